Source: an optimization exercise on an open RTL-to-GDS flow (aim: small area and few clock cycles per item). Production flows keep margins and buffers that such runs may drop. The RTL was checked by simulation tests, not by an equivalence proof against the original design. Order is by start time. A run may have started before the one above it ended, and the first run may already hold edits. The series may have gaps, and a smaller design here may also do less where the tests do not look. Power is estimated from default activity; no workload was simulated.

**design/flow/run.sh**
```bash
#!/bin/bash
# synth_recipe.tcl (not shown) runs the flow's synth.tcl, then flattens the netlist and writes it again
# the make line also repeats each setting of config.mk as NAME=value (left out here)
make -C /OpenROAD-flow-scripts/flow DESIGN_CONFIG=/design/flow/config.mk WORK_HOME=/design/flow/orfs CLKGATE_MAP_FILE= SYNTH_SCRIPT=/design/flow/synth_recipe.tcl finish
```
**design/flow/config.mk**
```make
export PLATFORM = sky130hd
export DESIGN_NAME = datapath_top
export DESIGN_NICKNAME = datapath_top
export VERILOG_FILES = /design/flow/design.v
export SDC_FILE = /design/flow/constraint.sdc
export NUM_CORES = 4
export LEC_CHECK = 0
export ABC_AREA = 1
export CAP_MARGIN = 20
export CORE_MARGIN = 2
export CORE_UTILIZATION = 40
export SETUP_SLACK_MARGIN = 0.5
export SLEW_MARGIN = 20
```
**design/flow/constraint.sdc**
```tcl
create_clock -name core_clock -period 12.0 [get_ports {clk}]
set_input_delay 2.4000 -clock core_clock [delete_from_list [all_inputs] [get_ports {clk}]]
set_output_delay 2.4000 -clock core_clock [all_outputs]
set_load 0.01 [all_outputs]
```
**design/flow/design.v**
```verilog
package isa_pkg;
	localparam int data_w = 32;
	localparam int reg_count = 16;
	localparam int reg_idx_w = 4;
	localparam int imm_w = 19;
	localparam int opcode_w = 5;
	localparam int sh_w = 5;         
	localparam int opcode_lsb = 27;
	localparam int ra_lsb = 23;
	localparam int rb_lsb = 19;
	localparam int rc_lsb = 15;
	typedef enum logic [opcode_w-1:0] {
		op_add  = 5'b00101,
		op_sub  = 5'b00110,
		op_and  = 5'b00111,
		op_or   = 5'b01000,
		op_shr  = 5'b01001,
		op_shl  = 5'b01010,
		op_ror  = 5'b01011,
		op_rol  = 5'b01100,
		op_addi = 5'b01101,
		op_andi = 5'b01110,
		op_ori  = 5'b01111,
		op_mul  = 5'b10000,
		op_neg  = 5'b10010,
		op_not  = 5'b10011
	} opcode_t;
	typedef struct packed {
		opcode_t opcode;
		logic [reg_idx_w-1:0] dest;      
		logic [reg_idx_w-1:0] src_a;     
		logic [reg_idx_w-1:0] src_b;     
		logic is_imm;
		logic [data_w-1:0] imm;          
	} decoded_op_t;
	localparam int decoded_op_w = opcode_w + 3*reg_idx_w + 1 + data_w;
endpackage
package flow_pkg;
	localparam int queue_depth = 4;
	localparam int ptr_w = 2;
	localparam int credit_w = 3;
endpackage
`timescale 1ns/1ps
import isa_pkg::*;
module register_file (
	input  logic clk,
	input  logic reset,
	input  logic [reg_idx_w-1:0] rd_a_idx,
	input  logic [reg_idx_w-1:0] rd_b_idx,
	input  logic wr_en,
	input  logic [reg_idx_w-1:0] wr_idx,
	input  logic [data_w-1:0] wr_data,
	output logic [data_w-1:0] rd_a,
	output logic [data_w-1:0] rd_b
);
	logic [data_w-1:0] regs [reg_count];
	logic [data_w-1:0] wd;
	logic [reg_count-1:0] we;
	logic [reg_count-1:0] sel_a;
	logic [reg_count-1:0] sel_b;
	assign wd = reset ? '0 : wr_data;
	always_comb begin
		for (int i = 0; i < reg_count; i++) begin
			we[i] = reset | (wr_en & (wr_idx == reg_idx_w'(i)));
			sel_a[i] = (rd_a_idx == reg_idx_w'(i));
			sel_b[i] = (rd_b_idx == reg_idx_w'(i));
		end
	end
	always_comb begin
		rd_a = '0;
		rd_b = '0;
		for (int i = 0; i < reg_count; i++) begin
			rd_a = rd_a | (regs[i] & {data_w{sel_a[i]}});
			rd_b = rd_b | (regs[i] & {data_w{sel_b[i]}});
		end
	end
	always_ff @(posedge clk) begin
		for (int i = 0; i < reg_count; i++)
			if (we[i])
				regs[i] <= wd;
	end
endmodule
`timescale 1ns/1ps
import isa_pkg::*;
module alu (
	input  logic [opcode_w-1:0] op,
	input  logic [data_w-1:0] a,
	input  logic [data_w-1:0] b,
	output logic [data_w-1:0] result
);
	logic is_sub;
	logic is_neg;
	logic is_add;
	logic is_and;
	logic is_or;
	logic is_shr;
	logic is_shl;
	logic is_rot;
	logic is_not;
	logic invert;
	logic [data_w-1:0] x;
	logic [data_w-1:0] y;
	logic [data_w-1:0] sum;
	logic [sh_w-1:0] amount;
	logic [sh_w-1:0] rot_by;
	logic too_far;
	logic [2*data_w-1:0] doubled;
	logic [data_w-1:0] rotated;
	logic [data_w-1:0] mask_r;
	logic [data_w-1:0] mask_l;
	logic [data_w-1:0] shifted;
	assign is_add = (op == op_add) | (op == op_addi);
	assign is_sub = (op == op_sub);
	assign is_neg = (op == op_neg);
	assign is_and = (op == op_and) | (op == op_andi);
	assign is_or = (op == op_or) | (op == op_ori);
	assign is_shr = (op == op_shr);
	assign is_shl = (op == op_shl);
	assign is_rot = (op == op_ror) | (op == op_rol);
	assign is_not = (op == op_not);
	assign invert = is_sub | is_neg;
	assign x = is_neg ? '0 : a;
	assign y = (is_neg ? a : b) ^ {data_w{invert}};
	assign sum = x + y + data_w'(invert);
	assign amount = b[sh_w-1:0];
	assign too_far = |b[data_w-1:sh_w];
	assign rot_by = ((op == op_rol) | is_shl) ? sh_w'(-amount) : amount;
	assign doubled = {a, a};
	assign rotated = data_w'(doubled >> rot_by);
	assign mask_r = {data_w{1'b1}} >> amount;
	always_comb
		for (int i = 0; i < data_w; i++)
			mask_l[i] = mask_r[data_w-1-i];
	assign shifted = rotated & (is_shr ? mask_r : is_shl ? mask_l : {data_w{1'b1}})
		& {data_w{~(too_far & ~is_rot)}};
	always_comb begin
		result = '0;
		if (is_add | is_sub | is_neg)
			result = result | sum;
		if (is_and)
			result = result | (a & b);
		if (is_or)
			result = result | (a | b);
		if (is_shr | is_shl | is_rot)
			result = result | shifted;
		if (is_not)
			result = result | ~a;
	end
endmodule
`timescale 1ns/1ps
import isa_pkg::*;
module datapath_top (
	input  logic clk,
	input  logic reset,
	input  logic in_valid,
	input  logic [data_w-1:0] in_instr,
	input  logic res_ready,
	output logic in_ready,
	output logic res_valid,
	output logic [reg_idx_w-1:0] res_dest,
	output logic [2*data_w-1:0] res_z
);
	localparam int mul_w = 8;
	localparam int mul_steps = data_w / mul_w;
	localparam int step_w = 2;     
	logic [opcode_w-1:0] opcode;
	logic [reg_idx_w-1:0] ra;
	logic [data_w-1:0] imm;
	logic legal;
	logic is_imm;
	logic is_mul;
	logic out_free;
	logic last_step;
	logic take;
	logic mul_step;
	logic [step_w-1:0] step;
	logic [data_w-1:0] rd_a;
	logic [data_w-1:0] rd_b;
	logic [data_w-1:0] operand_b;
	logic [data_w-1:0] result;
	logic [mul_w-1:0] b_part;
	logic [data_w-1:0] acc_hi;
	logic [data_w+mul_w-1:0] mul_sum;
	assign opcode = in_instr[opcode_lsb +: opcode_w];
	assign ra = in_instr[ra_lsb +: reg_idx_w];
	assign imm = {{(data_w-imm_w){in_instr[imm_w-1]}}, in_instr[imm_w-1:0]};
	always_comb begin
		case (opcode)
			op_add, op_sub, op_and, op_or,
			op_shr, op_shl, op_ror, op_rol,
			op_addi, op_andi, op_ori,
			op_mul, op_neg, op_not: legal = 1'b1;
			default: legal = 1'b0;
		endcase
	end
	assign is_imm = (opcode == op_addi) || (opcode == op_andi) || (opcode == op_ori);
	assign is_mul = (opcode == op_mul);
	assign out_free = ~res_valid | res_ready;
	assign last_step = (step == step_w'(mul_steps - 1));
	assign in_ready = ~legal | (out_free & (~is_mul | last_step));
	assign take = in_valid & legal & in_ready;
	assign mul_step = in_valid & is_mul & out_free;
	register_file register_file_inst (
		.clk(clk),
		.reset(reset),
		.rd_a_idx(in_instr[rb_lsb +: reg_idx_w]),
		.rd_b_idx(in_instr[rc_lsb +: reg_idx_w]),
		.wr_en(take & ~is_mul),
		.wr_idx(ra),
		.wr_data(result),
		.rd_a(rd_a),
		.rd_b(rd_b)
	);
	assign operand_b = is_imm ? imm : rd_b;
	alu alu_inst (
		.op(opcode),
		.a(rd_a),
		.b(operand_b),
		.result(result)
	);
	assign b_part = rd_b[step*mul_w +: mul_w];
	assign acc_hi = (step == '0) ? '0 : res_z[2*data_w-1:data_w];
	assign mul_sum = acc_hi + rd_a * b_part;
	always_ff @(posedge clk) begin
		if (reset) begin
			step <= '0;
			res_valid <= 1'b0;
		end else begin
			if (mul_step)
				step <= last_step ? '0 : step + 1'b1;
			if (take)
				res_valid <= 1'b1;
			else if (res_ready)
				res_valid <= 1'b0;
		end
	end
	always_ff @(posedge clk) begin
		if (mul_step)
			res_z <= {mul_sum, res_z[data_w-1:mul_w]};
		else if (take)
			res_z <= {{data_w{1'b0}}, result};
		if (take)
			res_dest <= ra;
	end
endmodule
```
==> flow_metrics.tcl, run 1 <==
set metrics [dict create \
    hold_path.class "reg2reg" \
    routed_wl_um 194000 \
    grt_pass1_vias 38500 \
    syn_inst 5359 \
    die_y_um 328 \
    cts.htree.levels 3 \
    nNetsFinal 5840 \
    clock.fmax_mhz 95.5 \
    finalCritPeriodShare_pct 87.3 \
    gp_congestion 1.02 \
    fillers 10300 \
    async_flop_share_pct 0 \
    synth-simple-area-share_pct 27.4 \
    antenna_found_initial 10 \
    ios 106 \
    min_period_ps 10470 \
    cts_tree "done" \
    ctsResizeCount 0 \
    synth_area_per_cell_um2 7.82 \
    post-cts-setup-buffers 0 \
    wire_per_inst_um 28.0 \
    crit_start "in_instr[16]" \
    worst_pin_slew_ps 1210 \
    run_status "complete, no violations" \
    peakVddDrop_mv 0.106 \
    cp-end-kind "register" \
    worst-path-buf-inv 9 \
    slew_headroom_pct 19.1 \
    slowest_stage "inv_2" \
    drt_pass1_iterations 7 \
    clk_latency_ps 670 \
    grt_max_degree 57 \
    synth_top_cell_by_area "edfxtp_1" \
    syn-cell-area_um2 41900 \
    dp_hpwl_um 137000 \
    hold_buffers 0 \
    drc 0 \
    drv_slew 0 \
    yosys_most_used_dff "edfxtp_1" \
    synth_compound_area_share_pct 9.81 \
    finalHoldViolCount 0 \
    dieArea_um2 107000 \
    synthAdderAreaFrac_pct 13.0 \
    cpMostUsedCell "inv_1" \
    r2r_start "register_file_inst.regs[13][10]$_DFFE_PP_" \
    cp_top_family "simple AND/OR/NAND/NOR gates" \
    ys_warn_count 4 \
    fin_tns_setup_ps 0 \
    grt-ovfl-total 0 \
    via_per_inst 5.87 \
    most-common-layout-cells "1767 x nand2_1, 672 x nor2_1, 583 x inv_1" \
    rsz0062_at_grt "no" \
    synth_xor_area_share_pct 0.606 \
    core_area_um2 104000 \
    finalSetupViolations 0 \
    rows 118 \
    cts_max_path_buffers 3 \
    cts_root_buffer "clkbuf_16" \
    layout_commonest_cell "nand2_1" \
    whs_ps 579 \
    synthTopCellsByArea "edfxtp_1 42%, nand2_1 16%, fa_1 10%, nor2_1 6.3%, inv_1 5.2%" \
    numCtsBuffers 70 \
    crit_type "in2reg" \
    fin_worst_skew_ps 45.1 \
    required_ps 12400 \
    muxShareOfSynthArea_pct 0 \
    synth_comb_area_leader "simple AND/OR/NAND/NOR gates" \
    die_x_um 328 \
    critPathMaxFanout 26 \
    ys_types 52 \
    synth-edff-count 580 \
    crit_path_max_incr_delay_ps 640 \
    syn2layout_area_growth_pct 14.4 \
    track_usage_pct 35.8 \
    synth_seq_cells 583 \
    total_leakage_power_uw 0.0215 \
    syn-num-nets 5704 \
    layout-drive-gt1-share_pct 6.92 \
    cts.sinks 583 \
    startpoint_type "input port" \
    vias 40700 \
    clk_pin_slew_worst_paths_ps 60 \
    drv_cap 0 \
    initial_utilization_pct 40.4 \
    crit_arrival_ps 10880 \
    io_buffers 105 \
    holdCritStartpoint "res_z[31]$_DFFE_PP_" \
    drt_iter0_markers 6592 \
    ys_seq_area_share_pct 41.7 \
    power-per-cell-area_nw_per_um2 174 \
    grt_pass1_wl_um 275000 \
    yosysTopAreaCellShare_pct 41.6 \
    antenna_left 0 \
]
==> per-layer routing <==
layer	vias up	global-route usage, %	wire length [um]
met1	19300	47.2	73400
met3	635	10.3	26800
met2	3034	52.3	80300
met4	6	21.7	13800
met5	-	0	49
li1	17700	-	-
==> synth_stat cells (49+ instances only) <==
cell      count
inv_1       584
nand2_1    1768
o22ai_1      53
nand4_1      57
buf_2        49
nor2_1      706
fa_1        213
ha_1         96
nand3_1     255
a21oi_1     190
o21ai_1      49
clkbuf_1    134
o21ai_0     341
edfxtp_1    580
==> power breakdown <==
group	switching [uW]	internal, uW
Sequential	99.7	2500
Combinational	2430	1010
Clock	947	1350
Total	3480	4860
==> logic make-up (layout without fill, tap and decap cells) <==
logic type	count (synthesis)	count (layout)
fa+ha+maj	309	309
flops	583	583
compound gates	750	750
simple gates	2882	2882
buf+inv	806	995
xor+xnor	29	29
other cells	0	5
==> worst register-to-register path: cells and delay by family, from the launching register on <==
family                     cells  cell delay, ps
buffers and inverters          5             690
adders and majority gates      5            2350
DFF                            1             410
and+or+nand+nor               13            2500
AOI/OAI and AO/OA              8            1550
==> cell type report <==
cell class	instances	area, um2	area share (%)
antenna	5	12.5	0.0261
inverter	611	2290	4.79
multi-input combinational	3970	21700	45.3
clock inverter	47	654	1.37
sequential	583	17500	36.5
tap	1380	1730	3.60
clock buffer	78	1790	3.74
timing repair buffer	259	2260	4.71
==> worst paths after layout <==
| path | endpoint | slack, ps | cells after the start |
|---|---|---|---|
| setup / recovery | res_z[58]$_SDFFCE_PN0P_ | 1530 | 35 |
| setup reg to reg | res_z[58]$_SDFFCE_PN0P_ | 4240 | 31 |
| hold / removal | res_z[23]$_DFFE_PP_ | 580 | 2 |
| hold reg to reg | res_z[23]$_DFFE_PP_ | 580 | 2 |
==> through the flow <==
| stage | worst slack [ps] | util, % | area, um2 | total power, uW | cells |
|---|---|---|---|---|---|
| 3_3_place_gp | 1310 | 43.9 | 45500 | 5960 | 6803 |
| 4_1_cts | 1770 | 46.2 | 47900 | 8250 | 6928 |
| 6_report | 1530 | 46.2 | 47900 | 8330 | 6933 |
| 5_1_grt | 1080 | 46.2 | 47900 | 8760 | 6928 |
| 3_5_place_dp | 1120 | 43.9 | 45500 | 5970 | 6803 |
| 2_1_floorplan | 3610 | - | 41900 | 4740 | 5359 |
==> sequential cells by signal, summed over array words and instances, names as in the netlist <==
| register | cells |
|---|---|
| res_valid | 1 |
| res_dest | 4 |
| register_file_inst.regs | 512 |
| res_z | 64 |
| step | 2 |
Testbench counts, summed over its fixed seeds: cycles 19,218, items 16,000.
==> run 2, diff against run 1 <==
--- a/design/flow/design.v
+++ b/design/flow/design.v
@@ -86,21 +86,16 @@
 	input  logic [opcode_w-1:0] op,
 	input  logic [data_w-1:0] a,
 	input  logic [data_w-1:0] b,
+	input  logic [data_w-1:0] sum,
 	output logic [data_w-1:0] result
 );
-	logic is_sub;
-	logic is_neg;
-	logic is_add;
+	logic is_sum;
 	logic is_and;
 	logic is_or;
 	logic is_shr;
 	logic is_shl;
 	logic is_rot;
 	logic is_not;
-	logic invert;
-	logic [data_w-1:0] x;
-	logic [data_w-1:0] y;
-	logic [data_w-1:0] sum;
 	logic [sh_w-1:0] amount;
 	logic [sh_w-1:0] rot_by;
 	logic too_far;
@@ -109,19 +104,13 @@
 	logic [data_w-1:0] mask_r;
 	logic [data_w-1:0] mask_l;
 	logic [data_w-1:0] shifted;
-	assign is_add = (op == op_add) | (op == op_addi);
-	assign is_sub = (op == op_sub);
-	assign is_neg = (op == op_neg);
+	assign is_sum = (op == op_add) | (op == op_addi) | (op == op_sub) | (op == op_neg) | (op == op_mul);
 	assign is_and = (op == op_and) | (op == op_andi);
 	assign is_or = (op == op_or) | (op == op_ori);
 	assign is_shr = (op == op_shr);
 	assign is_shl = (op == op_shl);
 	assign is_rot = (op == op_ror) | (op == op_rol);
 	assign is_not = (op == op_not);
-	assign invert = is_sub | is_neg;
-	assign x = is_neg ? '0 : a;
-	assign y = (is_neg ? a : b) ^ {data_w{invert}};
-	assign sum = x + y + data_w'(invert);
 	assign amount = b[sh_w-1:0];
 	assign too_far = |b[data_w-1:sh_w];
 	assign rot_by = ((op == op_rol) | is_shl) ? sh_w'(-amount) : amount;
@@ -135,7 +124,7 @@
 		& {data_w{~(too_far & ~is_rot)}};
 	always_comb begin
 		result = '0;
-		if (is_add | is_sub | is_neg)
+		if (is_sum)
 			result = result | sum;
 		if (is_and)
 			result = result | (a & b);
@@ -149,6 +138,997 @@
 endmodule
 `timescale 1ns/1ps
 import isa_pkg::*;
+module mul_array (
+	input  logic [data_w-1:0] a,
+	input  logic [7:0] b,
+	input  logic [data_w-1:0] h,
+	input  logic cin,
+	output logic [data_w+7:0] s
+);
+	logic [data_w-1:0] pp [8];
+	logic ha0_s;
+	logic ha0_c;
+	logic fa0_s;
+	logic fa0_c;
+	logic ha1_s;
+	logic ha1_c;
+	logic fa1_s;
+	logic fa1_c;
+	logic fa2_s;
+	logic fa2_c;
+	logic ha2_s;
+	logic ha2_c;
+	logic fa3_s;
+	logic fa3_c;
+	logic fa4_s;
+	logic fa4_c;
+	logic fa5_s;
+	logic fa5_c;
+	logic fa6_s;
+	logic fa6_c;
+	logic fa7_s;
+	logic fa7_c;
+	logic fa8_s;
+	logic fa8_c;
+	logic fa9_s;
+	logic fa9_c;
+	logic fa10_s;
+	logic fa10_c;
+	logic fa11_s;
+	logic fa11_c;
+	logic fa12_s;
+	logic fa12_c;
+	logic fa13_s;
+	logic fa13_c;
+	logic fa14_s;
+	logic fa14_c;
+	logic fa15_s;
+	logic fa15_c;
+	logic fa16_s;
+	logic fa16_c;
+	logic fa17_s;
+	logic fa17_c;
+	logic fa18_s;
+	logic fa18_c;
+	logic fa19_s;
+	logic fa19_c;
+	logic fa20_s;
+	logic fa20_c;
+	logic fa21_s;
+	logic fa21_c;
+	logic fa22_s;
+	logic fa22_c;
+	logic fa23_s;
+	logic fa23_c;
+	logic fa24_s;
+	logic fa24_c;
+	logic fa25_s;
+	logic fa25_c;
+	logic fa26_s;
+	logic fa26_c;
+	logic fa27_s;
+	logic fa27_c;
+	logic fa28_s;
+	logic fa28_c;
+	logic fa29_s;
+	logic fa29_c;
+	logic fa30_s;
+	logic fa30_c;
+	logic fa31_s;
+	logic fa31_c;
+	logic fa32_s;
+	logic fa32_c;
+	logic fa33_s;
+	logic fa33_c;
+	logic fa34_s;
+	logic fa34_c;
+	logic fa35_s;
+	logic fa35_c;
+	logic fa36_s;
+	logic fa36_c;
+	logic fa37_s;
+	logic fa37_c;
+	logic fa38_s;
+	logic fa38_c;
+	logic fa39_s;
+	logic fa39_c;
+	logic fa40_s;
+	logic fa40_c;
+	logic fa41_s;
+	logic fa41_c;
+	logic fa42_s;
+	logic fa42_c;
+	logic fa43_s;
+	logic fa43_c;
+	logic fa44_s;
+	logic fa44_c;
+	logic fa45_s;
+	logic fa45_c;
+	logic fa46_s;
+	logic fa46_c;
+	logic fa47_s;
+	logic fa47_c;
+	logic fa48_s;
+	logic fa48_c;
+	logic fa49_s;
+	logic fa49_c;
+	logic fa50_s;
+	logic fa50_c;
+	logic fa51_s;
+	logic fa51_c;
+	logic fa52_s;
+	logic fa52_c;
+	logic fa53_s;
+	logic fa53_c;
+	logic fa54_s;
+	logic fa54_c;
+	logic fa55_s;
+	logic fa55_c;
+	logic fa56_s;
+	logic fa56_c;
+	logic fa57_s;
+	logic fa57_c;
+	logic fa58_s;
+	logic fa58_c;
+	logic fa59_s;
+	logic fa59_c;
+	logic fa60_s;
+	logic fa60_c;
+	logic fa61_s;
+	logic fa61_c;
+	logic fa62_s;
+	logic fa62_c;
+	logic fa63_s;
+	logic fa63_c;
+	logic fa64_s;
+	logic fa64_c;
+	logic fa65_s;
+	logic fa65_c;
+	logic fa66_s;
+	logic fa66_c;
+	logic fa67_s;
+	logic fa67_c;
+	logic fa68_s;
+	logic fa68_c;
+	logic fa69_s;
+	logic fa69_c;
+	logic fa70_s;
+	logic fa70_c;
+	logic fa71_s;
+	logic fa71_c;
+	logic fa72_s;
+	logic fa72_c;
+	logic fa73_s;
+	logic fa73_c;
+	logic fa74_s;
+	logic fa74_c;
+	logic fa75_s;
+	logic fa75_c;
+	logic fa76_s;
+	logic fa76_c;
+	logic fa77_s;
+	logic fa77_c;
+	logic ha3_s;
+	logic ha3_c;
+	logic fa78_s;
+	logic fa78_c;
+	logic ha4_s;
+	logic ha4_c;
+	logic fa79_s;
+	logic fa79_c;
+	logic fa80_s;
+	logic fa80_c;
+	logic fa81_s;
+	logic fa81_c;
+	logic fa82_s;
+	logic fa82_c;
+	logic fa83_s;
+	logic fa83_c;
+	logic fa84_s;
+	logic fa84_c;
+	logic fa85_s;
+	logic fa85_c;
+	logic fa86_s;
+	logic fa86_c;
+	logic fa87_s;
+	logic fa87_c;
+	logic fa88_s;
+	logic fa88_c;
+	logic fa89_s;
+	logic fa89_c;
+	logic fa90_s;
+	logic fa90_c;
+	logic fa91_s;
+	logic fa91_c;
+	logic fa92_s;
+	logic fa92_c;
+	logic fa93_s;
+	logic fa93_c;
+	logic fa94_s;
+	logic fa94_c;
+	logic fa95_s;
+	logic fa95_c;
+	logic fa96_s;
+	logic fa96_c;
+	logic fa97_s;
+	logic fa97_c;
+	logic fa98_s;
+	logic fa98_c;
+	logic fa99_s;
+	logic fa99_c;
+	logic fa100_s;
+	logic fa100_c;
+	logic fa101_s;
+	logic fa101_c;
+	logic fa102_s;
+	logic fa102_c;
+	logic fa103_s;
+	logic fa103_c;
+	logic fa104_s;
+	logic fa104_c;
+	logic fa105_s;
+	logic fa105_c;
+	logic fa106_s;
+	logic fa106_c;
+	logic fa107_s;
+	logic fa107_c;
+	logic fa108_s;
+	logic fa108_c;
+	logic fa109_s;
+	logic fa109_c;
+	logic fa110_s;
+	logic fa110_c;
+	logic fa111_s;
+	logic fa111_c;
+	logic fa112_s;
+	logic fa112_c;
+	logic fa113_s;
+	logic fa113_c;
+	logic fa114_s;
+	logic fa114_c;
+	logic fa115_s;
+	logic fa115_c;
+	logic fa116_s;
+	logic fa116_c;
+	logic fa117_s;
+	logic fa117_c;
+	logic fa118_s;
+	logic fa118_c;
+	logic fa119_s;
+	logic fa119_c;
+	logic fa120_s;
+	logic fa120_c;
+	logic fa121_s;
+	logic fa121_c;
+	logic fa122_s;
+	logic fa122_c;
+	logic fa123_s;
+	logic fa123_c;
+	logic fa124_s;
+	logic fa124_c;
+	logic fa125_s;
+	logic fa125_c;
+	logic fa126_s;
+	logic fa126_c;
+	logic fa127_s;
+	logic fa127_c;
+	logic fa128_s;
+	logic fa128_c;
+	logic fa129_s;
+	logic fa129_c;
+	logic fa130_s;
+	logic fa130_c;
+	logic fa131_s;
+	logic fa131_c;
+	logic fa132_s;
+	logic fa132_c;
+	logic fa133_s;
+	logic fa133_c;
+	logic fa134_s;
+	logic fa134_c;
+	logic fa135_s;
+	logic fa135_c;
+	logic fa136_s;
+	logic fa136_c;
+	logic fa137_s;
+	logic fa137_c;
+	logic fa138_s;
+	logic fa138_c;
+	logic fa139_s;
+	logic fa139_c;
+	logic ha5_s;
+	logic ha5_c;
+	logic fa140_s;
+	logic fa140_c;
+	logic fa141_s;
+	logic fa141_c;
+	logic fa142_s;
+	logic fa142_c;
+	logic fa143_s;
+	logic fa143_c;
+	logic fa144_s;
+	logic fa144_c;
+	logic fa145_s;
+	logic fa145_c;
+	logic fa146_s;
+	logic fa146_c;
+	logic fa147_s;
+	logic fa147_c;
+	logic fa148_s;
+	logic fa148_c;
+	logic fa149_s;
+	logic fa149_c;
+	logic fa150_s;
+	logic fa150_c;
+	logic fa151_s;
+	logic fa151_c;
+	logic fa152_s;
+	logic fa152_c;
+	logic fa153_s;
+	logic fa153_c;
+	logic fa154_s;
+	logic fa154_c;
+	logic fa155_s;
+	logic fa155_c;
+	logic fa156_s;
+	logic fa156_c;
+	logic fa157_s;
+	logic fa157_c;
+	logic fa158_s;
+	logic fa158_c;
+	logic fa159_s;
+	logic fa159_c;
+	logic fa160_s;
+	logic fa160_c;
+	logic fa161_s;
+	logic fa161_c;
+	logic fa162_s;
+	logic fa162_c;
+	logic fa163_s;
+	logic fa163_c;
+	logic fa164_s;
+	logic fa164_c;
+	logic fa165_s;
+	logic fa165_c;
+	logic fa166_s;
+	logic fa166_c;
+	logic fa167_s;
+	logic fa167_c;
+	logic fa168_s;
+	logic fa168_c;
+	logic fa169_s;
+	logic fa169_c;
+	logic fa170_s;
+	logic fa170_c;
+	logic fa171_s;
+	logic fa171_c;
+	logic fa172_s;
+	logic fa172_c;
+	logic fa173_s;
+	logic fa173_c;
+	logic ha6_s;
+	logic ha6_c;
+	logic fa174_s;
+	logic fa174_c;
+	logic fa175_s;
+	logic fa175_c;
+	logic fa176_s;
+	logic fa176_c;
+	logic fa177_s;
+	logic fa177_c;
+	logic fa178_s;
+	logic fa178_c;
+	logic fa179_s;
+	logic fa179_c;
+	logic fa180_s;
+	logic fa180_c;
+	logic fa181_s;
+	logic fa181_c;
+	logic fa182_s;
+	logic fa182_c;
+	logic fa183_s;
+	logic fa183_c;
+	logic fa184_s;
+	logic fa184_c;
+	logic fa185_s;
+	logic fa185_c;
+	logic fa186_s;
+	logic fa186_c;
+	logic fa187_s;
+	logic fa187_c;
+	logic fa188_s;
+	logic fa188_c;
+	logic fa189_s;
+	logic fa189_c;
+	logic fa190_s;
+	logic fa190_c;
+	logic fa191_s;
+	logic fa191_c;
+	logic fa192_s;
+	logic fa192_c;
+	logic fa193_s;
+	logic fa193_c;
+	logic fa194_s;
+	logic fa194_c;
+	logic fa195_s;
+	logic fa195_c;
+	logic fa196_s;
+	logic fa196_c;
+	logic fa197_s;
+	logic fa197_c;
+	logic fa198_s;
+	logic fa198_c;
+	logic fa199_s;
+	logic fa199_c;
+	logic fa200_s;
+	logic fa200_c;
+	logic fa201_s;
+	logic fa201_c;
+	logic fa202_s;
+	logic fa202_c;
+	logic fa203_s;
+	logic fa203_c;
+	logic fa204_s;
+	logic fa204_c;
+	logic fa205_s;
+	logic fa205_c;
+	logic fa206_s;
+	logic fa206_c;
+	logic fa207_s;
+	logic fa207_c;
+	logic fa208_s;
+	logic fa208_c;
+	logic fa209_s;
+	logic fa209_c;
+	logic fa210_s;
+	logic fa210_c;
+	logic [39:0] x;
+	logic [39:0] y;
+	always_comb
+		for (int j = 0; j < 8; j++)
+			pp[j] = a & {data_w{b[j]}};
+	assign ha0_s = pp[0][5] ^ pp[1][4];
+	assign ha0_c = pp[0][5] & pp[1][4];
+	assign fa0_s = pp[0][6] ^ pp[1][5] ^ pp[2][4];
+	assign fa0_c = (pp[0][6] & pp[1][5]) | (pp[0][6] & pp[2][4]) | (pp[1][5] & pp[2][4]);
+	assign ha1_s = pp[3][3] ^ pp[4][2];
+	assign ha1_c = pp[3][3] & pp[4][2];
+	assign fa1_s = pp[0][7] ^ pp[1][6] ^ pp[2][5];
+	assign fa1_c = (pp[0][7] & pp[1][6]) | (pp[0][7] & pp[2][5]) | (pp[1][6] & pp[2][5]);
+	assign fa2_s = pp[3][4] ^ pp[4][3] ^ pp[5][2];
+	assign fa2_c = (pp[3][4] & pp[4][3]) | (pp[3][4] & pp[5][2]) | (pp[4][3] & pp[5][2]);
+	assign ha2_s = pp[6][1] ^ pp[7][0];
+	assign ha2_c = pp[6][1] & pp[7][0];
+	assign fa3_s = pp[0][8] ^ pp[1][7] ^ pp[2][6];
+	assign fa3_c = (pp[0][8] & pp[1][7]) | (pp[0][8] & pp[2][6]) | (pp[1][7] & pp[2][6]);
+	assign fa4_s = pp[3][5] ^ pp[4][4] ^ pp[5][3];
+	assign fa4_c = (pp[3][5] & pp[4][4]) | (pp[3][5] & pp[5][3]) | (pp[4][4] & pp[5][3]);
+	assign fa5_s = pp[6][2] ^ pp[7][1] ^ h[8];
+	assign fa5_c = (pp[6][2] & pp[7][1]) | (pp[6][2] & h[8]) | (pp[7][1] & h[8]);
+	assign fa6_s = pp[0][9] ^ pp[1][8] ^ pp[2][7];
+	assign fa6_c = (pp[0][9] & pp[1][8]) | (pp[0][9] & pp[2][7]) | (pp[1][8] & pp[2][7]);
+	assign fa7_s = pp[3][6] ^ pp[4][5] ^ pp[5][4];
+	assign fa7_c = (pp[3][6] & pp[4][5]) | (pp[3][6] & pp[5][4]) | (pp[4][5] & pp[5][4]);
+	assign fa8_s = pp[6][3] ^ pp[7][2] ^ h[9];
+	assign fa8_c = (pp[6][3] & pp[7][2]) | (pp[6][3] & h[9]) | (pp[7][2] & h[9]);
+	assign fa9_s = pp[0][10] ^ pp[1][9] ^ pp[2][8];
+	assign fa9_c = (pp[0][10] & pp[1][9]) | (pp[0][10] & pp[2][8]) | (pp[1][9] & pp[2][8]);
+	assign fa10_s = pp[3][7] ^ pp[4][6] ^ pp[5][5];
+	assign fa10_c = (pp[3][7] & pp[4][6]) | (pp[3][7] & pp[5][5]) | (pp[4][6] & pp[5][5]);
+	assign fa11_s = pp[6][4] ^ pp[7][3] ^ h[10];
+	assign fa11_c = (pp[6][4] & pp[7][3]) | (pp[6][4] & h[10]) | (pp[7][3] & h[10]);
+	assign fa12_s = pp[0][11] ^ pp[1][10] ^ pp[2][9];
+	assign fa12_c = (pp[0][11] & pp[1][10]) | (pp[0][11] & pp[2][9]) | (pp[1][10] & pp[2][9]);
+	assign fa13_s = pp[3][8] ^ pp[4][7] ^ pp[5][6];
+	assign fa13_c = (pp[3][8] & pp[4][7]) | (pp[3][8] & pp[5][6]) | (pp[4][7] & pp[5][6]);
+	assign fa14_s = pp[6][5] ^ pp[7][4] ^ h[11];
+	assign fa14_c = (pp[6][5] & pp[7][4]) | (pp[6][5] & h[11]) | (pp[7][4] & h[11]);
+	assign fa15_s = pp[0][12] ^ pp[1][11] ^ pp[2][10];
+	assign fa15_c = (pp[0][12] & pp[1][11]) | (pp[0][12] & pp[2][10]) | (pp[1][11] & pp[2][10]);
+	assign fa16_s = pp[3][9] ^ pp[4][8] ^ pp[5][7];
+	assign fa16_c = (pp[3][9] & pp[4][8]) | (pp[3][9] & pp[5][7]) | (pp[4][8] & pp[5][7]);
+	assign fa17_s = pp[6][6] ^ pp[7][5] ^ h[12];
+	assign fa17_c = (pp[6][6] & pp[7][5]) | (pp[6][6] & h[12]) | (pp[7][5] & h[12]);
+	assign fa18_s = pp[0][13] ^ pp[1][12] ^ pp[2][11];
+	assign fa18_c = (pp[0][13] & pp[1][12]) | (pp[0][13] & pp[2][11]) | (pp[1][12] & pp[2][11]);
+	assign fa19_s = pp[3][10] ^ pp[4][9] ^ pp[5][8];
+	assign fa19_c = (pp[3][10] & pp[4][9]) | (pp[3][10] & pp[5][8]) | (pp[4][9] & pp[5][8]);
+	assign fa20_s = pp[6][7] ^ pp[7][6] ^ h[13];
+	assign fa20_c = (pp[6][7] & pp[7][6]) | (pp[6][7] & h[13]) | (pp[7][6] & h[13]);
+	assign fa21_s = pp[0][14] ^ pp[1][13] ^ pp[2][12];
+	assign fa21_c = (pp[0][14] & pp[1][13]) | (pp[0][14] & pp[2][12]) | (pp[1][13] & pp[2][12]);
+	assign fa22_s = pp[3][11] ^ pp[4][10] ^ pp[5][9];
+	assign fa22_c = (pp[3][11] & pp[4][10]) | (pp[3][11] & pp[5][9]) | (pp[4][10] & pp[5][9]);
+	assign fa23_s = pp[6][8] ^ pp[7][7] ^ h[14];
+	assign fa23_c = (pp[6][8] & pp[7][7]) | (pp[6][8] & h[14]) | (pp[7][7] & h[14]);
+	assign fa24_s = pp[0][15] ^ pp[1][14] ^ pp[2][13];
+	assign fa24_c = (pp[0][15] & pp[1][14]) | (pp[0][15] & pp[2][13]) | (pp[1][14] & pp[2][13]);
+	assign fa25_s = pp[3][12] ^ pp[4][11] ^ pp[5][10];
+	assign fa25_c = (pp[3][12] & pp[4][11]) | (pp[3][12] & pp[5][10]) | (pp[4][11] & pp[5][10]);
+	assign fa26_s = pp[6][9] ^ pp[7][8] ^ h[15];
+	assign fa26_c = (pp[6][9] & pp[7][8]) | (pp[6][9] & h[15]) | (pp[7][8] & h[15]);
+	assign fa27_s = pp[0][16] ^ pp[1][15] ^ pp[2][14];
+	assign fa27_c = (pp[0][16] & pp[1][15]) | (pp[0][16] & pp[2][14]) | (pp[1][15] & pp[2][14]);
+	assign fa28_s = pp[3][13] ^ pp[4][12] ^ pp[5][11];
+	assign fa28_c = (pp[3][13] & pp[4][12]) | (pp[3][13] & pp[5][11]) | (pp[4][12] & pp[5][11]);
+	assign fa29_s = pp[6][10] ^ pp[7][9] ^ h[16];
+	assign fa29_c = (pp[6][10] & pp[7][9]) | (pp[6][10] & h[16]) | (pp[7][9] & h[16]);
+	assign fa30_s = pp[0][17] ^ pp[1][16] ^ pp[2][15];
+	assign fa30_c = (pp[0][17] & pp[1][16]) | (pp[0][17] & pp[2][15]) | (pp[1][16] & pp[2][15]);
+	assign fa31_s = pp[3][14] ^ pp[4][13] ^ pp[5][12];
+	assign fa31_c = (pp[3][14] & pp[4][13]) | (pp[3][14] & pp[5][12]) | (pp[4][13] & pp[5][12]);
+	assign fa32_s = pp[6][11] ^ pp[7][10] ^ h[17];
+	assign fa32_c = (pp[6][11] & pp[7][10]) | (pp[6][11] & h[17]) | (pp[7][10] & h[17]);
+	assign fa33_s = pp[0][18] ^ pp[1][17] ^ pp[2][16];
+	assign fa33_c = (pp[0][18] & pp[1][17]) | (pp[0][18] & pp[2][16]) | (pp[1][17] & pp[2][16]);
+	assign fa34_s = pp[3][15] ^ pp[4][14] ^ pp[5][13];
+	assign fa34_c = (pp[3][15] & pp[4][14]) | (pp[3][15] & pp[5][13]) | (pp[4][14] & pp[5][13]);
+	assign fa35_s = pp[6][12] ^ pp[7][11] ^ h[18];
+	assign fa35_c = (pp[6][12] & pp[7][11]) | (pp[6][12] & h[18]) | (pp[7][11] & h[18]);
+	assign fa36_s = pp[0][19] ^ pp[1][18] ^ pp[2][17];
+	assign fa36_c = (pp[0][19] & pp[1][18]) | (pp[0][19] & pp[2][17]) | (pp[1][18] & pp[2][17]);
+	assign fa37_s = pp[3][16] ^ pp[4][15] ^ pp[5][14];
+	assign fa37_c = (pp[3][16] & pp[4][15]) | (pp[3][16] & pp[5][14]) | (pp[4][15] & pp[5][14]);
+	assign fa38_s = pp[6][13] ^ pp[7][12] ^ h[19];
+	assign fa38_c = (pp[6][13] & pp[7][12]) | (pp[6][13] & h[19]) | (pp[7][12] & h[19]);
+	assign fa39_s = pp[0][20] ^ pp[1][19] ^ pp[2][18];
+	assign fa39_c = (pp[0][20] & pp[1][19]) | (pp[0][20] & pp[2][18]) | (pp[1][19] & pp[2][18]);
+	assign fa40_s = pp[3][17] ^ pp[4][16] ^ pp[5][15];
+	assign fa40_c = (pp[3][17] & pp[4][16]) | (pp[3][17] & pp[5][15]) | (pp[4][16] & pp[5][15]);
+	assign fa41_s = pp[6][14] ^ pp[7][13] ^ h[20];
+	assign fa41_c = (pp[6][14] & pp[7][13]) | (pp[6][14] & h[20]) | (pp[7][13] & h[20]);
+	assign fa42_s = pp[0][21] ^ pp[1][20] ^ pp[2][19];
+	assign fa42_c = (pp[0][21] & pp[1][20]) | (pp[0][21] & pp[2][19]) | (pp[1][20] & pp[2][19]);
+	assign fa43_s = pp[3][18] ^ pp[4][17] ^ pp[5][16];
+	assign fa43_c = (pp[3][18] & pp[4][17]) | (pp[3][18] & pp[5][16]) | (pp[4][17] & pp[5][16]);
+	assign fa44_s = pp[6][15] ^ pp[7][14] ^ h[21];
+	assign fa44_c = (pp[6][15] & pp[7][14]) | (pp[6][15] & h[21]) | (pp[7][14] & h[21]);
+	assign fa45_s = pp[0][22] ^ pp[1][21] ^ pp[2][20];
+	assign fa45_c = (pp[0][22] & pp[1][21]) | (pp[0][22] & pp[2][20]) | (pp[1][21] & pp[2][20]);
+	assign fa46_s = pp[3][19] ^ pp[4][18] ^ pp[5][17];
+	assign fa46_c = (pp[3][19] & pp[4][18]) | (pp[3][19] & pp[5][17]) | (pp[4][18] & pp[5][17]);
+	assign fa47_s = pp[6][16] ^ pp[7][15] ^ h[22];
+	assign fa47_c = (pp[6][16] & pp[7][15]) | (pp[6][16] & h[22]) | (pp[7][15] & h[22]);
+	assign fa48_s = pp[0][23] ^ pp[1][22] ^ pp[2][21];
+	assign fa48_c = (pp[0][23] & pp[1][22]) | (pp[0][23] & pp[2][21]) | (pp[1][22] & pp[2][21]);
+	assign fa49_s = pp[3][20] ^ pp[4][19] ^ pp[5][18];
+	assign fa49_c = (pp[3][20] & pp[4][19]) | (pp[3][20] & pp[5][18]) | (pp[4][19] & pp[5][18]);
+	assign fa50_s = pp[6][17] ^ pp[7][16] ^ h[23];
+	assign fa50_c = (pp[6][17] & pp[7][16]) | (pp[6][17] & h[23]) | (pp[7][16] & h[23]);
+	assign fa51_s = pp[0][24] ^ pp[1][23] ^ pp[2][22];
+	assign fa51_c = (pp[0][24] & pp[1][23]) | (pp[0][24] & pp[2][22]) | (pp[1][23] & pp[2][22]);
+	assign fa52_s = pp[3][21] ^ pp[4][20] ^ pp[5][19];
+	assign fa52_c = (pp[3][21] & pp[4][20]) | (pp[3][21] & pp[5][19]) | (pp[4][20] & pp[5][19]);
+	assign fa53_s = pp[6][18] ^ pp[7][17] ^ h[24];
+	assign fa53_c = (pp[6][18] & pp[7][17]) | (pp[6][18] & h[24]) | (pp[7][17] & h[24]);
+	assign fa54_s = pp[0][25] ^ pp[1][24] ^ pp[2][23];
+	assign fa54_c = (pp[0][25] & pp[1][24]) | (pp[0][25] & pp[2][23]) | (pp[1][24] & pp[2][23]);
+	assign fa55_s = pp[3][22] ^ pp[4][21] ^ pp[5][20];
+	assign fa55_c = (pp[3][22] & pp[4][21]) | (pp[3][22] & pp[5][20]) | (pp[4][21] & pp[5][20]);
+	assign fa56_s = pp[6][19] ^ pp[7][18] ^ h[25];
+	assign fa56_c = (pp[6][19] & pp[7][18]) | (pp[6][19] & h[25]) | (pp[7][18] & h[25]);
+	assign fa57_s = pp[0][26] ^ pp[1][25] ^ pp[2][24];
+	assign fa57_c = (pp[0][26] & pp[1][25]) | (pp[0][26] & pp[2][24]) | (pp[1][25] & pp[2][24]);
+	assign fa58_s = pp[3][23] ^ pp[4][22] ^ pp[5][21];
+	assign fa58_c = (pp[3][23] & pp[4][22]) | (pp[3][23] & pp[5][21]) | (pp[4][22] & pp[5][21]);
+	assign fa59_s = pp[6][20] ^ pp[7][19] ^ h[26];
+	assign fa59_c = (pp[6][20] & pp[7][19]) | (pp[6][20] & h[26]) | (pp[7][19] & h[26]);
+	assign fa60_s = pp[0][27] ^ pp[1][26] ^ pp[2][25];
+	assign fa60_c = (pp[0][27] & pp[1][26]) | (pp[0][27] & pp[2][25]) | (pp[1][26] & pp[2][25]);
+	assign fa61_s = pp[3][24] ^ pp[4][23] ^ pp[5][22];
+	assign fa61_c = (pp[3][24] & pp[4][23]) | (pp[3][24] & pp[5][22]) | (pp[4][23] & pp[5][22]);
+	assign fa62_s = pp[6][21] ^ pp[7][20] ^ h[27];
+	assign fa62_c = (pp[6][21] & pp[7][20]) | (pp[6][21] & h[27]) | (pp[7][20] & h[27]);
+	assign fa63_s = pp[0][28] ^ pp[1][27] ^ pp[2][26];
+	assign fa63_c = (pp[0][28] & pp[1][27]) | (pp[0][28] & pp[2][26]) | (pp[1][27] & pp[2][26]);
+	assign fa64_s = pp[3][25] ^ pp[4][24] ^ pp[5][23];
+	assign fa64_c = (pp[3][25] & pp[4][24]) | (pp[3][25] & pp[5][23]) | (pp[4][24] & pp[5][23]);
+	assign fa65_s = pp[6][22] ^ pp[7][21] ^ h[28];
+	assign fa65_c = (pp[6][22] & pp[7][21]) | (pp[6][22] & h[28]) | (pp[7][21] & h[28]);
+	assign fa66_s = pp[0][29] ^ pp[1][28] ^ pp[2][27];
+	assign fa66_c = (pp[0][29] & pp[1][28]) | (pp[0][29] & pp[2][27]) | (pp[1][28] & pp[2][27]);
+	assign fa67_s = pp[3][26] ^ pp[4][25] ^ pp[5][24];
+	assign fa67_c = (pp[3][26] & pp[4][25]) | (pp[3][26] & pp[5][24]) | (pp[4][25] & pp[5][24]);
+	assign fa68_s = pp[6][23] ^ pp[7][22] ^ h[29];
+	assign fa68_c = (pp[6][23] & pp[7][22]) | (pp[6][23] & h[29]) | (pp[7][22] & h[29]);
+	assign fa69_s = pp[0][30] ^ pp[1][29] ^ pp[2][28];
+	assign fa69_c = (pp[0][30] & pp[1][29]) | (pp[0][30] & pp[2][28]) | (pp[1][29] & pp[2][28]);
+	assign fa70_s = pp[3][27] ^ pp[4][26] ^ pp[5][25];
+	assign fa70_c = (pp[3][27] & pp[4][26]) | (pp[3][27] & pp[5][25]) | (pp[4][26] & pp[5][25]);
+	assign fa71_s = pp[6][24] ^ pp[7][23] ^ h[30];
+	assign fa71_c = (pp[6][24] & pp[7][23]) | (pp[6][24] & h[30]) | (pp[7][23] & h[30]);
+	assign fa72_s = pp[0][31] ^ pp[1][30] ^ pp[2][29];
+	assign fa72_c = (pp[0][31] & pp[1][30]) | (pp[0][31] & pp[2][29]) | (pp[1][30] & pp[2][29]);
+	assign fa73_s = pp[3][28] ^ pp[4][27] ^ pp[5][26];
+	assign fa73_c = (pp[3][28] & pp[4][27]) | (pp[3][28] & pp[5][26]) | (pp[4][27] & pp[5][26]);
+	assign fa74_s = pp[6][25] ^ pp[7][24] ^ h[31];
+	assign fa74_c = (pp[6][25] & pp[7][24]) | (pp[6][25] & h[31]) | (pp[7][24] & h[31]);
+	assign fa75_s = pp[1][31] ^ pp[2][30] ^ pp[3][29];
+	assign fa75_c = (pp[1][31] & pp[2][30]) | (pp[1][31] & pp[3][29]) | (pp[2][30] & pp[3][29]);
+	assign fa76_s = pp[4][28] ^ pp[5][27] ^ pp[6][26];
+	assign fa76_c = (pp[4][28] & pp[5][27]) | (pp[4][28] & pp[6][26]) | (pp[5][27] & pp[6][26]);
+	assign fa77_s = pp[2][31] ^ pp[3][30] ^ pp[4][29];
+	assign fa77_c = (pp[2][31] & pp[3][30]) | (pp[2][31] & pp[4][29]) | (pp[3][30] & pp[4][29]);
+	assign ha3_s = pp[0][3] ^ pp[1][2];
+	assign ha3_c = pp[0][3] & pp[1][2];
+	assign fa78_s = pp[0][4] ^ pp[1][3] ^ pp[2][2];
+	assign fa78_c = (pp[0][4] & pp[1][3]) | (pp[0][4] & pp[2][2]) | (pp[1][3] & pp[2][2]);
+	assign ha4_s = pp[3][1] ^ pp[4][0];
+	assign ha4_c = pp[3][1] & pp[4][0];
+	assign fa79_s = ha0_s ^ pp[2][3] ^ pp[3][2];
+	assign fa79_c = (ha0_s & pp[2][3]) | (ha0_s & pp[3][2]) | (pp[2][3] & pp[3][2]);
+	assign fa80_s = pp[4][1] ^ pp[5][0] ^ h[5];
+	assign fa80_c = (pp[4][1] & pp[5][0]) | (pp[4][1] & h[5]) | (pp[5][0] & h[5]);
+	assign fa81_s = ha0_c ^ fa0_s ^ ha1_s;
+	assign fa81_c = (ha0_c & fa0_s) | (ha0_c & ha1_s) | (fa0_s & ha1_s);
+	assign fa82_s = pp[5][1] ^ pp[6][0] ^ h[6];
+	assign fa82_c = (pp[5][1] & pp[6][0]) | (pp[5][1] & h[6]) | (pp[6][0] & h[6]);
+	assign fa83_s = fa0_c ^ ha1_c ^ fa1_s;
+	assign fa83_c = (fa0_c & ha1_c) | (fa0_c & fa1_s) | (ha1_c & fa1_s);
+	assign fa84_s = fa2_s ^ ha2_s ^ h[7];
+	assign fa84_c = (fa2_s & ha2_s) | (fa2_s & h[7]) | (ha2_s & h[7]);
+	assign fa85_s = fa1_c ^ fa2_c ^ ha2_c;
+	assign fa85_c = (fa1_c & fa2_c) | (fa1_c & ha2_c) | (fa2_c & ha2_c);
+	assign fa86_s = fa3_s ^ fa4_s ^ fa5_s;
+	assign fa86_c = (fa3_s & fa4_s) | (fa3_s & fa5_s) | (fa4_s & fa5_s);
+	assign fa87_s = fa3_c ^ fa4_c ^ fa5_c;
+	assign fa87_c = (fa3_c & fa4_c) | (fa3_c & fa5_c) | (fa4_c & fa5_c);
+	assign fa88_s = fa6_s ^ fa7_s ^ fa8_s;
+	assign fa88_c = (fa6_s & fa7_s) | (fa6_s & fa8_s) | (fa7_s & fa8_s);
+	assign fa89_s = fa6_c ^ fa7_c ^ fa8_c;
+	assign fa89_c = (fa6_c & fa7_c) | (fa6_c & fa8_c) | (fa7_c & fa8_c);
+	assign fa90_s = fa9_s ^ fa10_s ^ fa11_s;
+	assign fa90_c = (fa9_s & fa10_s) | (fa9_s & fa11_s) | (fa10_s & fa11_s);
+	assign fa91_s = fa9_c ^ fa10_c ^ fa11_c;
+	assign fa91_c = (fa9_c & fa10_c) | (fa9_c & fa11_c) | (fa10_c & fa11_c);
+	assign fa92_s = fa12_s ^ fa13_s ^ fa14_s;
+	assign fa92_c = (fa12_s & fa13_s) | (fa12_s & fa14_s) | (fa13_s & fa14_s);
+	assign fa93_s = fa12_c ^ fa13_c ^ fa14_c;
+	assign fa93_c = (fa12_c & fa13_c) | (fa12_c & fa14_c) | (fa13_c & fa14_c);
+	assign fa94_s = fa15_s ^ fa16_s ^ fa17_s;
+	assign fa94_c = (fa15_s & fa16_s) | (fa15_s & fa17_s) | (fa16_s & fa17_s);
+	assign fa95_s = fa15_c ^ fa16_c ^ fa17_c;
+	assign fa95_c = (fa15_c & fa16_c) | (fa15_c & fa17_c) | (fa16_c & fa17_c);
+	assign fa96_s = fa18_s ^ fa19_s ^ fa20_s;
+	assign fa96_c = (fa18_s & fa19_s) | (fa18_s & fa20_s) | (fa19_s & fa20_s);
+	assign fa97_s = fa18_c ^ fa19_c ^ fa20_c;
+	assign fa97_c = (fa18_c & fa19_c) | (fa18_c & fa20_c) | (fa19_c & fa20_c);
+	assign fa98_s = fa21_s ^ fa22_s ^ fa23_s;
+	assign fa98_c = (fa21_s & fa22_s) | (fa21_s & fa23_s) | (fa22_s & fa23_s);
+	assign fa99_s = fa21_c ^ fa22_c ^ fa23_c;
+	assign fa99_c = (fa21_c & fa22_c) | (fa21_c & fa23_c) | (fa22_c & fa23_c);
+	assign fa100_s = fa24_s ^ fa25_s ^ fa26_s;
+	assign fa100_c = (fa24_s & fa25_s) | (fa24_s & fa26_s) | (fa25_s & fa26_s);
+	assign fa101_s = fa24_c ^ fa25_c ^ fa26_c;
+	assign fa101_c = (fa24_c & fa25_c) | (fa24_c & fa26_c) | (fa25_c & fa26_c);
+	assign fa102_s = fa27_s ^ fa28_s ^ fa29_s;
+	assign fa102_c = (fa27_s & fa28_s) | (fa27_s & fa29_s) | (fa28_s & fa29_s);
+	assign fa103_s = fa27_c ^ fa28_c ^ fa29_c;
+	assign fa103_c = (fa27_c & fa28_c) | (fa27_c & fa29_c) | (fa28_c & fa29_c);
+	assign fa104_s = fa30_s ^ fa31_s ^ fa32_s;
+	assign fa104_c = (fa30_s & fa31_s) | (fa30_s & fa32_s) | (fa31_s & fa32_s);
+	assign fa105_s = fa30_c ^ fa31_c ^ fa32_c;
+	assign fa105_c = (fa30_c & fa31_c) | (fa30_c & fa32_c) | (fa31_c & fa32_c);
+	assign fa106_s = fa33_s ^ fa34_s ^ fa35_s;
+	assign fa106_c = (fa33_s & fa34_s) | (fa33_s & fa35_s) | (fa34_s & fa35_s);
+	assign fa107_s = fa33_c ^ fa34_c ^ fa35_c;
+	assign fa107_c = (fa33_c & fa34_c) | (fa33_c & fa35_c) | (fa34_c & fa35_c);
+	assign fa108_s = fa36_s ^ fa37_s ^ fa38_s;
+	assign fa108_c = (fa36_s & fa37_s) | (fa36_s & fa38_s) | (fa37_s & fa38_s);
+	assign fa109_s = fa36_c ^ fa37_c ^ fa38_c;
+	assign fa109_c = (fa36_c & fa37_c) | (fa36_c & fa38_c) | (fa37_c & fa38_c);
+	assign fa110_s = fa39_s ^ fa40_s ^ fa41_s;
+	assign fa110_c = (fa39_s & fa40_s) | (fa39_s & fa41_s) | (fa40_s & fa41_s);
+	assign fa111_s = fa39_c ^ fa40_c ^ fa41_c;
+	assign fa111_c = (fa39_c & fa40_c) | (fa39_c & fa41_c) | (fa40_c & fa41_c);
+	assign fa112_s = fa42_s ^ fa43_s ^ fa44_s;
+	assign fa112_c = (fa42_s & fa43_s) | (fa42_s & fa44_s) | (fa43_s & fa44_s);
+	assign fa113_s = fa42_c ^ fa43_c ^ fa44_c;
+	assign fa113_c = (fa42_c & fa43_c) | (fa42_c & fa44_c) | (fa43_c & fa44_c);
+	assign fa114_s = fa45_s ^ fa46_s ^ fa47_s;
+	assign fa114_c = (fa45_s & fa46_s) | (fa45_s & fa47_s) | (fa46_s & fa47_s);
+	assign fa115_s = fa45_c ^ fa46_c ^ fa47_c;
+	assign fa115_c = (fa45_c & fa46_c) | (fa45_c & fa47_c) | (fa46_c & fa47_c);
+	assign fa116_s = fa48_s ^ fa49_s ^ fa50_s;
+	assign fa116_c = (fa48_s & fa49_s) | (fa48_s & fa50_s) | (fa49_s & fa50_s);
+	assign fa117_s = fa48_c ^ fa49_c ^ fa50_c;
+	assign fa117_c = (fa48_c & fa49_c) | (fa48_c & fa50_c) | (fa49_c & fa50_c);
+	assign fa118_s = fa51_s ^ fa52_s ^ fa53_s;
+	assign fa118_c = (fa51_s & fa52_s) | (fa51_s & fa53_s) | (fa52_s & fa53_s);
+	assign fa119_s = fa51_c ^ fa52_c ^ fa53_c;
+	assign fa119_c = (fa51_c & fa52_c) | (fa51_c & fa53_c) | (fa52_c & fa53_c);
+	assign fa120_s = fa54_s ^ fa55_s ^ fa56_s;
+	assign fa120_c = (fa54_s & fa55_s) | (fa54_s & fa56_s) | (fa55_s & fa56_s);
+	assign fa121_s = fa54_c ^ fa55_c ^ fa56_c;
+	assign fa121_c = (fa54_c & fa55_c) | (fa54_c & fa56_c) | (fa55_c & fa56_c);
+	assign fa122_s = fa57_s ^ fa58_s ^ fa59_s;
+	assign fa122_c = (fa57_s & fa58_s) | (fa57_s & fa59_s) | (fa58_s & fa59_s);
+	assign fa123_s = fa57_c ^ fa58_c ^ fa59_c;
+	assign fa123_c = (fa57_c & fa58_c) | (fa57_c & fa59_c) | (fa58_c & fa59_c);
+	assign fa124_s = fa60_s ^ fa61_s ^ fa62_s;
+	assign fa124_c = (fa60_s & fa61_s) | (fa60_s & fa62_s) | (fa61_s & fa62_s);
+	assign fa125_s = fa60_c ^ fa61_c ^ fa62_c;
+	assign fa125_c = (fa60_c & fa61_c) | (fa60_c & fa62_c) | (fa61_c & fa62_c);
+	assign fa126_s = fa63_s ^ fa64_s ^ fa65_s;
+	assign fa126_c = (fa63_s & fa64_s) | (fa63_s & fa65_s) | (fa64_s & fa65_s);
+	assign fa127_s = fa63_c ^ fa64_c ^ fa65_c;
+	assign fa127_c = (fa63_c & fa64_c) | (fa63_c & fa65_c) | (fa64_c & fa65_c);
+	assign fa128_s = fa66_s ^ fa67_s ^ fa68_s;
+	assign fa128_c = (fa66_s & fa67_s) | (fa66_s & fa68_s) | (fa67_s & fa68_s);
+	assign fa129_s = fa66_c ^ fa67_c ^ fa68_c;
+	assign fa129_c = (fa66_c & fa67_c) | (fa66_c & fa68_c) | (fa67_c & fa68_c);
+	assign fa130_s = fa69_s ^ fa70_s ^ fa71_s;
+	assign fa130_c = (fa69_s & fa70_s) | (fa69_s & fa71_s) | (fa70_s & fa71_s);
+	assign fa131_s = fa69_c ^ fa70_c ^ fa71_c;
+	assign fa131_c = (fa69_c & fa70_c) | (fa69_c & fa71_c) | (fa70_c & fa71_c);
+	assign fa132_s = fa72_s ^ fa73_s ^ fa74_s;
+	assign fa132_c = (fa72_s & fa73_s) | (fa72_s & fa74_s) | (fa73_s & fa74_s);
+	assign fa133_s = fa72_c ^ fa73_c ^ fa74_c;
+	assign fa133_c = (fa72_c & fa73_c) | (fa72_c & fa74_c) | (fa73_c & fa74_c);
+	assign fa134_s = fa75_s ^ fa76_s ^ pp[7][25];
+	assign fa134_c = (fa75_s & fa76_s) | (fa75_s & pp[7][25]) | (fa76_s & pp[7][25]);
+	assign fa135_s = fa75_c ^ fa76_c ^ fa77_s;
+	assign fa135_c = (fa75_c & fa76_c) | (fa75_c & fa77_s) | (fa76_c & fa77_s);
+	assign fa136_s = pp[5][28] ^ pp[6][27] ^ pp[7][26];
+	assign fa136_c = (pp[5][28] & pp[6][27]) | (pp[5][28] & pp[7][26]) | (pp[6][27] & pp[7][26]);
+	assign fa137_s = fa77_c ^ pp[3][31] ^ pp[4][30];
+	assign fa137_c = (fa77_c & pp[3][31]) | (fa77_c & pp[4][30]) | (pp[3][31] & pp[4][30]);
+	assign fa138_s = pp[5][29] ^ pp[6][28] ^ pp[7][27];
+	assign fa138_c = (pp[5][29] & pp[6][28]) | (pp[5][29] & pp[7][27]) | (pp[6][28] & pp[7][27]);
+	assign fa139_s = pp[4][31] ^ pp[5][30] ^ pp[6][29];
+	assign fa139_c = (pp[4][31] & pp[5][30]) | (pp[4][31] & pp[6][29]) | (pp[5][30] & pp[6][29]);
+	assign ha5_s = pp[0][2] ^ pp[1][1];
+	assign ha5_c = pp[0][2] & pp[1][1];
+	assign fa140_s = ha3_s ^ pp[2][1] ^ pp[3][0];
+	assign fa140_c = (ha3_s & pp[2][1]) | (ha3_s & pp[3][0]) | (pp[2][1] & pp[3][0]);
+	assign fa141_s = ha3_c ^ fa78_s ^ ha4_s;
+	assign fa141_c = (ha3_c & fa78_s) | (ha3_c & ha4_s) | (fa78_s & ha4_s);
+	assign fa142_s = fa78_c ^ ha4_c ^ fa79_s;
+	assign fa142_c = (fa78_c & ha4_c) | (fa78_c & fa79_s) | (ha4_c & fa79_s);
+	assign fa143_s = fa79_c ^ fa80_c ^ fa81_s;
+	assign fa143_c = (fa79_c & fa80_c) | (fa79_c & fa81_s) | (fa80_c & fa81_s);
+	assign fa144_s = fa81_c ^ fa82_c ^ fa83_s;
+	assign fa144_c = (fa81_c & fa82_c) | (fa81_c & fa83_s) | (fa82_c & fa83_s);
+	assign fa145_s = fa83_c ^ fa84_c ^ fa85_s;
+	assign fa145_c = (fa83_c & fa84_c) | (fa83_c & fa85_s) | (fa84_c & fa85_s);
+	assign fa146_s = fa85_c ^ fa86_c ^ fa87_s;
+	assign fa146_c = (fa85_c & fa86_c) | (fa85_c & fa87_s) | (fa86_c & fa87_s);
+	assign fa147_s = fa87_c ^ fa88_c ^ fa89_s;
+	assign fa147_c = (fa87_c & fa88_c) | (fa87_c & fa89_s) | (fa88_c & fa89_s);
+	assign fa148_s = fa89_c ^ fa90_c ^ fa91_s;
+	assign fa148_c = (fa89_c & fa90_c) | (fa89_c & fa91_s) | (fa90_c & fa91_s);
+	assign fa149_s = fa91_c ^ fa92_c ^ fa93_s;
+	assign fa149_c = (fa91_c & fa92_c) | (fa91_c & fa93_s) | (fa92_c & fa93_s);
+	assign fa150_s = fa93_c ^ fa94_c ^ fa95_s;
+	assign fa150_c = (fa93_c & fa94_c) | (fa93_c & fa95_s) | (fa94_c & fa95_s);
+	assign fa151_s = fa95_c ^ fa96_c ^ fa97_s;
+	assign fa151_c = (fa95_c & fa96_c) | (fa95_c & fa97_s) | (fa96_c & fa97_s);
+	assign fa152_s = fa97_c ^ fa98_c ^ fa99_s;
+	assign fa152_c = (fa97_c & fa98_c) | (fa97_c & fa99_s) | (fa98_c & fa99_s);
+	assign fa153_s = fa99_c ^ fa100_c ^ fa101_s;
+	assign fa153_c = (fa99_c & fa100_c) | (fa99_c & fa101_s) | (fa100_c & fa101_s);
+	assign fa154_s = fa101_c ^ fa102_c ^ fa103_s;
+	assign fa154_c = (fa101_c & fa102_c) | (fa101_c & fa103_s) | (fa102_c & fa103_s);
+	assign fa155_s = fa103_c ^ fa104_c ^ fa105_s;
+	assign fa155_c = (fa103_c & fa104_c) | (fa103_c & fa105_s) | (fa104_c & fa105_s);
+	assign fa156_s = fa105_c ^ fa106_c ^ fa107_s;
+	assign fa156_c = (fa105_c & fa106_c) | (fa105_c & fa107_s) | (fa106_c & fa107_s);
+	assign fa157_s = fa107_c ^ fa108_c ^ fa109_s;
+	assign fa157_c = (fa107_c & fa108_c) | (fa107_c & fa109_s) | (fa108_c & fa109_s);
+	assign fa158_s = fa109_c ^ fa110_c ^ fa111_s;
+	assign fa158_c = (fa109_c & fa110_c) | (fa109_c & fa111_s) | (fa110_c & fa111_s);
+	assign fa159_s = fa111_c ^ fa112_c ^ fa113_s;
+	assign fa159_c = (fa111_c & fa112_c) | (fa111_c & fa113_s) | (fa112_c & fa113_s);
+	assign fa160_s = fa113_c ^ fa114_c ^ fa115_s;
+	assign fa160_c = (fa113_c & fa114_c) | (fa113_c & fa115_s) | (fa114_c & fa115_s);
+	assign fa161_s = fa115_c ^ fa116_c ^ fa117_s;
+	assign fa161_c = (fa115_c & fa116_c) | (fa115_c & fa117_s) | (fa116_c & fa117_s);
+	assign fa162_s = fa117_c ^ fa118_c ^ fa119_s;
+	assign fa162_c = (fa117_c & fa118_c) | (fa117_c & fa119_s) | (fa118_c & fa119_s);
+	assign fa163_s = fa119_c ^ fa120_c ^ fa121_s;
+	assign fa163_c = (fa119_c & fa120_c) | (fa119_c & fa121_s) | (fa120_c & fa121_s);
+	assign fa164_s = fa121_c ^ fa122_c ^ fa123_s;
+	assign fa164_c = (fa121_c & fa122_c) | (fa121_c & fa123_s) | (fa122_c & fa123_s);
+	assign fa165_s = fa123_c ^ fa124_c ^ fa125_s;
+	assign fa165_c = (fa123_c & fa124_c) | (fa123_c & fa125_s) | (fa124_c & fa125_s);
+	assign fa166_s = fa125_c ^ fa126_c ^ fa127_s;
+	assign fa166_c = (fa125_c & fa126_c) | (fa125_c & fa127_s) | (fa126_c & fa127_s);
+	assign fa167_s = fa127_c ^ fa128_c ^ fa129_s;
+	assign fa167_c = (fa127_c & fa128_c) | (fa127_c & fa129_s) | (fa128_c & fa129_s);
+	assign fa168_s = fa129_c ^ fa130_c ^ fa131_s;
+	assign fa168_c = (fa129_c & fa130_c) | (fa129_c & fa131_s) | (fa130_c & fa131_s);
+	assign fa169_s = fa131_c ^ fa132_c ^ fa133_s;
+	assign fa169_c = (fa131_c & fa132_c) | (fa131_c & fa133_s) | (fa132_c & fa133_s);
+	assign fa170_s = fa133_c ^ fa134_c ^ fa135_s;
+	assign fa170_c = (fa133_c & fa134_c) | (fa133_c & fa135_s) | (fa134_c & fa135_s);
+	assign fa171_s = fa135_c ^ fa136_c ^ fa137_s;
+	assign fa171_c = (fa135_c & fa136_c) | (fa135_c & fa137_s) | (fa136_c & fa137_s);
+	assign fa172_s = fa137_c ^ fa138_c ^ fa139_s;
+	assign fa172_c = (fa137_c & fa138_c) | (fa137_c & fa139_s) | (fa138_c & fa139_s);
+	assign fa173_s = fa139_c ^ pp[5][31] ^ pp[6][30];
+	assign fa173_c = (fa139_c & pp[5][31]) | (fa139_c & pp[6][30]) | (pp[5][31] & pp[6][30]);
+	assign ha6_s = pp[0][0] ^ h[0];
+	assign ha6_c = pp[0][0] & h[0];
+	assign fa174_s = pp[0][1] ^ pp[1][0] ^ h[1];
+	assign fa174_c = (pp[0][1] & pp[1][0]) | (pp[0][1] & h[1]) | (pp[1][0] & h[1]);
+	assign fa175_s = ha5_s ^ pp[2][0] ^ h[2];
+	assign fa175_c = (ha5_s & pp[2][0]) | (ha5_s & h[2]) | (pp[2][0] & h[2]);
+	assign fa176_s = ha5_c ^ fa140_s ^ h[3];
+	assign fa176_c = (ha5_c & fa140_s) | (ha5_c & h[3]) | (fa140_s & h[3]);
+	assign fa177_s = fa140_c ^ fa141_s ^ h[4];
+	assign fa177_c = (fa140_c & fa141_s) | (fa140_c & h[4]) | (fa141_s & h[4]);
+	assign fa178_s = fa141_c ^ fa142_s ^ fa80_s;
+	assign fa178_c = (fa141_c & fa142_s) | (fa141_c & fa80_s) | (fa142_s & fa80_s);
+	assign fa179_s = fa142_c ^ fa143_s ^ fa82_s;
+	assign fa179_c = (fa142_c & fa143_s) | (fa142_c & fa82_s) | (fa143_s & fa82_s);
+	assign fa180_s = fa143_c ^ fa144_s ^ fa84_s;
+	assign fa180_c = (fa143_c & fa144_s) | (fa143_c & fa84_s) | (fa144_s & fa84_s);
+	assign fa181_s = fa144_c ^ fa145_s ^ fa86_s;
+	assign fa181_c = (fa144_c & fa145_s) | (fa144_c & fa86_s) | (fa145_s & fa86_s);
+	assign fa182_s = fa145_c ^ fa146_s ^ fa88_s;
+	assign fa182_c = (fa145_c & fa146_s) | (fa145_c & fa88_s) | (fa146_s & fa88_s);
+	assign fa183_s = fa146_c ^ fa147_s ^ fa90_s;
+	assign fa183_c = (fa146_c & fa147_s) | (fa146_c & fa90_s) | (fa147_s & fa90_s);
+	assign fa184_s = fa147_c ^ fa148_s ^ fa92_s;
+	assign fa184_c = (fa147_c & fa148_s) | (fa147_c & fa92_s) | (fa148_s & fa92_s);
+	assign fa185_s = fa148_c ^ fa149_s ^ fa94_s;
+	assign fa185_c = (fa148_c & fa149_s) | (fa148_c & fa94_s) | (fa149_s & fa94_s);
+	assign fa186_s = fa149_c ^ fa150_s ^ fa96_s;
+	assign fa186_c = (fa149_c & fa150_s) | (fa149_c & fa96_s) | (fa150_s & fa96_s);
+	assign fa187_s = fa150_c ^ fa151_s ^ fa98_s;
+	assign fa187_c = (fa150_c & fa151_s) | (fa150_c & fa98_s) | (fa151_s & fa98_s);
+	assign fa188_s = fa151_c ^ fa152_s ^ fa100_s;
+	assign fa188_c = (fa151_c & fa152_s) | (fa151_c & fa100_s) | (fa152_s & fa100_s);
+	assign fa189_s = fa152_c ^ fa153_s ^ fa102_s;
+	assign fa189_c = (fa152_c & fa153_s) | (fa152_c & fa102_s) | (fa153_s & fa102_s);
+	assign fa190_s = fa153_c ^ fa154_s ^ fa104_s;
+	assign fa190_c = (fa153_c & fa154_s) | (fa153_c & fa104_s) | (fa154_s & fa104_s);
+	assign fa191_s = fa154_c ^ fa155_s ^ fa106_s;
+	assign fa191_c = (fa154_c & fa155_s) | (fa154_c & fa106_s) | (fa155_s & fa106_s);
+	assign fa192_s = fa155_c ^ fa156_s ^ fa108_s;
+	assign fa192_c = (fa155_c & fa156_s) | (fa155_c & fa108_s) | (fa156_s & fa108_s);
+	assign fa193_s = fa156_c ^ fa157_s ^ fa110_s;
+	assign fa193_c = (fa156_c & fa157_s) | (fa156_c & fa110_s) | (fa157_s & fa110_s);
+	assign fa194_s = fa157_c ^ fa158_s ^ fa112_s;
+	assign fa194_c = (fa157_c & fa158_s) | (fa157_c & fa112_s) | (fa158_s & fa112_s);
+	assign fa195_s = fa158_c ^ fa159_s ^ fa114_s;
+	assign fa195_c = (fa158_c & fa159_s) | (fa158_c & fa114_s) | (fa159_s & fa114_s);
+	assign fa196_s = fa159_c ^ fa160_s ^ fa116_s;
+	assign fa196_c = (fa159_c & fa160_s) | (fa159_c & fa116_s) | (fa160_s & fa116_s);
+	assign fa197_s = fa160_c ^ fa161_s ^ fa118_s;
+	assign fa197_c = (fa160_c & fa161_s) | (fa160_c & fa118_s) | (fa161_s & fa118_s);
+	assign fa198_s = fa161_c ^ fa162_s ^ fa120_s;
+	assign fa198_c = (fa161_c & fa162_s) | (fa161_c & fa120_s) | (fa162_s & fa120_s);
+	assign fa199_s = fa162_c ^ fa163_s ^ fa122_s;
+	assign fa199_c = (fa162_c & fa163_s) | (fa162_c & fa122_s) | (fa163_s & fa122_s);
+	assign fa200_s = fa163_c ^ fa164_s ^ fa124_s;
+	assign fa200_c = (fa163_c & fa164_s) | (fa163_c & fa124_s) | (fa164_s & fa124_s);
+	assign fa201_s = fa164_c ^ fa165_s ^ fa126_s;
+	assign fa201_c = (fa164_c & fa165_s) | (fa164_c & fa126_s) | (fa165_s & fa126_s);
+	assign fa202_s = fa165_c ^ fa166_s ^ fa128_s;
+	assign fa202_c = (fa165_c & fa166_s) | (fa165_c & fa128_s) | (fa166_s & fa128_s);
+	assign fa203_s = fa166_c ^ fa167_s ^ fa130_s;
+	assign fa203_c = (fa166_c & fa167_s) | (fa166_c & fa130_s) | (fa167_s & fa130_s);
+	assign fa204_s = fa167_c ^ fa168_s ^ fa132_s;
+	assign fa204_c = (fa167_c & fa168_s) | (fa167_c & fa132_s) | (fa168_s & fa132_s);
+	assign fa205_s = fa168_c ^ fa169_s ^ fa134_s;
+	assign fa205_c = (fa168_c & fa169_s) | (fa168_c & fa134_s) | (fa169_s & fa134_s);
+	assign fa206_s = fa169_c ^ fa170_s ^ fa136_s;
+	assign fa206_c = (fa169_c & fa170_s) | (fa169_c & fa136_s) | (fa170_s & fa136_s);
+	assign fa207_s = fa170_c ^ fa171_s ^ fa138_s;
+	assign fa207_c = (fa170_c & fa171_s) | (fa170_c & fa138_s) | (fa171_s & fa138_s);
+	assign fa208_s = fa171_c ^ fa172_s ^ pp[7][28];
+	assign fa208_c = (fa171_c & fa172_s) | (fa171_c & pp[7][28]) | (fa172_s & pp[7][28]);
+	assign fa209_s = fa172_c ^ fa173_s ^ pp[7][29];
+	assign fa209_c = (fa172_c & fa173_s) | (fa172_c & pp[7][29]) | (fa173_s & pp[7][29]);
+	assign fa210_s = fa173_c ^ pp[6][31] ^ pp[7][30];
+	assign fa210_c = (fa173_c & pp[6][31]) | (fa173_c & pp[7][30]) | (pp[6][31] & pp[7][30]);
+	assign x[0] = ha6_s;
+	assign y[0] = cin;
+	assign x[1] = ha6_c;
+	assign y[1] = fa174_s;
+	assign x[2] = fa174_c;
+	assign y[2] = fa175_s;
+	assign x[3] = fa175_c;
+	assign y[3] = fa176_s;
+	assign x[4] = fa176_c;
+	assign y[4] = fa177_s;
+	assign x[5] = fa177_c;
+	assign y[5] = fa178_s;
+	assign x[6] = fa178_c;
+	assign y[6] = fa179_s;
+	assign x[7] = fa179_c;
+	assign y[7] = fa180_s;
+	assign x[8] = fa180_c;
+	assign y[8] = fa181_s;
+	assign x[9] = fa181_c;
+	assign y[9] = fa182_s;
+	assign x[10] = fa182_c;
+	assign y[10] = fa183_s;
+	assign x[11] = fa183_c;
+	assign y[11] = fa184_s;
+	assign x[12] = fa184_c;
+	assign y[12] = fa185_s;
+	assign x[13] = fa185_c;
+	assign y[13] = fa186_s;
+	assign x[14] = fa186_c;
+	assign y[14] = fa187_s;
+	assign x[15] = fa187_c;
+	assign y[15] = fa188_s;
+	assign x[16] = fa188_c;
+	assign y[16] = fa189_s;
+	assign x[17] = fa189_c;
+	assign y[17] = fa190_s;
+	assign x[18] = fa190_c;
+	assign y[18] = fa191_s;
+	assign x[19] = fa191_c;
+	assign y[19] = fa192_s;
+	assign x[20] = fa192_c;
+	assign y[20] = fa193_s;
+	assign x[21] = fa193_c;
+	assign y[21] = fa194_s;
+	assign x[22] = fa194_c;
+	assign y[22] = fa195_s;
+	assign x[23] = fa195_c;
+	assign y[23] = fa196_s;
+	assign x[24] = fa196_c;
+	assign y[24] = fa197_s;
+	assign x[25] = fa197_c;
+	assign y[25] = fa198_s;
+	assign x[26] = fa198_c;
+	assign y[26] = fa199_s;
+	assign x[27] = fa199_c;
+	assign y[27] = fa200_s;
+	assign x[28] = fa200_c;
+	assign y[28] = fa201_s;
+	assign x[29] = fa201_c;
+	assign y[29] = fa202_s;
+	assign x[30] = fa202_c;
+	assign y[30] = fa203_s;
+	assign x[31] = fa203_c;
+	assign y[31] = fa204_s;
+	assign x[32] = fa204_c;
+	assign y[32] = fa205_s;
+	assign x[33] = fa205_c;
+	assign y[33] = fa206_s;
+	assign x[34] = fa206_c;
+	assign y[34] = fa207_s;
+	assign x[35] = fa207_c;
+	assign y[35] = fa208_s;
+	assign x[36] = fa208_c;
+	assign y[36] = fa209_s;
+	assign x[37] = fa209_c;
+	assign y[37] = fa210_s;
+	assign x[38] = fa210_c;
+	assign y[38] = pp[7][31];
+	assign x[39] = 1'b0;
+	assign y[39] = 1'b0;
+	logic [63:0] g;
+	logic [63:0] p;
+	logic [63:0] gg;
+	logic [63:0] pp2;
+	always_comb begin
+		g = 64'(x & y);
+		p = 64'(x ^ y);
+		gg = g;
+		pp2 = p;
+		for (int d = 1; d < 64; d = d * 2)
+			for (int i = 2*d-1; i < 64; i = i + 2*d) begin
+				gg[i] = gg[i] | (pp2[i] & gg[i-d]);
+				pp2[i] = pp2[i] & pp2[i-d];
+			end
+		for (int d = 16; d >= 1; d = d / 2)
+			for (int i = 3*d-1; i < 64; i = i + 2*d) begin
+				gg[i] = gg[i] | (pp2[i] & gg[i-d]);
+				pp2[i] = pp2[i] & pp2[i-d];
+			end
+		s[0] = p[0];
+		for (int i = 1; i < data_w + 8; i++)
+			s[i] = p[i] ^ gg[i-1];
+	end
+endmodule
+`timescale 1ns/1ps
+import isa_pkg::*;
 module datapath_top (
 	input  logic clk,
 	input  logic reset,
@@ -171,7 +1151,9 @@
 	logic is_mul;
 	logic out_free;
 	logic last_step;
+	logic short_mul;
 	logic take;
+	logic step_en;
 	logic mul_step;
 	logic [step_w-1:0] step;
 	logic [data_w-1:0] rd_a;
@@ -180,6 +1162,7 @@
 	logic [data_w-1:0] result;
 	logic [mul_w-1:0] b_part;
 	logic [data_w-1:0] acc_hi;
+	logic carry_in;
 	logic [data_w+mul_w-1:0] mul_sum;
 	assign opcode = in_instr[opcode_lsb +: opcode_w];
 	assign ra = in_instr[ra_lsb +: reg_idx_w];
@@ -196,16 +1179,18 @@
 	assign is_imm = (opcode == op_addi) || (opcode == op_andi) || (opcode == op_ori);
 	assign is_mul = (opcode == op_mul);
 	assign out_free = ~res_valid | res_ready;
-	assign last_step = (step == step_w'(mul_steps - 1));
+	assign short_mul = is_mul & (step == '0) & ~|rd_b[data_w-1:mul_w];
+	assign last_step = (step == step_w'(mul_steps - 1)) | short_mul;
 	assign in_ready = ~legal | (out_free & (~is_mul | last_step));
 	assign take = in_valid & legal & in_ready;
-	assign mul_step = in_valid & is_mul & out_free;
+	assign step_en = in_valid & legal & out_free;
+	assign mul_step = step_en & is_mul;
 	register_file register_file_inst (
 		.clk(clk),
 		.reset(reset),
 		.rd_a_idx(in_instr[rb_lsb +: reg_idx_w]),
 		.rd_b_idx(in_instr[rc_lsb +: reg_idx_w]),
-		.wr_en(take & ~is_mul),
+		.wr_en(step_en & ~is_mul),
 		.wr_idx(ra),
 		.wr_data(result),
 		.rd_a(rd_a),
@@ -216,11 +1201,42 @@
 		.op(opcode),
 		.a(rd_a),
 		.b(operand_b),
+		.sum(mul_sum[data_w-1:0]),
 		.result(result)
 	);
-	assign b_part = rd_b[step*mul_w +: mul_w];
-	assign acc_hi = (step == '0) ? '0 : res_z[2*data_w-1:data_w];
-	assign mul_sum = acc_hi + rd_a * b_part;
+	always_comb begin
+		b_part = '0;
+		acc_hi = '0;
+		carry_in = 1'b0;
+		case (opcode)
+			op_mul: begin
+				b_part = rd_b[step*mul_w +: mul_w];
+				if (step != '0)
+					acc_hi = res_z[2*data_w-1:data_w];
+			end
+			op_add, op_addi: begin
+				b_part = mul_w'(1);
+				acc_hi = operand_b;
+			end
+			op_sub: begin
+				b_part = mul_w'(1);
+				acc_hi = ~rd_b;
+				carry_in = 1'b1;
+			end
+			op_neg: begin
+				acc_hi = ~rd_a;
+				carry_in = 1'b1;
+			end
+			default: ;
+		endcase
+	end
+	mul_array mul_array_inst (
+		.a(rd_a),
+		.b(b_part),
+		.h(acc_hi),
+		.cin(carry_in),
+		.s(mul_sum)
+	);
 	always_ff @(posedge clk) begin
 		if (reset) begin
 			step <= '0;
@@ -235,11 +1251,12 @@
 		end
 	end
 	always_ff @(posedge clk) begin
-		if (mul_step)
-			res_z <= {mul_sum, res_z[data_w-1:mul_w]};
-		else if (take)
-			res_z <= {{data_w{1'b0}}, result};
-		if (take)
+		if (step_en) begin
+			if (is_mul & ~short_mul)
+				res_z <= {mul_sum, res_z[data_w-1:mul_w]};
+			else
+				res_z <= {{(data_w-mul_w){1'b0}}, short_mul ? mul_sum[data_w +: mul_w] : {mul_w{1'b0}}, result};
 			res_dest <= ra;
+		end
 	end
 endmodule
==> design/flow/flow/run.sh (new file) <==
#!/bin/bash
# The standard layout, with two changes:
# - synthesis runs Yosys's synth without its early ABC pass and without the
#   Kogge-Stone carry map (-noabc replaces the default SYNTH_OPERATIONS_ARGS),
#   so full-adder extraction sees the adder rows as written; registers are
#   mapped exactly as in the standard synthesis;
# - every port still gets its own buffer, but a buf_1 rather than a delay cell.
set -euo pipefail
export SYNTH_OPERATIONS_ARGS=-noabc
export BUFFER_PORTS_ARGS="-buffer_cell sky130_fd_sc_hd__buf_1"
bash standard.sh synth > synth.log 2>&1
bash standard.sh > layout.log 2>&1
==> design/flow/standard.sh (new file) <==
#!/bin/bash
# synth_recipe.tcl (not shown) runs the flow's synth.tcl, then flattens the netlist and writes it again
# the make line also repeats each setting of config.mk as NAME=value (left out here)
make -C /OpenROAD-flow-scripts/flow DESIGN_CONFIG=/design/flow/config.mk WORK_HOME=/design/flow/orfs CLKGATE_MAP_FILE= SYNTH_SCRIPT=/design/flow/synth_recipe.tcl "${@:-finish}"
--- a/design/flow/config.mk
+++ b/design/flow/config.mk
@@ -5,9 +5,10 @@
 export SDC_FILE = /design/flow/constraint.sdc
 export NUM_CORES = 4
 export LEC_CHECK = 0
-export ABC_AREA = 1
 export CAP_MARGIN = 20
 export CORE_MARGIN = 2
-export CORE_UTILIZATION = 40
+export CORE_UTILIZATION = 55
+export CTS_CLUSTER_DIAMETER = 80
+export CTS_CLUSTER_SIZE = 20
 export SETUP_SLACK_MARGIN = 0.5
 export SLEW_MARGIN = 20
removed: design/flow/run.sh
==> flow_metrics.tcl, run 2 <==
set metrics [dict create \
    dieArea_um2 76300 \
    ios 106 \
    required_ps 12320 \
    grt_pass1_vias 37300 \
    min_period_ps 11640 \
    whs_endpoint "res_z[4]$_DFFE_PP_" \
    synth_top_cell_by_area "edfxtp_1" \
    drt_pass1_iterations 13 \
    cp_top_family "adder cells" \
    hold_path.class "reg2reg" \
    drv_cap 0 \
    cts_root_buffer "clkbuf_16" \
    initial_utilization_pct 55.7 \
    antenna_found_initial 20 \
    core_area_um2 73100 \
    crit_arrival_ps 11960 \
    layout_commonest_cell "edfxtp_1" \
    nNetsFinal 4111 \
    synth_common_cells "580 x edfxtp_1, 416 x nor2_1, 231 x fa_1" \
    slowest_stage "nand3b_1" \
    critPathMaxFanout 41 \
    via_per_inst 8.23 \
    cpMostUsedCell "fa_1" \
    clk_latency_ps 670 \
    vias 39400 \
    fin_worst_skew_ps 55.1 \
    worst-path-buf-inv 5 \
    synthAdderAreaFrac_pct 12.8 \
    ys_types 109 \
    drc 0 \
    die_y_um 276 \
    reg_top3 "register_file_inst.regs (512), res_z (64), res_dest (4)" \
    cts.htree.levels 2 \
    finalCritPeriodShare_pct 97.0 \
    yosys_most_used_dff "edfxtp_1" \
    setup_ws_ps 359 \
    die_x_um 276 \
    holdCritStartpoint "res_z[12]$_DFFE_PP_" \
    track_usage_pct 54.7 \
    antenna_left 0 \
    rsz0062_at_grt "yes" \
    drt_iter0_markers 8990 \
    cp-end-kind "register" \
    reg2regPathDepth 25 \
    layout-drive-gt1-share_pct 17.0 \
    dpl_worst_slack_ps -499 \
    syn-num-nets 3961 \
    startpoint_type "input port" \
    dp_hpwl_um 148000 \
    clk_pin_slew_worst_paths_ps 80 \
    r2r-end "register_file_inst.regs[0][28]$_DFFE_PP_" \
    io_buffers 105 \
    gp_congestion 1.14 \
    synth_seq_cells 583 \
    worst_pin_slew_ps 1340 \
    muxShareOfSynthArea_pct 7.60 \
    power-per-cell-area_nw_per_um2 131 \
    largest_reg_flops 512 \
    finalSetupViolations 0 \
    syn_inst 3646 \
    worstHoldPathCells 1 \
    synth_xor_area_share_pct 0.531 \
    regToRegSetupSlack_ps 2710 \
    numCtsBuffers 41 \
    slew_headroom_pct 9.96 \
    syn2layout_area_growth_pct 11.2 \
    grt-ovfl-total 0 \
    async_flop_share_pct 0 \
    finalHoldViolCount 0 \
    crit_start "in_instr[17]" \
    yosysTopAreaCellShare_pct 42.8 \
    most-common-layout-cells "580 x edfxtp_1, 404 x nor2_1, 296 x buf_4" \
    instances_no_fill 4786 \
    synth-edff-count 580 \
    cts.sinks 583 \
    ys_warn_count 6 \
    routed_wl_um 213000 \
    wire_per_inst_um 44.5 \
    clock.fmax_mhz 85.9 \
    grt_pass1_wl_um 292000 \
    dp_cells 4702 \
    synth_most_common_cell "edfxtp_1" \
    drv_slew 0 \
    synth_compound_area_share_pct 19.2 \
    rows 99 \
    largest_register "register_file_inst.regs" \
    r2r_start "register_file_inst.regs[11][31]$_DFFE_PP_" \
    ys_seq_area_share_pct 42.9 \
    fin_tns_setup_ps 0 \
    cts_max_path_buffers 3 \
    crit_path_max_incr_delay_ps 940 \
    synth_area_per_cell_um2 11.2 \
    cts_tree "done" \
    grt_max_degree 55 \
    synth_comb_area_leader "compound AO/OA/AOI/OAI gates" \
    synth-simple-area-share_pct 13.0 \
    syn-cell-area_um2 40700 \
    peakVddDrop_mv 0.158 \
    crit_type "in2reg" \
    synthTopCellsByArea "edfxtp_1 43%, fa_1 11%, mux2i_1 4.0%, nor2_1 3.8%, mux2_2 2.8%" \
    total_leakage_power_uw 0.0178 \
    run_status "complete, no violations" \
]
## run 2: cell count changes in the layout (fill, tap and decap cells not counted), moves of 59 or more
cell / delta
buf_1: +96
mux2_2: +100
nor2_1: -268
clkdlybuf4s50_1: -105
o21ai_0: -187
inv_1: -562
nand2_1: -1569
buf_4: +146
nor3_1: +82
a22oi_1: +112
mux2i_1: +162
nand3_1: -194
a221oi_1: +59
## run 2: metrics by stage
step / total power, uW / area, um2 / hold WS, ps / utilization (%)
after CTS: 5710 / 45100 / 586 / 61.7
final: 5920 / 45300 / 585 / 62.0
after global placement: 4260 / 43700 / 566 / 59.9
after detailed placement: 4280 / 43800 / 567 / 59.9
after floorplan: 3480 / 40700 / 602 / -
after global routing: 5970 / 45300 / 616 / 61.9
## run 2: kinds of logic after synthesis
group / count (synthesis)
compound gates: 1044
xor+xnor: 23
fa+ha+maj: 279
buf+inv: 342
flops: 583
mux: 279
simple gates: 1096
## run 2: repair_timing
action | CTS | global route
setup buffers | 4 | 5
hold endpoints to repair | 0 | 0
gates cloned | 0 | 0
setup endpoints to repair | 17 | 55
hold buffers | 0 | 0
resized for setup | 3 | 8
## run 2: metal layers
layer,share of wire [%],track usage (%),wire (um),vias up
met4,12,47.0,25000,12
met1,31,62.3,65200,18800
met3,18,27.6,38100,1507
met5,0.054,0,115,-
met2,40,76.0,84600,4657
li1,-,-,-,14400
## run 2: worst max path at each step
stage / end / cells past startpoint
floorplan: register_file_inst.regs[0][23]$_DFFE_PP_ / 29
global placement: register_file_inst.regs[13][28]$_DFFE_PP_ / 27
detailed placement: register_file_inst.regs[10][28]$_DFFE_PP_ / 27
CTS: register_file_inst.regs[0][28]$_DFFE_PP_ / 28
global route: register_file_inst.regs[0][28]$_DFFE_PP_ / 30
finish: register_file_inst.regs[0][28]$_DFFE_PP_ / 27
## run 2: power by group
part / leakage, uW / switching (uW) / internal, uW / total (uW)
clock network: 0.000617 / 800 / 678 / 1480
registers: 0.00592 / 122 / 2460 / 2580
logic: 0.0113 / 1320 / 538 / 1860
total: 0.0178 / 2250 / 3680 / 5920
## run 2: cell type report
type / instances / area [um2]
flip-flops and latches: 583 / 17500
clock buffers: 42 / 1050
multi-input cells: 2721 / 22100
fillers: 5919 / 27800
well taps: 959 / 1200
diodes: 14 / 35.0
clock inverters: 18 / 213
repair buffers: 423 / 3100
inverters: 26 / 104
Testbench counts for the RTL of run 2, summed over its fixed seeds: cycles 18,252, items 16,000.
==> run 3, diff against run 2 <==
--- a/design/flow/design.v
+++ b/design/flow/design.v
@@ -1242,8 +1242,7 @@
 			step <= '0;
 			res_valid <= 1'b0;
 		end else begin
-			if (mul_step)
-				step <= last_step ? '0 : step + 1'b1;
+			step <= (mul_step & ~last_step) ? step + 1'b1 : '0;
 			if (take)
 				res_valid <= 1'b1;
 			else if (res_ready)
--- a/design/flow/config.mk
+++ b/design/flow/config.mk
@@ -7,8 +7,8 @@
 export LEC_CHECK = 0
 export CAP_MARGIN = 20
 export CORE_MARGIN = 2
-export CORE_UTILIZATION = 55
+export CORE_UTILIZATION = 60
 export CTS_CLUSTER_DIAMETER = 80
-export CTS_CLUSTER_SIZE = 20
+export CTS_CLUSTER_SIZE = 25
 export SETUP_SLACK_MARGIN = 0.5
 export SLEW_MARGIN = 20
==> flow_metrics.tcl, run 3 <==
set metrics [dict create \
    run_status "complete, no violations" \
    r2r_start "register_file_inst.regs[13][25]$_DFFE_PP_" \
    rows 95 \
    ctsResizeCount 0 \
    grt-ovfl-total 0 \
    power-per-cell-area_nw_per_um2 129 \
    die_x_um 264 \
    finish.utilization_pct 66.8 \
    layout-drive-gt1-share_pct 17.3 \
    io_buffers 105 \
    regToRegSetupSlack_ps 2550 \
    synth_area_per_cell_um2 11.4 \
    track_usage_pct 58.7 \
    slowest_stage "nor2_2" \
    min_period_ps 11880 \
    via_per_inst 8.58 \
    crit_path_max_incr_delay_ps 1180 \
    grt_max_degree 71 \
    drc 0 \
    fillers 4937 \
    synth-edff-count 580 \
    syn2layout_area_growth_pct 10.3 \
    clock.fmax_mhz 84.2 \
    yosysTopAreaCellShare_pct 42.8 \
    drv_slew 0 \
    grt_pass1_wl_um 286000 \
    cts_max_path_buffers 3 \
    reg_top3 "register_file_inst.regs (512), res_z (64), res_dest (4)" \
    yosys_most_used_dff "edfxtp_1" \
    numCtsBuffers 38 \
    total_leakage_power_uw 0.0173 \
    whs_endpoint "res_z[5]$_DFFE_PP_" \
    most-common-layout-cells "580 x edfxtp_1, 400 x nor2_1, 306 x buf_4" \
    worstHoldPathCells 2 \
    worst_pin_slew_ps 1400 \
    synth_seq_cells 583 \
    ys_warn_count 6 \
    holdCritStartpoint "res_z[13]$_DFFE_PP_" \
    gp_congestion 1.19 \
    finalSetupViolations 0 \
    reg2regPathDepth 24 \
    dp_hpwl_um 144000 \
    crit_arrival_ps 12130 \
    ios 106 \
    largest_register "register_file_inst.regs" \
    syn-num-nets 3887 \
    ys_types 110 \
    cpMostUsedCell "fa_1" \
    syn-cell-area_um2 40700 \
    hold_path.class "reg2reg" \
    core_area_um2 67200 \
    clk_pin_slew_worst_paths_ps 80 \
    cp-end-kind "register" \
    setup_ws_ps 124 \
    synth_common_cells "580 x edfxtp_1, 407 x nor2_1, 231 x fa_1" \
    rsz0062_at_grt "no" \
    drt_pass1_iterations 21 \
    cts.sinks 583 \
    finalHoldViolCount 0 \
    dpl_worst_slack_ps 330 \
    initial_utilization_pct 60.5 \
    antenna_left 0 \
    fin_tns_setup_ps 0 \
    cts_tree "done" \
    drt_iter0_markers 9851 \
    hold_buffers 0 \
    wire_per_inst_um 44.9 \
    r2r-end "register_file_inst.regs[3][31]$_DFFE_PP_" \
    cts.htree.levels 2 \
    crit_path_cell_trace "clkbuf_4 -> nor2_2 -> a32oi_1 -> o2111ai_2 -> buf_4 -> o21ai_0 -> o21ai_0 -> fa_1 -> fa_1 -> fa_1 -> fa_1 -> ha_1 -> or2_2 -> a21oi_1 -> o22ai_1 -> a31o_2 -> a41oi_1 -> nand2b_1 -> a21o_1 -> fa_1 -> xnor2_1 -> o22a_1 -> nand2_1 -> o21a_1" \
    die_y_um 264 \
    slew_headroom_pct 6.60 \
    layout_commonest_cell "edfxtp_1" \
    routed_wl_um 208000 \
    post-cts-setup-buffers 0 \
    clk_latency_ps 670 \
    antenna_found_initial 24 \
    dieArea_um2 69900 \
    drv_cap 0 \
    peakVddDrop_mv 0.172 \
    async_flop_share_pct 0 \
    crit_type "in2reg" \
    grt_pass1_vias 38100 \
    syn_inst 3572 \
    startpoint_type "input port" \
    synthTopCellsByArea "edfxtp_1 43%, fa_1 11%, nor2_1 3.8%, mux2i_1 3.4%, mux2_2 2.7%" \
    critPathMaxFanout 32 \
    vias 39700 \
    synth_top_cell_by_area "edfxtp_1" \
    cts_root_buffer "clkbuf_16" \
    ys_seq_area_share_pct 43.0 \
    finalCritPeriodShare_pct 99.0 \
    largest_reg_flops 512 \
    required_ps 12260 \
    fin_worst_skew_ps 49.4 \
    nNetsFinal 4030 \
    synth_most_common_cell "edfxtp_1" \
]
## run 3: cell types whose count changed after synthesis, moves of 18 or more
| cell | change |
|---|---|
| nor3_1 | -67 |
| o22ai_1 | +45 |
| a211oi_1 | -38 |
| nand2_1 | -37 |
| mux2i_1 | -25 |
| a22oi_1 | +24 |
| buf_6 | +18 |
| o211ai_1 | +18 |
## run 3: metal layers
metal,track usage (%),vias up,routed length (um)
li1,-,14200,-
met1,64.7,18600,60700
met2,80.5,5064,81200
met3,30.7,1884,38200
met4,55.1,16,27800
met5,5.27,-,331
## run 3: logic make-up (layout without fill, tap and decap cells)
group,count (synthesis),after routing,synth area share [%]
AO/OA/AOI/OAI,1059,1059,19.3
XOR/XNOR,24,24,0.554
adder cells (fa/ha/maj),279,279,12.9
buffers and inverters,346,508,4.28
flip-flops,583,583,43.0
multiplexers,272,272,7.71
other,0,24,0
AND/OR/NAND/NOR,1009,1009,12.4
## run 3: worst max path at each step
| stage | startpoint | to | slack [ps] | cells past startpoint |
|---|---|---|---|---|
| 3_5_place_dp | in_instr[15] | register_file_inst.regs[11][29]$_DFFE_PP_ | 330 | 23 |
| 3_3_place_gp | in_instr[17] | register_file_inst.regs[9][31]$_DFFE_PP_ | 340 | 25 |
| 5_1_grt | in_instr[15] | register_file_inst.regs[5][31]$_DFFE_PP_ | 580 | 25 |
| 4_1_cts | in_instr[16] | register_file_inst.regs[7][31]$_DFFE_PP_ | 910 | 25 |
| 2_1_floorplan | in_instr[18] | register_file_inst.regs[0][30]$_DFFE_PP_ | 1430 | 29 |
| 6_report | in_instr[15] | register_file_inst.regs[3][31]$_DFFE_PP_ | 120 | 24 |
## run 3: power by group
part	switching (uW)	leakage, uW	internal, uW	total, uW
registers	118	0.00595	2440	2560
logic	1220	0.0108	484	1700
clock network	843	0.000629	664	1510
## run 3: stage by stage
step           cell area [um2]  instances  power (uW)  hold WS [ps]
2_1_floorplan            40700       3572        3400           602
3_3_place_gp             43400       4548        4100           576
3_5_place_dp             43400       4548        4120           583
4_1_cts                  44700       4607        5560           602
5_1_grt                  44800       4611        5790           640
6_report                 44800       4631        5770           604
## run 3: critical path, delay by kind of cell
family | cells | cell delay [ps]
AO/OA/AOI/OAI | 11 | 4130
adder cells (fa/ha/maj) | 6 | 2830
AND/OR/NAND/NOR | 4 | 1700
buffers and inverters | 2 | 600
XOR/XNOR | 1 | 420
## run 3: final cells by class
type                            count  area, um2  area share, %
Sequential cell                   583      17500           39.0
Inverter                           29        109          0.243
Multi-Input combinational cell   2643      21900           48.8
Tap cell                          873       1090           2.44
Antenna cell                       24       60.1          0.134
Clock inverter                     20        335          0.748
Timing Repair Buffer              420       2900           6.48
Clock buffer                       39        976           2.18
Testbench counts for the RTL of run 3, summed over its fixed seeds: cycles 18,252, items 16,000.

[what the ideal ports hide]
The results above use ideal ports. As a check the final layouts listed here were re-extracted and re-timed, cells and wires unchanged. Step 1 (the two cells are an assumption about what drives the block):
set clk [get_ports {clk}]
set_driving_cell -lib_cell sky130_fd_sc_hd__clkbuf_16 $clk
set_driving_cell -lib_cell sky130_fd_sc_hd__buf_2 [delete_from_list [all_inputs] $clk]
Step 2 times the ports against the registers' clock, not the clock port: input delays grow and output delays shrink by t, the midpoint of the rising clock arrivals with the driver on. Three values: ideal, step 1, step 2; two values: the first two.
run	t, ns	slack for setup (ns)	clock arrival spread, ns
run 1	0.724	1.527 / 1.578 / 0.854	0.045 / 0.045
run 2	0.714	0.359 / 0.411 / -0.302	0.055 / 0.055
run 3	0.712	0.124 / 0.168 / -0.543	0.049 / 0.049
With both steps, setup timing fails in run 2 and run 3, where it was met with ideal ports. For run 1, which loses most, drivers alone change the setup slack by +0.051 ns; drivers and shift together by -0.673 ns.
